Source: an optimization exercise on an open RTL-to-GDS flow (aim: small area and a short achievable clock period). Production flows keep margins and buffers that such runs may drop. Where RTL was checked, it was by simulation tests only, not by an equivalence proof against the original. The runs stand in the order in which they began. Some may have run side by side, so a run need not build on the results above it, and the first need not be the original design. The series may have gaps, and a smaller design here may also do less where the tests do not look. Only the layout flow was run in runs 2 and 6; the RTL was not checked for function there. No driver is modelled on the clock port, so clocking that relies on it looks cheaper here than on a real chip.

## design/flow/config.mk

```make
export PLATFORM = sky130hd
export DESIGN_NAME = commit_trace_buffer
export DESIGN_NICKNAME = commit_trace_buffer
export VERILOG_FILES = /design/flow/design.v
export SDC_FILE = /design/flow/constraint.sdc
export NUM_CORES = 4
export LEC_CHECK = 0
export CAP_MARGIN = 20
export CORE_MARGIN = 2
export CORE_UTILIZATION = 40
export SLEW_MARGIN = 20
```

## design/flow/constraint.sdc

```tcl
create_clock -name core_clock -period 5.5 [get_ports {clk}]
set_input_delay 1.1000 -clock core_clock [delete_from_list [all_inputs] [get_ports {clk}]]
set_output_delay 1.1000 -clock core_clock [all_outputs]
set_load 0.01 [all_outputs]
```

## design/flow/design.v

```verilog
module commit_trace_buffer #(
   parameter int DEPTH      = 16,
   parameter int DROP_CNT_W = 16
) (
   input  logic                      clk,
   input  logic                      rst_n,
   input  logic                      commit_valid,
   input  logic [31:0]               commit_pc,
   input  logic [31:0]               commit_instr,
   input  logic [4:0]                commit_rd,
   input  logic [31:0]               commit_data,
   output logic                      trace_valid,
   input  logic                      trace_ready,
   output logic [31:0]               trace_pc,
   output logic [31:0]               trace_instr,
   output logic [4:0]                trace_rd,
   output logic [31:0]               trace_data,
   output logic [15:0]               trace_seq,
   input  logic                      flush,
   input  logic                      clear_stats,
   output logic                      overflow,
   output logic [DROP_CNT_W-1:0]     drop_count,
   output logic [63:0]               retired_count,
   output logic [$clog2(DEPTH):0]    fill_level
);
   localparam int AW = $clog2(DEPTH);
   localparam logic [AW:0]           PTR_ONE  = 1;
   localparam logic [DROP_CNT_W-1:0] DROP_ONE = 1;
   logic [AW:0]           wr_ptr_q, wr_ptr_d;
   logic [AW:0]           rd_ptr_q, rd_ptr_d;
   logic [15:0]           seq_q, seq_d;
   logic                  overflow_q, overflow_d;
   logic [DROP_CNT_W-1:0] drop_cnt_q, drop_cnt_d;
   logic [63:0]           retired_q, retired_d;
   logic [31:0] pc_mem    [DEPTH];
   logic [31:0] instr_mem [DEPTH];
   logic [4:0]  rd_mem    [DEPTH];
   logic [31:0] data_mem  [DEPTH];
   logic [15:0] seq_mem   [DEPTH];
   logic          full;
   logic          empty;
   logic          pop;
   logic          push;
   logic          drop;
   logic [AW-1:0] wr_idx;
   logic [AW-1:0] rd_idx;
   assign wr_idx = wr_ptr_q[AW-1:0];
   assign rd_idx = rd_ptr_q[AW-1:0];
   assign empty  = (wr_ptr_q == rd_ptr_q);
   assign full   = (wr_ptr_q[AW] != rd_ptr_q[AW]) && (wr_idx == rd_idx);
   assign pop  = !empty && trace_ready && !flush;
   assign push = commit_valid && !flush && (!full || pop);
   assign drop = commit_valid && !flush && full && !pop;
   always_comb begin
      wr_ptr_d   = wr_ptr_q;
      rd_ptr_d   = rd_ptr_q;
      seq_d      = seq_q;
      overflow_d = overflow_q;
      drop_cnt_d = drop_cnt_q;
      retired_d  = retired_q;
      if (flush) begin
         wr_ptr_d = '0;
         rd_ptr_d = '0;
      end else begin
         if (push) wr_ptr_d = wr_ptr_q + PTR_ONE;
         if (pop)  rd_ptr_d = rd_ptr_q + PTR_ONE;
      end
      if (commit_valid) seq_d = seq_q + 16'd1;
      if (clear_stats) begin
         overflow_d = 1'b0;
         drop_cnt_d = '0;
         retired_d  = '0;
      end else begin
         if (drop) begin
            overflow_d = 1'b1;
            if (drop_cnt_q != {DROP_CNT_W{1'b1}}) drop_cnt_d = drop_cnt_q + DROP_ONE;
         end
         if (commit_valid) retired_d = retired_q + 64'd1;
      end
   end
   always_ff @(posedge clk or negedge rst_n) begin
      if (!rst_n) begin
         wr_ptr_q   <= '0;
         rd_ptr_q   <= '0;
         seq_q      <= '0;
         overflow_q <= 1'b0;
         drop_cnt_q <= '0;
         retired_q  <= '0;
      end else begin
         wr_ptr_q   <= wr_ptr_d;
         rd_ptr_q   <= rd_ptr_d;
         seq_q      <= seq_d;
         overflow_q <= overflow_d;
         drop_cnt_q <= drop_cnt_d;
         retired_q  <= retired_d;
      end
   end
   always_ff @(posedge clk) begin
      if (push) begin
         pc_mem[wr_idx]    <= commit_pc;
         instr_mem[wr_idx] <= commit_instr;
         rd_mem[wr_idx]    <= commit_rd;
         data_mem[wr_idx]  <= commit_data;
         seq_mem[wr_idx]   <= seq_q;
      end
   end
   assign trace_valid   = !empty;
   assign trace_pc      = trace_valid ? pc_mem[rd_idx]    : '0;
   assign trace_instr   = trace_valid ? instr_mem[rd_idx] : '0;
   assign trace_rd      = trace_valid ? rd_mem[rd_idx]    : '0;
   assign trace_data    = trace_valid ? data_mem[rd_idx]  : '0;
   assign trace_seq     = trace_valid ? seq_mem[rd_idx]   : '0;
   assign overflow      = overflow_q;
   assign drop_count    = drop_cnt_q;
   assign retired_count = retired_q;
   assign fill_level    = wr_ptr_q - rd_ptr_q;
endmodule
```

## design/flow/run.sh

```bash
#!/bin/bash
# synth_recipe.tcl (not shown) runs the flow's synth.tcl, then flattens the netlist and writes it again
# the make line also repeats each setting of config.mk as NAME=value (left out here)
make -C /OpenROAD-flow-scripts/flow DESIGN_CONFIG=/design/flow/config.mk WORK_HOME=/design/flow/orfs CLKGATE_MAP_FILE= SYNTH_SCRIPT=/design/flow/synth_recipe.tcl finish
```

==> results of run 1 <==
[kinds of logic (layout without fill, tap and decap cells)]
kind of cell    after synthesis  count (layout)  synth area share (%)
compound gates               83              83                 0.607
buf+inv                     179             786                 0.963
simple gates                408             408                  3.06
other cells                   0               4                     0
xor+xnor                     67              67                 0.768
fa+ha+maj                    13              13                 0.223
mux                         592             592                  17.3
flops                      1979            1979                  77.0
[worst reg2reg max path, stage by stage (launching register included)]
cell	delay, ns
dfrtp_4	0.78
inv_1	0.16
ha_1	0.36
nand4_1	0.12
or3_1	0.17
nand2_1	0.13
nor4b_1	0.68
and2_4	0.63
buf_4	0.47
[registers in the layout, summed over array words and instances (netlist names)]
name,count
data_mem,512
drop_cnt_q,16
instr_mem,512
overflow_q,1
pc_mem,512
rd_mem,80
rd_ptr_q,5
retired_q,64
seq_mem,256
seq_q,16
wr_ptr_q,5
[routing by layer]
layer / part of all wire, % / global-route usage, %
met4: 2.7 / 5.69
met3: 5.8 / 3.61
met1: 43 / 26.5
met2: 48 / 29.2
met5: 0.044 / 0
[placed cells by master (no fill, tap or decap), types with 8 or more instances in the layout]
cell type,netlist,layout
or3_1,31,31
clkinvlp_4,0,8
clkbuf_1,85,35
o21ai_1,14,14
and4_1,8,8
dfrtp_1,107,104
clkinv_1,0,63
o21ai_0,17,17
mux4_2,585,585
and2_1,132,120
buf_4,1,35
xor2_1,37,37
nor4_1,13,12
ha_1,12,12
and2_4,0,12
buf_12,0,53
and3_1,16,12
nand4_1,32,32
xnor2_1,30,30
inv_1,17,16
nor3_1,8,8
nor2_1,66,66
edfxtp_1,1872,1872
nand2_1,42,41
nand3_1,38,38
bufinv_16,0,14
clkbuf_16,0,207
clkinv_2,0,32
clkdlybuf4s50_1,0,308
a21oi_1,37,37
[path summary, 6_finish.rpt]
path / from / to / slack [ns]
worst max-delay path: rd_ptr_q[0]$_DFFE_PN0P_ / trace_pc[24] / 0.38
worst min-delay path: rst_n / retired_q[18]$_DFFE_PN0P_ / 0.40
worst max register to register: rd_ptr_q[3]$_DFFE_PN0P_ / instr_mem[9][8]$_DFFE_PP_ / 1.64
worst min register to register: wr_ptr_q[4]$_DFFE_PN0P_ / wr_ptr_q[4]$_DFFE_PN0P_ / 0.51
max in group asynchronous: rst_n / rd_ptr_q[3]$_DFFE_PN0P_ / 3.94
min in group core_clock: wr_ptr_q[4]$_DFFE_PN0P_ / wr_ptr_q[4]$_DFFE_PN0P_ / 0.51
[per-stage QoR]
stage / worst slack, ns / instance area (um2) / hold slack [ns] / instances / util, %
2_1_floorplan: 0.0122 / 76400 / 0.471 / 3321 / -
3_3_place_gp: 1.18 / 83400 / 0.485 / 6067 / 43.9
3_5_place_dp: 1.17 / 83400 / 0.498 / 6067 / 43.9
4_1_cts: 0.248 / 89800 / 0.404 / 6439 / 47.3
5_1_grt: 0.183 / 89800 / 0.468 / 6443 / 47.3
6_report: 0.385 / 89800 / 0.400 / 6443 / 47.3
[area by class of cell]
class,instances,area [um2]
fill,15400,100000
sequential,1979,58900
multi-input combinational,1163,16900
clock buffer,242,5310
timing repair buffer,397,4410
tap,2511,3140
clock inverter,130,1090
inverter,17,71.3
antenna,4,10.0
==> impl_metrics.tcl, run 1 <==
set metrics [dict create \
    fin_crit_sh_pct 93.0 \
    hold_violations 0 \
    status "finished clean" \
    cp_cell_sequence "buf_12 > buf_4 > mux4_2 > mux4_2 > and2_1 > clkdlybuf4s50_1" \
    grt_max_degree 115 \
    syn_inst 3321 \
    nNetsFinal 3879 \
    ys_warn_count 1 \
    grt_pass1_vias 37100 \
    skew_ns 0.0349 \
    rows 160 \
    placeableCoreArea_mm2 0.190 \
    cts_root_buf "clkbuf_16" \
    critPathRequiredTime_ns 4.40 \
    rsz0062_at_grt "false" \
    via_count 35700 \
    die_x_um 441 \
    path_max_fanout 26 \
    cpPeakStageDelay_ns 0.68 \
    initial_utilization_pct 40.2 \
    maxCapViolCount 0 \
    vias_per_cell 5.53 \
    drtIter0Drc 3485 \
    crit_family "buffers and inverters" \
    ys_seq_elements 1979 \
    track_usage_pct 18.6 \
    start_kind "register" \
    finalSetupViolCount 0 \
    wire_per_inst_um 28.0 \
    dr.pass1.iters 5 \
    fin_crit_ns 5.12 \
    hold_buffers 0 \
    async_reset_ff_share_pct 5.41 \
    dieArea_mm2 0.195 \
    crit_type "register to output port" \
    clock_latency_ns 0.83 \
    slew_headroom_pct 26.3 \
    worst_pin_slew_ns 1.10 \
    yosysTopAreaCellShare_pct 73.5 \
    ys_types 46 \
    tns_ns 0 \
    die_h_um 441 \
    cts_resized 0 \
    synth_edf_count 1872 \
    slew_violations 0 \
    yosysSeqAreaShare_pct 77.0 \
    crit_arrival_ns 4.02 \
    fmax_mhz 195 \
    drt-total-wl_mm 180 \
    yosysTopAreaCell "edfxtp_1" \
    area_delta_synth_final_pct 17.5 \
    grt-ovfl-total 0 \
    ant_nets 0 \
    syn_nets 3441 \
    gp_congestion 0.764 \
    path_depth 6 \
    synth_flop_cell "edfxtp_1" \
    cts_buffers 201 \
    dp_hpwl_mm 94.8 \
    htree_num_levels 4 \
    drc 0 \
    cts_buffer_depth 3 \
    clock_sinks 1979 \
    hold_path_class "input pin to asynchronous set/reset pin" \
    path_clk_slew_ns 0.06 \
    synth_common_cells "1872 x edfxtp_1, 585 x mux4_2, 132 x and2_1, 107 x dfrtp_1, 85 x clkbuf_1" \
    postCtsSetupRepairBufs 0 \
    synth_most_common_cell "edfxtp_1" \
    netlist_area_mm2 0.0764 \
    syn_avg_cell_area_um2 23.0 \
    io_pins 311 \
    cts_tree "done" \
    end_kind "output port" \
    reg2reg_depth 8 \
    drive_gt1_share_pct 25.0 \
    crit_top_cell "mux4_2" \
    grt_pass1_wl_mm 262 \
    portBuffers 310 \
    slowest_stage "dfrtp_4" \
    antenna_found_initial 24 \
    cp_num_buf_inv 3 \
    yosys-top-cells-area "edfxtp_1 74%, mux4_2 17%, dfrtp_1 3.5%, and2_1 1.1%, xor2_1 0.42%" \
]
Power of run 1 is not shown: the default activity estimate is doubtful for this run.
==> run 2, diff against run 1 <==
==> design/flow/design.v (replaced) <==
module commit_trace_buffer #(
   parameter int DEPTH      = 16,
   parameter int DROP_CNT_W = 16
) (
   input  logic                      clk,
   input  logic                      rst_n,
   input  logic                      commit_valid,
   input  logic [31:0]               commit_pc,
   input  logic [31:0]               commit_instr,
   input  logic [4:0]                commit_rd,
   input  logic [31:0]               commit_data,
   output logic                      trace_valid,
   input  logic                      trace_ready,
   output logic [31:0]               trace_pc,
   output logic [31:0]               trace_instr,
   output logic [4:0]                trace_rd,
   output logic [31:0]               trace_data,
   output logic [15:0]               trace_seq,
   input  logic                      flush,
   input  logic                      clear_stats,
   output logic                      overflow,
   output logic [DROP_CNT_W-1:0]     drop_count,
   output logic [63:0]               retired_count,
   output logic [$clog2(DEPTH):0]    fill_level
);
   localparam int AW = $clog2(DEPTH);
   localparam int RW = 32 + 32 + 5 + 32 + 16;
   logic [AW:0]           cnt_q;       
   logic                  valid_q;     
   logic                  more_q;      
   logic                  full_q;      
   logic [AW-1:0]         wr_q;        
   logic [AW-1:0]         rd_q;        
   logic [15:0]           seq_q;
   logic                  overflow_q;
   logic [DROP_CNT_W-1:0] drop_cnt_q;
   logic [63:0]           retired_q;
   localparam int NS = DEPTH - 1;    
   logic [RW-1:0] mem [NS];
   logic [NS-1:0] wr_dec, rd_dec;
   logic [RW-1:0] rd_data;
   logic [RW-1:0] head_q;
   logic [RW-1:0] rec_in;
   logic pop, push, drop, to_store;
   assign rec_in = {commit_pc, commit_instr, commit_rd, commit_data, seq_q};
   assign pop      = valid_q && trace_ready && !flush;
   assign push     = commit_valid && !flush && (!full_q || trace_ready);
   assign drop     = commit_valid && !flush && full_q && !trace_ready;
   assign to_store = more_q || (valid_q && !trace_ready);
   always_ff @(posedge clk or negedge rst_n) begin
      if (!rst_n) begin
         cnt_q   <= '0;
         valid_q <= 1'b0;
         more_q  <= 1'b0;
         full_q  <= 1'b0;
         wr_q    <= '0;
         rd_q    <= '0;
      end else if (flush) begin
         cnt_q   <= '0;
         valid_q <= 1'b0;
         more_q  <= 1'b0;
         full_q  <= 1'b0;
         wr_q    <= '0;
         rd_q    <= '0;
      end else begin
         case ({push, pop})
            2'b10: begin
               cnt_q   <= cnt_q + 1'b1;
               valid_q <= 1'b1;
               more_q  <= valid_q;
               full_q  <= (cnt_q == DEPTH - 1);
            end
            2'b01: begin
               cnt_q   <= cnt_q - 1'b1;
               valid_q <= more_q;
               more_q  <= (cnt_q > 2);
               full_q  <= 1'b0;
            end
            default: ;
         endcase
         if (push && to_store) wr_q <= (wr_q == AW'(NS - 1)) ? '0 : wr_q + 1'b1;
         if (pop && more_q)    rd_q <= (rd_q == AW'(NS - 1)) ? '0 : rd_q + 1'b1;
      end
   end
   always_comb begin
      rd_data = '0;
      for (int i = 0; i < NS; i++) begin
         wr_dec[i] = (wr_q == AW'(i));
         rd_dec[i] = (rd_q == AW'(i));
         rd_data   = rd_data | ({RW{rd_dec[i]}} & mem[i]);
      end
   end
   always_ff @(posedge clk) begin
      for (int i = 0; i < NS; i++)
         if (wr_dec[i] && (!full_q || trace_ready)) mem[i] <= rec_in;
      if (!valid_q || trace_ready) head_q <= more_q ? rd_data : rec_in;
   end
   always_ff @(posedge clk or negedge rst_n) begin
      if (!rst_n) begin
         seq_q      <= '0;
         overflow_q <= 1'b0;
         drop_cnt_q <= '0;
         retired_q  <= '0;
      end else begin
         if (commit_valid) seq_q <= seq_q + 16'd1;
         if (clear_stats) begin
            overflow_q <= 1'b0;
            drop_cnt_q <= '0;
            retired_q  <= '0;
         end else begin
            if (drop) begin
               overflow_q <= 1'b1;
               if (drop_cnt_q != {DROP_CNT_W{1'b1}}) drop_cnt_q <= drop_cnt_q + 1'b1;
            end
            if (commit_valid) retired_q <= retired_q + 64'd1;
         end
      end
   end
   assign trace_valid   = valid_q;
   assign {trace_pc, trace_instr, trace_rd, trace_data, trace_seq} = head_q;
   assign overflow      = overflow_q;
   assign drop_count    = drop_cnt_q;
   assign retired_count = retired_q;
   assign fill_level    = cnt_q;
endmodule
--- a/design/flow/config.mk
+++ b/design/flow/config.mk
@@ -10,2 +10,3 @@
 export CORE_UTILIZATION = 40
+export SETUP_SLACK_MARGIN = 2.6
 export SLEW_MARGIN = 20
==> impl_metrics.tcl, run 2 <==
set metrics [dict create \
    slew_headroom_pct 5.60 \
    slowest_stage "dfrtp_4" \
    crit_arrival_ns 3.49 \
    critPathRequiredTime_ns 6.07 \
    synth_edf_count 1872 \
    clock_sinks 1985 \
    placeableCoreArea_mm2 0.185 \
    track_usage_pct 23.9 \
    async_reset_ff_share_pct 5.69 \
    die_h_um 436 \
    dieArea_mm2 0.190 \
    drive_gt1_share_pct 13.6 \
    largest_reg_flops 1755 \
    fmax_mhz 343 \
    grt_pass1_wl_mm 328 \
    syn_inst 4313 \
    htree_num_levels 4 \
    dr.pass1.iters 7 \
    via_count 45200 \
    synth_common_cells "1872 x edfxtp_1, 416 x a22oi_1, 214 x nor2_1, 165 x nand2_1" \
    netlist_area_mm2 0.0745 \
    regMostFlops "mem" \
    layout_commonest_cell "edfxtp_1" \
    start_kind "register" \
    yosys-top-cells-area "edfxtp_1 75%, a22oi_1 4.2%, dfrtp_1 3.8%, a22o_1 1.5%, a221oi_1 1.1%" \
    path_max_fanout 17 \
    drtIter0Drc 6211 \
    synth_flop_cell "edfxtp_1" \
    ant_nets 0 \
    ys_warn_count 2 \
    drt-total-wl_mm 232 \
    fillers 15500 \
    finalSetupViolCount 0 \
    nNetsFinal 4871 \
    io_pins 311 \
    slew_violations 0 \
    rsz0062_at_grt "true" \
    crit_type "register to register" \
    fin_crit_sh_pct 53.0 \
    crit_start "rd_q[1]$_DFFE_PN0P_" \
    reg.largest.list "mem x1755, head_q x117, retired_q x64" \
    end_kind "register" \
    die_x_um 436 \
    dp_hpwl_mm 124 \
    reg2reg_depth 6 \
    yosysSeqAreaShare_pct 79.3 \
    worst_pin_slew_ns 1.42 \
    grt_max_degree 118 \
    grt_pass1_vias 43700 \
    drc 0 \
    synth_most_common_cell "edfxtp_1" \
    r2r_start "rd_q[1]$_DFFE_PN0P_" \
    yosysTopAreaCell "edfxtp_1" \
    portBuffers 310 \
    rows 158 \
    initial_utilization_pct 40.2 \
    final_cell_mix "1872 x edfxtp_1, 416 x a22oi_1, 198 x clkbuf_16" \
    area_delta_synth_final_pct 18.8 \
    cts_root_buf "clkbuf_16" \
    cp_cell_sequence "buf_12 > and3b_1 > buf_4 > a32o_1 > a2111oi_0 > a31oi_1" \
    antenna_found_initial 13 \
    maxCapViolCount 0 \
    hold_violations 0 \
    clock_latency_ns 0.84 \
    hold_path_class "input pin to asynchronous set/reset pin" \
    path_clk_slew_ns 0.06 \
    cpPeakStageDelay_ns 0.68 \
    fin_crit_ns 2.91 \
    grt-ovfl-total 0 \
    cts_tree "done" \
    gp_congestion 0.800 \
    cts_buffer_depth 3 \
    wire_per_inst_um 31.4 \
    skew_ns 0.0555 \
    tns_ns 0 \
    syn_avg_cell_area_um2 17.3 \
    ys_seq_elements 1985 \
    vias_per_cell 6.10 \
    yosysTopAreaCellShare_pct 75.5 \
    syn_nets 4427 \
    multi_input_area_mm2 0.0147 \
    cts_buffers 198 \
    status "finished clean" \
    seq_area_mm2 0.0591 \
    ys_types 81 \
]
## run 2: cell types whose count changed after synthesis, sizes merged, moves of 73 or more
cell	previous run	this run
nor2	66	214
a22oi	0	416
and2	133	10
a222oi	0	73
nand2	42	165
a221oi	0	92
a22o	0	131
a21oi	37	126
mux4	585	2
## run 2: cell type report
| type | instances | area share, % |
|---|---|---|
| repair buffers | 513 | 5.94 |
| flip-flops and latches | 1985 | 66.8 |
| clock buffers | 247 | 5.82 |
| multi-input cells | 2040 | 16.6 |
| clock inverters | 116 | 1.22 |
| inverters | 19 | 0.0806 |
| diodes | 4 | 0.0113 |
| well taps | 2480 | 3.51 |
## run 2: final timing paths
check | slack (ns) | end
hold reg to reg | 0.51 | overflow_q$_DFFE_PN0P_
max in group asynchronous | 4.39 | retired_q[46]$_DFFE_PN0P_
setup / recovery | 2.59 | head_q[1]$_DFFE_PN_
min in group core_clock | 0.51 | overflow_q$_DFFE_PN0P_
hold / removal | 0.09 | retired_q[22]$_DFFE_PN0P_
setup reg to reg | 2.59 | head_q[1]$_DFFE_PN_
## run 2: per-layer routing
| metal | GRT usage (%) | routed length [um] | vias to the layer above |
|---|---|---|---|
| met1 | 31.9 | 89900 | 23500 |
| li1 | - | - | 18700 |
| met2 | 39.2 | 111000 | 2574 |
| met3 | 4.94 | 23300 | 415 |
| met4 | 8.06 | 8160 | 10 |
| met5 | 0 | 69 | - |
## run 2: kinds of logic after synthesis
group | count (synthesis) | share of synthesized area [%]
mux | 114 | 1.67
compound gates | 1126 | 11.6
flops | 1985 | 79.3
xor+xnor | 64 | 0.753
buf+inv | 290 | 1.67
fa+ha+maj | 7 | 0.128
simple gates | 727 | 4.95
## run 2: worst max-delay path, delay by kind of cell, from the launching register on
family / cells / cell delay [ns]
AOI/OAI and AO/OA: 3 / 0.97
buffers and inverters: 2 / 0.59
DFF: 1 / 0.68
and+or+nand+nor: 1 / 0.40
## run 2: through the flow
stage / worst slack [ns] / utilization (%) / hold WS [ns] / cell area (um2) / std cells
2_1_floorplan: 0.520 / - / 0.525 / 74700 / 4313
3_3_place_gp: 1.22 / 44.0 / 0.487 / 81500 / 6970
3_5_place_dp: 1.45 / 44.0 / 0.493 / 81500 / 6972
4_1_cts: 2.53 / 47.7 / 0.0394 / 88300 / 7388
5_1_grt: 2.42 / 47.8 / 0.0688 / 88500 / 7401
6_report: 2.59 / 47.8 / 0.0939 / 88500 / 7404
## run 2: timing repair
item | 4_1_cts | 5_1_grt
endpoints found under the setup margin | 346 | 534
gates cloned | 3 | 0
resized for setup | 191 | 19
setup buffers | 50 | 12
hold buffers | 0 | 0
pin swaps | 5 | 7
Power of run 2 is not shown: the default activity estimate is doubtful for this run.
==> run 3, diff against run 2 <==
--- a/design/flow/design.v
+++ b/design/flow/design.v
@@ -26,3 +26,4 @@
    localparam int AW = $clog2(DEPTH);
-   localparam int RW = 32 + 32 + 5 + 32 + 16;
+   localparam int RW = 32 + 32 + 5 + 32 + 16;    
+   localparam int NS = DEPTH - 1;                
    logic [AW:0]           cnt_q;       
@@ -31,4 +32,4 @@
    logic                  full_q;      
-   logic [AW-1:0]         wr_q;        
-   logic [AW-1:0]         rd_q;        
+   logic [NS-1:0]         wr_q;        
+   logic [NS-1:0]         rd_q;        
    logic [15:0]           seq_q;
@@ -37,8 +38,6 @@
    logic [63:0]           retired_q;
-   localparam int NS = DEPTH - 1;    
    logic [RW-1:0] mem [NS];
-   logic [NS-1:0] wr_dec, rd_dec;
-   logic [RW-1:0] rd_data;
    logic [RW-1:0] head_q;
    logic [RW-1:0] rec_in;
+   logic [RW-1:0] head_d;
    logic pop, push, drop, to_store;
@@ -55,4 +54,4 @@
          full_q  <= 1'b0;
-         wr_q    <= '0;
-         rd_q    <= '0;
+         wr_q    <= NS'(1);
+         rd_q    <= NS'(1);
       end else if (flush) begin
@@ -62,4 +61,3 @@
          full_q  <= 1'b0;
-         wr_q    <= '0;
-         rd_q    <= '0;
+         rd_q    <= wr_q;
       end else begin
@@ -80,4 +78,4 @@
          endcase
-         if (push && to_store) wr_q <= (wr_q == AW'(NS - 1)) ? '0 : wr_q + 1'b1;
-         if (pop && more_q)    rd_q <= (rd_q == AW'(NS - 1)) ? '0 : rd_q + 1'b1;
+         if (push && to_store) wr_q <= {wr_q[NS-2:0], wr_q[NS-1]};
+         if (pop && more_q)    rd_q <= {rd_q[NS-2:0], rd_q[NS-1]};
       end
@@ -85,8 +83,5 @@
    always_comb begin
-      rd_data = '0;
-      for (int i = 0; i < NS; i++) begin
-         wr_dec[i] = (wr_q == AW'(i));
-         rd_dec[i] = (rd_q == AW'(i));
-         rd_data   = rd_data | ({RW{rd_dec[i]}} & mem[i]);
-      end
+      head_d = {RW{!more_q}} & rec_in;
+      for (int i = 0; i < NS; i++)
+         head_d = head_d | ({RW{rd_q[i] && more_q}} & mem[i]);
    end
@@ -94,4 +89,4 @@
       for (int i = 0; i < NS; i++)
-         if (wr_dec[i] && (!full_q || trace_ready)) mem[i] <= rec_in;
-      if (!valid_q || trace_ready) head_q <= more_q ? rd_data : rec_in;
+         if (wr_q[i] && (!full_q || trace_ready)) mem[i] <= rec_in;
+      if (!valid_q || trace_ready) head_q <= head_d;
    end
--- a/design/flow/config.mk
+++ b/design/flow/config.mk
@@ -9,4 +9,4 @@
 export CORE_MARGIN = 2
-export CORE_UTILIZATION = 40
-export SETUP_SLACK_MARGIN = 2.6
+export CORE_UTILIZATION = 60
+export SETUP_SLACK_MARGIN = 2.9
 export SLEW_MARGIN = 20
==> impl_metrics.tcl, run 3 <==
set metrics [dict create \
    initial_utilization_pct 60.4 \
    drive_gt1_share_pct 15.0 \
    maxCapViolCount 0 \
    regMostFlops "mem" \
    fmax_mhz 373 \
    end_kind "register" \
    htree_num_levels 4 \
    crit_arrival_ns 3.06 \
    grt_pass1_vias 42800 \
    hold_buffers 0 \
    syn_inst 4096 \
    top_layer_used "met5" \
    hold_violations 0 \
    grt-ovfl-total 0 \
    largest_reg_flops 1755 \
    status "finished clean" \
    drtIter0Drc 6439 \
    gp_congestion 0.836 \
    drc 0 \
    cts_tree "done" \
    path_clk_slew_ns 0.07 \
    die_h_um 354 \
    synth_edf_count 1872 \
    netlist_area_mm2 0.0735 \
    vias_per_cell 6.91 \
    yosysTopAreaCell "edfxtp_1" \
    ys_warn_count 2 \
    rows 128 \
    slew_violations 0 \
    crit_type "register to register" \
    reg.largest.list "mem x1755, head_q x117, retired_q x64" \
    nNetsFinal 4707 \
    wire_per_inst_um 34.3 \
    reg2reg_depth 5 \
    r2r_start "more_q$_DFFE_PN0P_" \
    worst_pin_slew_ns 1.21 \
    placeableCoreArea_mm2 0.122 \
    cts_root_buf "clkbuf_16" \
    routed-wl-met2_mm 101 \
    critPathRequiredTime_ns 5.88 \
    die_x_um 354 \
    area_delta_synth_final_pct 17.7 \
    layout_commonest_cell "edfxtp_1" \
    start_kind "register" \
    fin_crit_sh_pct 48.8 \
    skew_ns 0.0259 \
    synth_flop_cell "edfxtp_1" \
    fin_crit_ns 2.68 \
    clock_latency_ns 0.83 \
    finalSetupViolCount 0 \
    ant_nets 0 \
    drt-total-wl_mm 219 \
    syn_avg_cell_area_um2 17.9 \
    synth_most_common_cell "edfxtp_1" \
    antenna_found_initial 20 \
    hold_path_class "input pin to asynchronous set/reset pin" \
    final_cell_mix "1872 x edfxtp_1, 460 x a221oi_1, 351 x a22o_1" \
    slew_headroom_pct 19.2 \
    placed_area_mm2 0.0790 \
    via_count 44200 \
    dr.pass1.iters 6 \
    tns_ns 0 \
    dr_wl_met3_mm 26.5 \
    wl_met1_mm 85.9 \
    grt_pass1_wl_mm 312 \
    ys_types 56 \
    clock_sinks 2007 \
    cts_buffer_depth 3 \
    syn_nets 4210 \
    track_usage_pct 35.1 \
    cts_buffers 196 \
    grt_max_degree 118 \
    ys_seq_elements 2007 \
    dp_hpwl_mm 103 \
    io_pins 311 \
    crit_start "more_q$_DFFE_PN0P_" \
    yosysTopAreaCellShare_pct 76.5 \
    synth_common_cells "1872 x edfxtp_1, 468 x a221oi_1, 351 x a22o_1, 211 x clkbuf_1, 184 x nor2_1" \
    dieArea_mm2 0.125 \
    path_max_fanout 17 \
    yosys-top-cells-area "edfxtp_1 77%, a221oi_1 5.6%, dfrtp_1 4.5%, a22o_1 4.2%, nand4_1 1.3%" \
    async_reset_ff_share_pct 6.73 \
    rsz0062_at_grt "true" \
    portBuffers 310 \
    yosysSeqAreaShare_pct 81.1 \
    postLayoutCellArea_mm2 0.0864 \
]
run 3: cell types whose count changed after synthesis, sizes merged, moves of 37 or more:
cell    previous run  this run
a22oi            416         1
a221oi            92       468
a22o             131       351
buf              140        42
clkbuf           131       212
nand4             68       149
a222oi            73         0
nand3             84        32
a41oi             41         0
mux2              60        19
o21ai             74        37
run 3: cells by family (layout without fill, tap and decap cells):
logic type | count (synthesis) | count (layout) | synth area share [%]
buffers and inverters | 271 | 903 | 1.41
adders and majority gates | 7 | 7 | 0.129
other | 0 | 4 | 0
xor gates and xnor gates | 68 | 68 | 0.811
muxes | 37 | 37 | 0.537
DFF | 2007 | 2007 | 81.1
and+or+nand+nor | 670 | 702 | 4.59
AOI/OAI and AO/OA | 1036 | 1036 | 11.4
run 3: through the flow:
stage	std cells	hold WS [ns]	worst slack, ns	utilization (%)
after floorplan	4096	0.463	2.40	-
after global placement	5875	0.481	1.60	65.0
after global routing	6389	0.321	2.77	71.1
after CTS	6377	0.286	2.83	71.0
after detailed placement	5875	0.486	1.56	65.0
final	6389	0.279	2.82	71.1
run 3: repair_timing:
item | CTS | global route
gates resized for setup | 513 | 61
setup buffers | 106 | 7
setup endpoints to repair | 1629 | 73
gates cloned | 31 | 1
pin swaps | 26 | 9
run 3: area by class of cell:
class                           instances  area, um2
Fill cell                            7598      35100
Antenna cell                            4       10.0
Tap cell                             1625       2030
Inverter                               17       63.8
Clock inverter                        116       1030
Clock buffer                          249       5250
Multi-Input combinational cell       1850      13300
Sequential cell                      2007      59700
Timing Repair Buffer                  521       5100
run 3: path summary, 6_finish.rpt:
kind                                         endpoint  slack, ns
max in group asynchronous   retired_q[50]$_DFFE_PN0P_       4.17
setup reg to reg                  head_q[2]$_DFFE_PN_       2.82
setup / recovery                  head_q[2]$_DFFE_PN_       2.82
hold / removal             drop_cnt_q[11]$_DFFE_PN0P_       0.28
hold reg to reg                overflow_q$_DFFE_PN0P_       0.53
min in group core_clock        overflow_q$_DFFE_PN0P_       0.53
run 3: worst max-delay path: stages, from the launching register on:
cell,delay (ns)
dfrtp_4,0.62
buf_12,0.23
and2_4,0.28
buf_4,0.24
a221oi_1,0.39
nand4_1,0.48
run 3: metal layers:
metal  track usage (%)  up-vias
met2              53.2     2919
met1              51.1    22700
met5                 0        -
met4              10.7       26
met3              8.73      406
li1                  -    18100
Power of run 3 is not shown: the default activity estimate is doubtful for this run.
==> run 4, diff against run 3 <==
--- a/design/flow/config.mk
+++ b/design/flow/config.mk
@@ -10,2 +10,5 @@
 export CORE_UTILIZATION = 60
+export CTS_BUF_LIST = sky130_fd_sc_hd__clkbuf_8 sky130_fd_sc_hd__clkbuf_16
+export CTS_CLUSTER_DIAMETER = 80
+export CTS_CLUSTER_SIZE = 30
 export SETUP_SLACK_MARGIN = 2.9
==> impl_metrics.tcl, run 4 <==
set metrics [dict create \
    hold_path_class "input pin to asynchronous set/reset pin" \
    ant_nets 0 \
    track_usage_pct 34.5 \
    layout_commonest_cell "edfxtp_1" \
    cts_tree "done" \
    grt_max_degree 118 \
    synth_most_common_cell "edfxtp_1" \
    yosysTopAreaCell "edfxtp_1" \
    rsz0062_at_grt "true" \
    finalSetupViolCount 0 \
    die_h_um 354 \
    io_pins 311 \
    placeableCoreArea_mm2 0.122 \
    path_clk_slew_ns 0.11 \
    initial_utilization_pct 60.4 \
    cts_buffers 81 \
    crit_arrival_ns 3.01 \
    reg.largest.list "mem x1755, head_q x117, retired_q x64" \
    seq_area_mm2 0.0597 \
    ys_seq_elements 2007 \
    yosys-top-cells-area "edfxtp_1 77%, a221oi_1 5.6%, dfrtp_1 4.5%, a22o_1 4.2%, nand4_1 1.3%" \
    r2r_start "more_q$_DFFE_PN0P_" \
    syn_avg_cell_area_um2 17.9 \
    async_reset_ff_share_pct 6.73 \
    hold_slack_ns 0.376 \
    gp_congestion 0.836 \
    via_count 43700 \
    synth_edf_count 1872 \
    fillers 7976 \
    tns_ns 0 \
    final_cell_mix "1872 x edfxtp_1, 457 x a221oi_1, 351 x a22o_1" \
    hold_buffers 0 \
    dp_hpwl_mm 103 \
    htree_num_levels 3 \
    dieArea_mm2 0.125 \
    path_max_fanout 41 \
    vias_per_cell 7.07 \
    drive_gt1_share_pct 11.5 \
    grt-ovfl-total 0 \
    finalNonFillerCells 6183 \
    synth_common_cells "1872 x edfxtp_1, 468 x a221oi_1, 351 x a22o_1, 211 x clkbuf_1, 184 x nor2_1" \
    grt_pass1_vias 41400 \
    status "finished clean" \
    slew_headroom_pct 16.5 \
    maxCapViolCount 0 \
    syn_nets 4210 \
    clock_sinks 2007 \
    worst_pin_slew_ns 1.25 \
    multi_input_area_mm2 0.0133 \
    skew_ns 0.0264 \
    cts_root_buf "clkbuf_16" \
    ys_warn_count 2 \
    critPathRequiredTime_ns 5.85 \
    slew_violations 0 \
    cts_buffer_depth 3 \
    wire_per_inst_um 35.6 \
    die_x_um 354 \
    syn_inst 4096 \
    rows 128 \
    clock_latency_ns 0.72 \
    drt-total-wl_mm 220 \
    regMostFlops "mem" \
    fin_crit_sh_pct 48.3 \
    crit_type "register to register" \
    grt_pass1_wl_mm 308 \
    place_ws_ns 1.56 \
    end_kind "register" \
    yosysSeqAreaShare_pct 81.1 \
    fin_crit_ns 2.66 \
    setup_slack_ns 2.84 \
    largest_reg_flops 1755 \
    drc 0 \
    hold_violations 0 \
    portBuffers 310 \
    drtIter0Drc 6839 \
    start_kind "register" \
    antenna_found_initial 18 \
    nNetsFinal 4616 \
    yosysTopAreaCellShare_pct 76.5 \
    reg2reg_depth 7 \
    ys_types 56 \
    dr.pass1.iters 5 \
    synth_flop_cell "edfxtp_1" \
    netlist_area_mm2 0.0735 \
    fmax_mhz 376 \
    crit_start "more_q$_DFFE_PN0P_" \
    place_inst 5875 \
    area_delta_synth_final_pct 13.0 \
]
run 4: kinds of logic after synthesis:
logic type | after synthesis | synth area share (%)
muxes | 37 | 0.537
and+or+nand+nor | 670 | 4.59
xor gates and xnor gates | 68 | 0.811
adders and majority gates | 7 | 0.129
buffers and inverters | 271 | 1.41
AOI/OAI and AO/OA | 1036 | 11.4
DFF | 2007 | 81.1
run 4: critical path: stages, from the launching register on:
cell       delay, ns
dfrtp_4         0.54
clkbuf_4        0.26
buf_4           0.16
buf_8           0.28
clkbuf_16       0.32
a21oi_1         0.09
a221oi_1        0.22
nand4_1         0.35
run 4: metal layers:
metal	GRT usage, %	up-vias	share of wire (%)
met5	0	-	0.055
met4	9.24	18	2.8
met3	6.62	340	12
met2	53.7	2919	46
met1	50.9	22700	39
li1	-	17800	-
run 4: cell type report:
cell class	instances	share of cell area, %
Timing Repair Buffer	545	6.60
Multi-Input combinational cell	1850	16.1
Clock inverter	49	0.374
Inverter	17	0.0769
Clock buffer	84	2.53
Sequential cell	2007	71.9
Tap cell	1625	2.45
Antenna cell	6	0.0181
run 4: path summary, 6_finish.rpt:
kind,slack (ns),end
hold reg to reg,0.52,overflow_q$_DFFE_PN0P_
hold / removal,0.38,drop_cnt_q[11]$_DFFE_PN0P_
setup / recovery,2.84,head_q[68]$_DFFE_PN_
max in group asynchronous,4.09,retired_q[33]$_DFFE_PN0P_
setup reg to reg,2.84,head_q[68]$_DFFE_PN_
min in group core_clock,0.52,overflow_q$_DFFE_PN0P_
run 4: per-stage QoR:
| stage | area (um2) | util, % |
|---|---|---|
| floorplan | 73600 | - |
| global placement | 79000 | 65.0 |
| CTS | 82500 | 67.8 |
| finish | 83000 | 68.3 |
| detailed placement | 79000 | 65.0 |
| global route | 83000 | 68.3 |
run 4: what timing repair did:
item / in CTS / in global routing
resized for setup: 312 / 44
setup buffers: 105 / 25
cloned: 32 / 7
pin swaps: 29 / 10
setup endpoints to repair: 1784 / 160
Power of run 4 is not shown: the default activity estimate is doubtful for this run.
==> run 5, diff against run 4 <==
==> design/flow/flow/run.sh (new file) <==
#!/bin/bash
set -euo pipefail
bash standard.sh \
  BUFFER_PORTS_ARGS="-buffer_cell sky130_fd_sc_hd__buf_2" \
  CTS_ARGS="-sink_clustering_enable -repair_clock_nets -sink_clustering_size 30 -sink_clustering_max_diameter 80 -buf_list {sky130_fd_sc_hd__clkbuf_8 sky130_fd_sc_hd__clkbuf_16} -dont_use_dummy_load" \
  finish > standard_flow.log 2>&1
==> design/flow/standard.sh (new file) <==
#!/bin/bash
# synth_recipe.tcl (not shown) runs the flow's synth.tcl, then flattens the netlist and writes it again
# the make line also repeats each setting of config.mk as NAME=value (left out here)
make -C /OpenROAD-flow-scripts/flow DESIGN_CONFIG=/design/flow/config.mk WORK_HOME=/design/flow/orfs CLKGATE_MAP_FILE= SYNTH_SCRIPT=/design/flow/synth_recipe.tcl "${@:-finish}"
removed: design/flow/run.sh
==> impl_metrics.tcl, run 5 <==
set metrics [dict create \
    fin_crit_sh_pct 49.7 \
    cp_cell_sequence "buf_2 > nand2b_4 > and2_4 > buf_12" \
    postLayoutCellArea_mm2 0.0800 \
    path_clk_slew_ns 0.11 \
    die_h_um 354 \
    tns_ns 0 \
    regMostFlops "mem" \
    htree_num_levels 3 \
    wire_per_inst_um 36.4 \
    end_kind "register" \
    maxCapViolCount 0 \
    syn_inst 4096 \
    ys_warn_count 2 \
    synth_edf_count 1872 \
    clock_latency_ns 0.71 \
    fmax_mhz 366 \
    yosysTopAreaCellShare_pct 76.5 \
    path_max_fanout 50 \
    nNetsFinal 4482 \
    via_count 42800 \
    largest_reg_flops 1755 \
    drt-total-wl_mm 219 \
    start_kind "input pin" \
    track_usage_pct 33.5 \
    yosysSeqAreaShare_pct 81.1 \
    drive_gt1_share_pct 14.1 \
    synth_flop_cell "edfxtp_1" \
    cts_buffers 81 \
    vias_per_cell 7.12 \
    layout_commonest_cell "edfxtp_1" \
    ys_types 56 \
    cts_root_buf "clkbuf_16" \
    drc 0 \
    async_reset_ff_share_pct 6.73 \
    ant_nets 0 \
    die_x_um 354 \
    syn_nets 4210 \
    fin_crit_ns 2.73 \
    grt_max_degree 140 \
    dieArea_mm2 0.125 \
    finalSetupViolCount 0 \
    final_cell_mix "1872 x edfxtp_1, 465 x a221oi_1, 351 x a22o_1" \
    grt_pass1_wl_mm 299 \
    critPathRequiredTime_ns 5.84 \
    portBuffers 310 \
    area_delta_synth_final_pct 8.87 \
    yosysTopAreaCell "edfxtp_1" \
    synth_common_cells "1872 x edfxtp_1, 468 x a221oi_1, 351 x a22o_1, 211 x clkbuf_1, 184 x nor2_1" \
    fillers 8387 \
    hold_violations 0 \
    gp_congestion 0.798 \
    grt-ovfl-total 0 \
    synth_most_common_cell "edfxtp_1" \
    yosys-top-cells-area "edfxtp_1 77%, a221oi_1 5.6%, dfrtp_1 4.5%, a22o_1 4.2%, nand4_1 1.3%" \
    worst_pin_slew_ns 1.14 \
    antenna_found_initial 29 \
    slew_violations 0 \
    crit_arrival_ns 3.08 \
    placed_area_mm2 0.0773 \
    netlist_area_mm2 0.0735 \
    clock_sinks 2007 \
    io_pins 311 \
    syn_avg_cell_area_um2 17.9 \
    reg.largest.list "mem x1755, head_q x117, retired_q x64" \
    dp_hpwl_mm 102 \
    cts_tree "done" \
    hold_path_class "input pin to asynchronous set/reset pin" \
    status "finished clean" \
    slowest_stage "and2_4" \
    initial_utilization_pct 60.4 \
    cpPeakStageDelay_ns 0.74 \
    dr.pass1.iters 5 \
    grt_pass1_vias 40000 \
    rows 128 \
    rsz0062_at_grt "true" \
    skew_ns 0.0561 \
    drtIter0Drc 6335 \
    placeableCoreArea_mm2 0.122 \
    hold_buffers 0 \
    ys_seq_elements 2007 \
    crit_type "input pin to register" \
    cts_buffer_depth 3 \
    slew_headroom_pct 23.7 \
]
## run 5: final timing paths
path	startpoint	slack (ns)	cells after the start	to
max reg2reg	more_q$_DFFE_PN0P_	2.89	6	head_q[76]$_DFFE_PN_
max in group asynchronous	rst_n	4.18	2	retired_q[60]$_DFFE_PN0P_
min reg2reg	overflow_q$_DFFE_PN0P_	0.52	2	overflow_q$_DFFE_PN0P_
max	trace_ready	2.77	4	mem[11][42]$_DFFE_PP_
min	rst_n	0.35	1	drop_cnt_q[15]$_DFFE_PN0P_
min in group core_clock	overflow_q$_DFFE_PN0P_	0.52	2	overflow_q$_DFFE_PN0P_
## run 5: layout make-up
type                            count  area [um2]  area share, %
Sequential cell                  2007       59600           74.5
Timing Repair Buffer              421        3000           3.75
Tap cell                         1625        2030           2.54
Antenna cell                       13        32.5         0.0407
Multi-Input combinational cell   1840       13200           16.5
Inverter                           17        63.8         0.0798
Clock buffer                       81        2030           2.53
## run 5: cells by family after synthesis
logic type / count (synthesis) / synth area share [%]
flops: 2007 / 81.1
mux: 37 / 0.537
compound gates: 1036 / 11.4
buf+inv: 271 / 1.41
fa+ha+maj: 7 / 0.129
simple gates: 670 / 4.59
xor+xnor: 68 / 0.811
## run 5: metal layers
| layer | up-vias | global-route usage, % | part of all wire [%] | wire length (um) |
|---|---|---|---|---|
| met3 | 310 | 5.11 | 11 | 24000 |
| met5 | - | 0 | 0.065 | 142 |
| li1 | 17400 | - | - | - |
| met2 | 2604 | 53.8 | 48 | 104000 |
| met1 | 22400 | 49.7 | 39 | 85700 |
| met4 | 20 | 7.18 | 2.3 | 5010 |
## run 5: per-stage QoR
step	std cells	worst slack (ns)	utilization, %	hold WS, ns
after global placement	5867	1.76	63.6	0.482
after floorplan	4096	2.40	-	0.463
after detailed placement	5867	1.72	63.6	0.498
final	6004	2.77	65.8	0.345
after CTS	5972	2.71	65.5	0.341
after global routing	5997	2.74	65.8	0.370
## run 5: what timing repair did
action / CTS / global route
resized for setup: 23 / 11
pin swaps: 18 / 14
setup buffers: 10 / 7
setup endpoints to repair: 923 / 896
gates cloned: 14 / 12
## run 5: worst max-delay path, delay by kind of cell
family | cells | cell delay (ns)
simple gates | 2 | 1.23
buf+inv | 2 | 0.67
Power of run 5 is not shown: the default activity estimate is doubtful for this run.
==> run 6, diff against run 5 <==
--- a/design/flow/design.v
+++ b/design/flow/design.v
@@ -33,3 +33,3 @@
    logic [NS-1:0]         wr_q;        
-   logic [NS-1:0]         rd_q;        
+   logic [NS-1:0]         rs_q;        
    logic [15:0]           seq_q;
@@ -42,3 +42,5 @@
    logic [RW-1:0] head_d;
-   logic pop, push, drop, to_store;
+   logic [NS-1:0] we;
+   logic pop, push, drop, to_store, adv;
+   logic [AW:0] cnt_d;
    assign rec_in = {commit_pc, commit_instr, commit_rd, commit_data, seq_q};
@@ -48,2 +50,11 @@
    assign to_store = more_q || (valid_q && !trace_ready);
+   assign adv      = !valid_q || trace_ready;
+   always_comb begin
+      cnt_d = cnt_q;
+      case ({push, pop})
+         2'b10:   cnt_d = cnt_q + 1'b1;
+         2'b01:   cnt_d = cnt_q - 1'b1;
+         default: ;
+      endcase
+   end
    always_ff @(posedge clk or negedge rst_n) begin
@@ -55,3 +66,3 @@
          wr_q    <= NS'(1);
-         rd_q    <= NS'(1);
+         rs_q    <= '0;
       end else if (flush) begin
@@ -61,21 +72,13 @@
          full_q  <= 1'b0;
-         rd_q    <= wr_q;
+         rs_q    <= '0;
       end else begin
-         case ({push, pop})
-            2'b10: begin
-               cnt_q   <= cnt_q + 1'b1;
-               valid_q <= 1'b1;
-               more_q  <= valid_q;
-               full_q  <= (cnt_q == DEPTH - 1);
-            end
-            2'b01: begin
-               cnt_q   <= cnt_q - 1'b1;
-               valid_q <= more_q;
-               more_q  <= (cnt_q > 2);
-               full_q  <= 1'b0;
-            end
-            default: ;
-         endcase
+         cnt_q   <= cnt_d;
+         valid_q <= (cnt_d != 0);
+         more_q  <= (cnt_d > 1);
+         full_q  <= (cnt_d == DEPTH);
          if (push && to_store) wr_q <= {wr_q[NS-2:0], wr_q[NS-1]};
-         if (pop && more_q)    rd_q <= {rd_q[NS-2:0], rd_q[NS-1]};
+         if (pop && more_q)
+            rs_q <= (cnt_d > 1) ? {rs_q[NS-2:0], rs_q[NS-1]} : '0;
+         else if (push && to_store && !more_q)
+            rs_q <= wr_q;
       end
@@ -83,10 +86,13 @@
    always_comb begin
-      head_d = {RW{!more_q}} & rec_in;
+      head_d = ({RW{!adv}} & head_q) | ({RW{adv && !more_q}} & rec_in);
       for (int i = 0; i < NS; i++)
-         head_d = head_d | ({RW{rd_q[i] && more_q}} & mem[i]);
+         head_d = head_d | ({RW{adv && rs_q[i]}} & mem[i]);
    end
+   always_comb
+      for (int i = 0; i < NS; i++)
+         we[i] = (wr_q[i] && !full_q) || (wr_q[i] && full_q && trace_ready);
    always_ff @(posedge clk) begin
       for (int i = 0; i < NS; i++)
-         if (wr_q[i] && (!full_q || trace_ready)) mem[i] <= rec_in;
-      if (!valid_q || trace_ready) head_q <= head_d;
+         if (we[i]) mem[i] <= rec_in;
+      head_q <= head_d;
    end
==> impl_metrics.tcl, run 6 <==
set metrics [dict create \
    cts_buffers 82 \
    portBuffers 310 \
    yosysSeqAreaShare_pct 80.6 \
    vias_per_cell 6.94 \
    synth_common_cells "1755 x edfxtp_1, 583 x a22oi_1, 182 x a221oi_1, 182 x nand4_1, 144 x nand2_1" \
    netlist_area_mm2 0.0725 \
    nNetsFinal 4559 \
    slew_headroom_pct 24.7 \
    track_usage_pct 32.5 \
    io_pins 311 \
    syn_avg_cell_area_um2 17.5 \
    grt-ovfl-total 0 \
    rr_endpoint "rs_q[14]$_DFFE_PN0P_" \
    cpPeakStageDelay_ns 0.40 \
    area_delta_synth_final_pct 9.21 \
    ys_warn_count 2 \
    yosysTopAreaCellShare_pct 72.7 \
    hold_buffers 0 \
    die_h_um 352 \
    largest_reg_flops 1755 \
    wire_per_inst_um 33.9 \
    via_count 42100 \
    clock_latency_ns 0.71 \
    hold_violations 0 \
    skew_ns 0.0622 \
    finalSetupViolCount 0 \
    status "finished clean" \
    cts_buffer_depth 3 \
    drt-total-wl_mm 206 \
    dr.pass1.iters 6 \
    yosys-top-cells-area "edfxtp_1 73%, a22oi_1 6.0%, dfrtp_1 4.6%, dfxtp_1 3.2%, a221oi_1 2.2%" \
    fin_crit_ns 2.82 \
    crit_start "commit_valid" \
    end_kind "register" \
    die_x_um 352 \
    drtIter0Drc 5925 \
    path_clk_slew_ns 0.11 \
    fillers 8348 \
    async_reset_ff_share_pct 6.73 \
    cts_tree "done" \
    drive_gt1_share_pct 14.7 \
    ys_types 56 \
    reg2reg_depth 13 \
    dp_hpwl_mm 99.7 \
    initial_utilization_pct 60.5 \
    ant_nets 0 \
    synth_most_common_cell "edfxtp_1" \
    clock_sinks 2007 \
    grt_pass1_vias 39300 \
    synth_edf_count 1755 \
    path_max_fanout 8 \
    maxCapViolCount 0 \
    start_kind "input pin" \
    dieArea_mm2 0.124 \
    slew_violations 0 \
    gp_congestion 0.775 \
    cts_root_buf "clkbuf_16" \
    final_cell_mix "1755 x edfxtp_1, 582 x a22oi_1, 306 x buf_2" \
    crit_family "compound AO/OA/AOI/OAI gates" \
    hold_path_class "input pin to asynchronous set/reset pin" \
    layout_commonest_cell "edfxtp_1" \
    reg2reg_slack_ns 2.78 \
    syn_nets 4252 \
    grt_pass1_wl_mm 285 \
    synth_flop_cell "edfxtp_1" \
    crit_type "input pin to register" \
    rsz0062_at_grt "true" \
    placeableCoreArea_mm2 0.120 \
    r2r_start "valid_q$_DFF_PN0_" \
    hold_slack_ns 0.387 \
    fmax_mhz 355 \
    critPathRequiredTime_ns 6.08 \
    crit_arrival_ns 3.40 \
    rows 127 \
    utilization_pct 66.1 \
    drc 0 \
    syn_inst 4137 \
    worst_pin_slew_ns 1.13 \
    tns_ns 0 \
    cp_num_buf_inv 4 \
    cp_cell_sequence "buf_6 > buf_12 > nor2b_4 > nand2_4 > ha_4 > fa_2 > a211oi_4 > o21ba_2 > o221ai_2 > a21o_1 > a41oi_4 > buf_6 > buf_12 > o21ai_1" \
    slowest_stage "fa_2" \
    grt_max_degree 109 \
    antenna_found_initial 20 \
    reg.largest.list "mem x1755, head_q x117, retired_q x64" \
    regMostFlops "mem" \
    htree_num_levels 3 \
    ys_seq_elements 2007 \
    fin_crit_sh_pct 51.3 \
    yosysTopAreaCell "edfxtp_1" \
]
## run 6: cell count changes in the layout (fill, tap and decap cells not counted), sizes merged, moves of 117 or more
cell    change
edfxtp    -117
a21oi     -136
a22oi     +582
dfxtp     +117
a221oi    -286
a22o      -232
## run 6: worst max-delay path by stage
stage / end / slack, ns / depth (start not counted)
finish: rs_q[14]$_DFFE_PN0P_ / 2.68 / 14
global route: rs_q[14]$_DFFE_PN0P_ / 2.62 / 14
CTS: rs_q[1]$_DFFE_PN0P_ / 2.75 / 14
detailed placement: rs_q[1]$_DFFE_PN0P_ / 1.30 / 12
global placement: rs_q[2]$_DFFE_PN0P_ / 1.42 / 12
floorplan: rs_q[4]$_DFFE_PN0P_ / 2.15 / 13
## run 6: logic make-up after synthesis
| group | Yosys count | share of synthesized area, % |
|---|---|---|
| compound gates | 1043 | 11.2 |
| xor+xnor | 93 | 1.12 |
| fa+ha+maj | 8 | 0.148 |
| buf+inv | 292 | 1.80 |
| flops | 2007 | 80.6 |
| mux | 19 | 0.290 |
| simple gates | 675 | 4.84 |
## run 6: layout make-up
| class | count | area [um2] | share of cell area (%) |
|---|---|---|---|
| sequential | 2007 | 58400 | 73.8 |
| multi-input combinational | 1850 | 13200 | 16.6 |
| timing repair buffer | 458 | 3270 | 4.14 |
| clock buffer | 82 | 2050 | 2.59 |
| tap | 1612 | 2020 | 2.55 |
| inverter | 45 | 169 | 0.213 |
| antenna | 9 | 22.5 | 0.0285 |
## run 6: what timing repair did
item                       in CTS  in global routing
setup endpoints to repair     257                739
gates resized for setup        32                 40
pin swaps                      16                 12
setup buffers                  28                  7
gates cloned                    7                  9
## run 6: per-layer routing
metal / wire length (um) / vias up / share of wire [%] / global-route usage [%]
met5: 127 / - / 0.062 / 0
met2: 97800 / 2294 / 48 / 52.0
met3: 20600 / 248 / 10 / 4.81
met1: 82900 / 22100 / 40 / 48.2
met4: 4250 / 20 / 2.1 / 6.89
li1: - / 17500 / - / -
## run 6: metrics by stage
stage                     std cells  worst slack [ns]  cell area (um2)
after global placement         5921              1.42            76200
after CTS                      6038              2.75            78800
final                          6063              2.68            79100
after floorplan                4137              2.15            72600
after detailed placement       5921              1.30            76200
after global routing           6059              2.62            79100
Power of run 6 is not shown: the default activity estimate is doubtful for this run.
==> run 7, diff against run 6 <==
--- a/design/flow/design.v
+++ b/design/flow/design.v
@@ -31,2 +31,3 @@
    logic                  more_q;      
+   logic                  ge3_q;       
    logic                  full_q;      
@@ -44,3 +45,2 @@
    logic pop, push, drop, to_store, adv;
-   logic [AW:0] cnt_d;
    assign rec_in = {commit_pc, commit_instr, commit_rd, commit_data, seq_q};
@@ -51,10 +51,5 @@
    assign adv      = !valid_q || trace_ready;
-   always_comb begin
-      cnt_d = cnt_q;
-      case ({push, pop})
-         2'b10:   cnt_d = cnt_q + 1'b1;
-         2'b01:   cnt_d = cnt_q - 1'b1;
-         default: ;
-      endcase
-   end
+   logic up, dn;
+   assign up = push && !pop;
+   assign dn = pop && !push;
    always_ff @(posedge clk or negedge rst_n) begin
@@ -64,2 +59,3 @@
          more_q  <= 1'b0;
+         ge3_q   <= 1'b0;
          full_q  <= 1'b0;
@@ -71,2 +67,3 @@
          more_q  <= 1'b0;
+         ge3_q   <= 1'b0;
          full_q  <= 1'b0;
@@ -74,9 +71,18 @@
       end else begin
-         cnt_q   <= cnt_d;
-         valid_q <= (cnt_d != 0);
-         more_q  <= (cnt_d > 1);
-         full_q  <= (cnt_d == DEPTH);
+         if (up) begin
+            cnt_q   <= cnt_q + 1'b1;
+            valid_q <= 1'b1;
+            more_q  <= valid_q;
+            ge3_q   <= more_q;
+            full_q  <= (cnt_q == (AW+1)'(DEPTH - 1));
+         end else if (dn) begin
+            cnt_q   <= cnt_q - 1'b1;
+            valid_q <= more_q;
+            more_q  <= ge3_q;
+            ge3_q   <= (cnt_q >= 4);
+            full_q  <= 1'b0;
+         end
          if (push && to_store) wr_q <= {wr_q[NS-2:0], wr_q[NS-1]};
          if (pop && more_q)
-            rs_q <= (cnt_d > 1) ? {rs_q[NS-2:0], rs_q[NS-1]} : '0;
+            rs_q <= (push || ge3_q) ? {rs_q[NS-2:0], rs_q[NS-1]} : '0;
          else if (push && to_store && !more_q)
--- a/design/flow/config.mk
+++ b/design/flow/config.mk
@@ -10,5 +10,2 @@
 export CORE_UTILIZATION = 60
-export CTS_BUF_LIST = sky130_fd_sc_hd__clkbuf_8 sky130_fd_sc_hd__clkbuf_16
-export CTS_CLUSTER_DIAMETER = 80
-export CTS_CLUSTER_SIZE = 30
 export SETUP_SLACK_MARGIN = 2.9
==> impl_metrics.tcl, run 7 <==
set metrics [dict create \
    synth_most_common_cell "edfxtp_1" \
    grt_max_degree 119 \
    netlist_area_mm2 0.0728 \
    cp_cell_sequence "buf_2 > nand2b_4 > and2_4 > buf_4" \
    start_kind "input pin" \
    wire_per_inst_um 34.6 \
    cts_buffer_depth 3 \
    dr_wl_met3_mm 19.4 \
    tns_ns 0 \
    status "finished clean" \
    slew_violations 0 \
    cts_tree "done" \
    cts_root_buf "clkbuf_16" \
    largest_reg_flops 1755 \
    routed-wl-met2_mm 96.8 \
    fin_crit_ns 2.67 \
    crit_start "trace_ready" \
    async_reset_ff_share_pct 6.77 \
    regMostFlops "mem" \
    grt_pass1_vias 39900 \
    portBuffers 310 \
    clock_latency_ns 0.72 \
    critPathRequiredTime_ns 5.84 \
    reg.largest.list "mem x1755, head_q x117, retired_q x64" \
    area_delta_synth_final_pct 8.19 \
    drive_gt1_share_pct 13.8 \
    ys_seq_elements 2008 \
    r2r_start "rs_q[1]$_DFFE_PN0P_" \
    gp_congestion 0.798 \
    track_usage_pct 32.1 \
    drtIter0Drc 5789 \
    drc 0 \
    skew_ns 0.0617 \
    yosysTopAreaCell "edfxtp_1" \
    postLayoutCellArea_mm2 0.0787 \
    via_count 41900 \
    yosysTopAreaCellShare_pct 72.4 \
    yosys-top-cells-area "edfxtp_1 72%, dfrtp_1 4.6%, a221oi_1 3.7%, a22o_1 3.5%, dfxtp_1 3.2%" \
    cpPeakStageDelay_ns 0.79 \
    placeableCoreArea_mm2 0.120 \
    maxCapViolCount 0 \
    syn_nets 4140 \
    path_clk_slew_ns 0.11 \
    slew_headroom_pct 28.6 \
    dieArea_mm2 0.124 \
    path_max_fanout 44 \
    end_kind "register" \
    synth_edf_count 1755 \
    htree_num_levels 3 \
    finalSetupViolCount 0 \
    crit_type "input pin to register" \
    dp_hpwl_mm 102 \
    top_layer_used "met5" \
    rsz0062_at_grt "true" \
    syn_inst 4026 \
    fin_crit_sh_pct 48.6 \
    placed_area_mm2 0.0764 \
    die_x_um 352 \
    syn_avg_cell_area_um2 18.1 \
    rows 127 \
    grt-ovfl-total 0 \
    ant_nets 0 \
    crit_arrival_ns 3.01 \
    antenna_found_initial 15 \
    slowest_stage "and2_4" \
    io_pins 311 \
    grt_pass1_wl_mm 289 \
    drt-total-wl_mm 203 \
    worst_pin_slew_ns 1.07 \
    reg2reg_slack_ns 2.89 \
    hold_violations 0 \
    synth_common_cells "1755 x edfxtp_1, 310 x a221oi_1, 293 x a22o_1, 209 x clkbuf_1, 193 x a22oi_1" \
    vias_per_cell 7.13 \
    ys_types 74 \
    hold_path_class "input pin to asynchronous set/reset pin" \
    synth_flop_cell "edfxtp_1" \
    initial_utilization_pct 60.6 \
    fmax_mhz 374 \
    dr.pass1.iters 7 \
    die_h_um 352 \
    final_cell_mix "1755 x edfxtp_1, 309 x a221oi_1, 308 x buf_2" \
    yosysSeqAreaShare_pct 80.3 \
    nNetsFinal 4370 \
    clock_sinks 2008 \
    wl_met1_mm 82.1 \
    layout_commonest_cell "edfxtp_1" \
    ys_warn_count 2 \
    cts_buffers 82 \
]
[run 7: cell types whose count changed in the layout (fill, tap and decap cells not counted), sizes merged, moves of 63 or more]
cell and change:
o21ai -63, a22oi -390, a221oi +128, a22o +174, nand4 -139, nand2 -80, a41oi +99, a221o +78
[run 7: routing by layer]
| layer | track usage [%] | vias to the layer above |
|---|---|---|
| met5 | 0 | - |
| met1 | 47.1 | 21900 |
| met4 | 7.61 | 12 |
| met2 | 51.3 | 2293 |
| li1 | - | 17400 |
| met3 | 5.16 | 266 |
[run 7: worst max-delay path: cells and delay by family]
kind / cells / cell delay [ns]
AND/OR/NAND/NOR: 2 / 1.06
buffers and inverters: 2 / 0.80
[run 7: final timing paths]
check	endpoint	depth (start not counted)
setup / recovery	mem[3][73]$_DFFE_PP_	4
hold / removal	retired_q[61]$_DFFE_PN0P_	1
setup reg to reg	head_q[86]$_DFF_P_	3
hold reg to reg	head_q[21]$_DFF_P_	1
max in group asynchronous	seq_q[4]$_DFFE_PN0P_	2
min in group core_clock	head_q[21]$_DFF_P_	1
[run 7: area by class of cell]
class                           count  area [um2]
Sequential cell                  2008       58500
Fill cell                        8234       41400
Multi-Input combinational cell   1727       13400
Timing Repair Buffer              411        2680
Clock buffer                       82        2050
Tap cell                         1612        2020
Inverter                           26         105
Antenna cell                        6        15.0
[run 7: what timing repair did]
item                                    4_1_cts  5_1_grt
setup buffers                                 6        4
hold buffers                                  0        0
gates resized for setup                       8       14
gates cloned                                  0        3
pin swaps                                     5        2
endpoints found under the setup margin      284      532
[run 7: cell families (layout without fill, tap and decap cells)]
kind of cell               after synthesis  after routing  share of synthesized area [%]
DFF                                   2008           2008                           80.3
AOI/OAI and AO/OA                     1169           1169                           13.5
and+or+nand+nor                        466            469                           3.37
buffers and inverters                  294            519                           1.58
xor gates and xnor gates                59             59                          0.710
muxes                                   23             23                          0.349
adders and majority gates                7              7                          0.131
other                                    0              6                              0
[run 7: metrics by stage]
step / instances / utilization (%) / hold WS [ns] / setup WS [ns]
floorplan: 4026 / - / 0.448 / 2.68
detailed placement: 5771 / 63.6 / 0.454 / 2.07
finish: 5872 / 65.5 / 0.425 / 2.83
global placement: 5771 / 63.6 / 0.450 / 2.08
global route: 5869 / 65.5 / 0.470 / 2.81
CTS: 5859 / 65.4 / 0.429 / 2.83
Power of run 7 is not shown: the default activity estimate is doubtful for this run.
==> run 8, diff against run 7 <==
--- a/design/flow/config.mk
+++ b/design/flow/config.mk
@@ -10,3 +10,3 @@
 export CORE_UTILIZATION = 60
-export SETUP_SLACK_MARGIN = 2.9
+export SETUP_SLACK_MARGIN = 3.2
 export SLEW_MARGIN = 20
==> impl_metrics.tcl, run 8 <==
set metrics [dict create \
    status "finished clean" \
    netlist_area_mm2 0.0728 \
    multi_input_area_mm2 0.0137 \
    slew_violations 0 \
    ys_warn_count 2 \
    postLayoutCellArea_mm2 0.0822 \
    r2r_start "rs_q[2]$_DFFE_PN0P_" \
    final_cell_mix "1755 x edfxtp_1, 304 x a221oi_1, 293 x a22o_1" \
    finalNonFillerCells 6045 \
    hold_slack_ns 0.418 \
    wire_per_inst_um 36.2 \
    reg2reg_slack_ns 3.17 \
    yosysTopAreaCellShare_pct 72.4 \
    clock_sinks 2008 \
    drc 0 \
    slew_headroom_pct 31.1 \
    reg.largest.list "mem x1755, head_q x117, retired_q x64" \
    portBuffers 310 \
    area_delta_synth_final_pct 12.9 \
    worst_pin_slew_ns 1.03 \
    gp_congestion 0.814 \
    tns_ns 0 \
    dp_hpwl_mm 100 \
    crit_family "flip-flops" \
    cp_cell_sequence "buf_6" \
    cts_buffer_depth 3 \
    placed_area_mm2 0.0764 \
    syn_avg_cell_area_um2 18.1 \
    cp_num_buf_inv 1 \
    grt_max_degree 100 \
    via_count 43600 \
    dr.pass1.iters 9 \
    crit_end "retired_count[24]" \
    skew_ns 0.0581 \
    htree_num_levels 3 \
    yosysTopAreaCell "edfxtp_1" \
    regMostFlops "mem" \
    yosys-top-cells-area "edfxtp_1 72%, dfrtp_1 4.6%, a221oi_1 3.7%, a22o_1 3.5%, dfxtp_1 3.2%" \
    hold_violations 0 \
    placeableCoreArea_mm2 0.120 \
    nNetsFinal 4543 \
    critPathRequiredTime_ns 4.40 \
    slowest_stage "dfrtp_2" \
    grt_pass1_wl_mm 306 \
    async_reset_ff_share_pct 6.77 \
    cts_buffers 83 \
    fmax_mhz 418 \
    hold_path_class "input pin to asynchronous set/reset pin" \
    reg2reg_depth 3 \
    syn_inst 4026 \
    ys_types 74 \
    track_usage_pct 34.3 \
    end_kind "output port" \
    path_clk_slew_ns 0.09 \
    yosysSeqAreaShare_pct 80.3 \
    crit_arrival_ns 1.29 \
    fin_crit_ns 2.39 \
    ys_seq_elements 2008 \
    place_inst 5760 \
    grt_pass1_vias 41300 \
    initial_utilization_pct 60.6 \
    synth_edf_count 1755 \
    crit_type "register to output port" \
    fin_crit_sh_pct 43.5 \
    drt-total-wl_mm 219 \
    rr_endpoint "head_q[90]$_DFF_P_" \
    start_kind "register" \
    ant_nets 0 \
    layout_commonest_cell "edfxtp_1" \
    path_depth 1 \
    cts_root_buf "clkbuf_16" \
    path_max_fanout 6 \
    fillers 7868 \
    syn_nets 4140 \
    cts_tree "done" \
    rsz0062_at_grt "true" \
    die_x_um 352 \
    rows 127 \
    crit_start "retired_q[24]$_DFFE_PN0P_" \
    cpPeakStageDelay_ns 0.47 \
    clock_latency_ns 0.72 \
    maxCapViolCount 0 \
    synth_most_common_cell "edfxtp_1" \
    vias_per_cell 7.21 \
    finalSetupViolCount 0 \
    drtIter0Drc 7095 \
    synth_common_cells "1755 x edfxtp_1, 310 x a221oi_1, 293 x a22o_1, 209 x clkbuf_1, 193 x a22oi_1" \
    die_h_um 352 \
    drive_gt1_share_pct 21.4 \
    synth_flop_cell "edfxtp_1" \
    dieArea_mm2 0.124 \
    largest_reg_flops 1755 \
    io_pins 311 \
    antenna_found_initial 15 \
    grt-ovfl-total 0 \
    seq_area_mm2 0.0588 \
]
==> run 8: cell types whose count changed in the layout (fill, tap and decap cells not counted), sizes merged <==
cell / change
buf: +151
and2: +10
bufbuf: +7
clkbuf: +3
nand2b: +1
or4: +1
==> run 8: kinds of logic (layout without fill, tap and decap cells) <==
family	Yosys count	after routing	share of synthesized area [%]
AND/OR/NAND/NOR	466	481	3.37
buffers and inverters	294	680	1.58
XOR/XNOR	59	59	0.710
adder cells (fa/ha/maj)	7	7	0.131
AO/OA/AOI/OAI	1169	1169	13.5
other	0	6	0
multiplexers	23	23	0.349
flip-flops	2008	2008	80.3
==> run 8: worst min path at each step <==
stage | cells after the start | slack [ns] | startpoint | end
detailed placement | 1 | 0.45 | mem[2][31]$_DFFE_PP_ | head_q[31]$_DFF_P_
global placement | 1 | 0.45 | mem[10][69]$_DFFE_PP_ | head_q[69]$_DFF_P_
finish | 1 | 0.42 | rst_n | retired_q[50]$_DFFE_PN0P_
CTS | 1 | 0.38 | rst_n | drop_cnt_q[3]$_DFFE_PN0P_
global route | 1 | 0.43 | rst_n | drop_cnt_q[3]$_DFFE_PN0P_
floorplan | 1 | 0.45 | mem[10][100]$_DFFE_PP_ | head_q[100]$_DFF_P_
==> run 8: cell type report <==
type | instances | share of cell area [%]
diodes | 6 | 0.0183
clock buffers | 83 | 2.53
inverters | 26 | 0.128
multi-input cells | 1739 | 16.6
flip-flops and latches | 2008 | 71.6
well taps | 1612 | 2.45
repair buffers | 571 | 6.69
==> run 8: worst register-to-register path: cells and delay by family (launching register included) <==
kind	cells	cell delay, ns
buffers and inverters	1	0.29
AND/OR/NAND/NOR	1	0.91
flip-flops	1	0.79
AO/OA/AOI/OAI	1	0.29
==> run 8: what timing repair did <==
item	in CTS	in global routing
endpoints found under the setup margin	1311	572
cloned	20	5
gates resized for setup	419	64
pin swaps	12	13
setup buffers	132	39
hold buffers	0	0
==> run 8: per-stage QoR <==
stage          setup slack, ns  utilization, %
6_report                  3.11            68.4
5_1_grt                   3.07            68.4
4_1_cts                   3.05            67.8
3_5_place_dp              1.99            63.6
3_3_place_gp              2.05            63.6
2_1_floorplan             2.69               -
==> run 8: metal layers <==
metal	part of all wire (%)	vias up	GRT usage, %
met2	47	2850	53.7
met3	12	321	5.61
li1	-	17700	-
met1	39	22700	51.7
met5	0.039	-	0
met4	2.5	14	7.32
Power of run 8 is not shown: the default activity estimate is doubtful for this run.
==> run 9, diff against run 8 <==
--- a/design/flow/config.mk
+++ b/design/flow/config.mk
@@ -9,3 +9,4 @@
 export CORE_MARGIN = 2
-export CORE_UTILIZATION = 60
+export CORE_UTILIZATION = 72
+export PLACE_DENSITY = 0.8
 export SETUP_SLACK_MARGIN = 3.2
==> impl_metrics.tcl, run 9 <==
set metrics [dict create \
    end_kind "register" \
    die_h_um 322 \
    drive_gt1_share_pct 20.4 \
    seq_area_mm2 0.0588 \
    rows 116 \
    ys_types 74 \
    ant_nets 0 \
    synth_edf_count 1755 \
    rsz0062_at_grt "true" \
    path_max_fanout 55 \
    postLayoutCellArea_mm2 0.0812 \
    clock_sinks 2008 \
    netlist_area_mm2 0.0728 \
    dr.pass1.iters 9 \
    tns_ns 0 \
    crit_arrival_ns 2.76 \
    cts_tree "done" \
    htree_num_levels 3 \
    finalSetupViolCount 0 \
    cts_root_buf "clkbuf_16" \
    via_count 45400 \
    hold_violations 0 \
    dp_hpwl_mm 94.8 \
    ys_warn_count 2 \
    area_delta_synth_final_pct 11.6 \
    reg.largest.list "mem x1755, head_q x117, retired_q x64" \
    skew_ns 0.0411 \
    async_reset_ff_share_pct 6.77 \
    io_pins 311 \
    cts_buffers 78 \
    grt_pass1_vias 43100 \
    synth_flop_cell "edfxtp_1" \
    maxCapViolCount 0 \
    regMostFlops "mem" \
    hold_slack_ns 0.477 \
    syn_nets 4140 \
    path_clk_slew_ns 0.10 \
    antenna_found_initial 24 \
    nNetsFinal 4537 \
    slew_headroom_pct 32.1 \
    grt_pass1_wl_mm 295 \
    drtIter0Drc 8406 \
    clock_latency_ns 0.71 \
    grt-ovfl-total 0 \
    yosysSeqAreaShare_pct 80.3 \
    fmax_mhz 412 \
    track_usage_pct 40.2 \
    die_x_um 322 \
    crit_type "input pin to register" \
    ys_seq_elements 2008 \
    gp_congestion 0.858 \
    yosys-top-cells-area "edfxtp_1 72%, dfrtp_1 4.6%, a221oi_1 3.7%, a22o_1 3.5%, dfxtp_1 3.2%" \
    slew_violations 0 \
    largest_reg_flops 1755 \
    yosysTopAreaCell "edfxtp_1" \
    layout_commonest_cell "edfxtp_1" \
    cts_buffer_depth 3 \
    yosysTopAreaCellShare_pct 72.4 \
    portBuffers 310 \
    final_cell_mix "1755 x edfxtp_1, 310 x a221oi_1, 293 x a22o_1" \
    hold_buffers 0 \
    synth_common_cells "1755 x edfxtp_1, 310 x a221oi_1, 293 x a22o_1, 209 x clkbuf_1, 193 x a22oi_1" \
    fin_crit_ns 2.43 \
    multi_input_area_mm2 0.0136 \
    hold_path_class "register to register" \
    grt_max_degree 120 \
    syn_avg_cell_area_um2 18.1 \
    synth_most_common_cell "edfxtp_1" \
    fillers 4788 \
    status "finished clean" \
    placeableCoreArea_mm2 0.100 \
    start_kind "input pin" \
    fin_crit_sh_pct 44.2 \
    drt-total-wl_mm 214 \
    critPathRequiredTime_ns 5.83 \
    syn_inst 4026 \
    worst_pin_slew_ns 1.02 \
    vias_per_cell 7.91 \
    drc 0 \
    placed_area_mm2 0.0759 \
    initial_utilization_pct 72.7 \
    dieArea_mm2 0.104 \
    wire_per_inst_um 37.2 \
]
-- run 9: cell count changes in the layout (fill, tap and decap cells not counted), moves of 6 or more --
cell | previous run | this run
buf_2 | 149 | 183
buf_6 | 174 | 148
dfrtp_1 | 76 | 91
dfrtp_2 | 44 | 29
dfxtp_2 | 70 | 55
dfxtp_1 | 1 | 13
diode_2 | 6 | 15
buf_12 | 34 | 27
a221oi_1 | 304 | 310
a221oi_2 | 6 | 0
buf_4 | 189 | 183
-- run 9: kinds of logic (layout without fill, tap and decap cells) --
logic type	count (synthesis)	count (layout)	synth area share [%]
flip-flops	2008	2008	80.3
AO/OA/AOI/OAI	1169	1169	13.5
AND/OR/NAND/NOR	466	486	3.37
buffers and inverters	294	669	1.58
XOR/XNOR	59	59	0.710
multiplexers	23	23	0.349
adder cells (fa/ha/maj)	7	7	0.131
other	0	15	0
-- run 9: worst paths after layout --
check	startpoint	end	slack, ns	depth (start not counted)
max in group asynchronous	rst_n	retired_q[43]$_DFFE_PN0P_	3.80	2
worst min-delay path	mem[11][26]$_DFFE_PP_	head_q[26]$_DFF_P_	0.48	1
min in group asynchronous	rst_n	drop_cnt_q[12]$_DFFE_PN0P_	0.50	1
worst max-delay path	trace_ready	mem[2][104]$_DFFE_PP_	3.07	6
worst min register to register	mem[11][26]$_DFFE_PP_	head_q[26]$_DFF_P_	0.48	1
worst max register to register	full_q$_DFFE_PN0P_	mem[2][104]$_DFFE_PP_	3.14	5
-- run 9: worst max-delay path, stage by stage --
cell	delay, ns
buf_4	0.18
nand2b_4	0.16
buf_4	0.17
buf_4	0.12
and2_4	0.48
buf_12	0.46
-- run 9: routing by layer --
layer  track usage (%)  share of wire (%)  vias to the layer above
li1                  -                  -                    17700
met1              55.5                 33                    22500
met2              61.8                 46                     4406
met3              10.3                 17                      701
met4              17.8                4.8                       20
met5                 0              0.059                        -
-- run 9: layout make-up --
class	instances	area share, %
repair buffers	565	6.28
diodes	15	0.0462
well taps	1298	2.00
clock buffers	78	2.40
inverters	26	0.136
multi-input cells	1744	16.8
flip-flops and latches	2008	72.4
-- run 9: what timing repair did --
item	4_1_cts	5_1_grt
resized for setup	329	78
endpoints found under the hold margin	0	0
setup buffers	127	48
pin swaps	16	12
setup endpoints to repair	1509	648
gates cloned	20	8
-- run 9: metrics by stage --
stage               utilization (%)  std cells  setup slack [ns]
global placement               75.8       5438              2.10
detailed placement             75.8       5438              2.06
finish                         81.1       5734              3.07
CTS                            80.2       5663              3.09
global route                   81.1       5727              3.09
floorplan                         -       4026              2.69
Power of run 9 is not shown: the default activity estimate is doubtful for this run.
==> run 10, diff against run 9 <==
--- a/design/flow/config.mk
+++ b/design/flow/config.mk
@@ -9,5 +9,4 @@
 export CORE_MARGIN = 2
-export CORE_UTILIZATION = 72
-export PLACE_DENSITY = 0.8
-export SETUP_SLACK_MARGIN = 3.2
+export CORE_UTILIZATION = 60
+export SETUP_SLACK_MARGIN = 3.4
 export SLEW_MARGIN = 20
==> impl_metrics.tcl, run 10 <==
set metrics [dict create \
    yosysSeqAreaShare_pct 80.3 \
    r2r_start "retired_q[44]$_DFFE_PN0P_" \
    netlist_area_mm2 0.0728 \
    path_max_fanout 2 \
    crit_type "register to output port" \
    skew_ns 0.0629 \
    drtIter0Drc 7509 \
    syn_avg_cell_area_um2 18.1 \
    hold_path_class "register to register" \
    placeableCoreArea_mm2 0.120 \
    portBuffers 310 \
    fillers 7611 \
    yosysTopAreaCell "edfxtp_1" \
    hold_violations 0 \
    seq_area_mm2 0.0588 \
    io_pins 311 \
    status "finished clean" \
    cts_buffer_depth 3 \
    async_reset_ff_share_pct 6.77 \
    start_kind "register" \
    drt-total-wl_mm 232 \
    crit_family "flip-flops" \
    grt_pass1_wl_mm 322 \
    yosys-top-cells-area "edfxtp_1 72%, dfrtp_1 4.6%, a221oi_1 3.7%, a22o_1 3.5%, dfxtp_1 3.2%" \
    crit_end "retired_count[15]" \
    slew_violations 0 \
    wire_per_inst_um 37.3 \
    synth_edf_count 1755 \
    cp_num_buf_inv 1 \
    reg2reg_slack_ns 3.26 \
    rows 127 \
    cts_root_buf "clkbuf_16" \
    yosysTopAreaCellShare_pct 72.4 \
    reg2reg_depth 8 \
    synth_flop_cell "edfxtp_1" \
    layout_commonest_cell "edfxtp_1" \
    fin_crit_ns 2.38 \
    ys_seq_elements 2008 \
    dr.pass1.iters 8 \
    cts_tree "done" \
    synth_most_common_cell "edfxtp_1" \
    die_h_um 352 \
    maxCapViolCount 0 \
    syn_nets 4140 \
    rsz0062_at_grt "true" \
    cp_cell_sequence "buf_6" \
    via_count 45200 \
    clock_latency_ns 0.72 \
    antenna_found_initial 18 \
    dieArea_mm2 0.124 \
    worst_pin_slew_ns 0.999 \
    drc 0 \
    dp_hpwl_mm 104 \
    tns_ns 0 \
    die_x_um 352 \
    finalSetupViolCount 0 \
    nNetsFinal 4716 \
    final_cell_mix "1755 x edfxtp_1, 298 x buf_4, 293 x a22o_1" \
    hold_buffers 0 \
    crit_arrival_ns 1.28 \
    regMostFlops "mem" \
    drive_gt1_share_pct 25.9 \
    vias_per_cell 7.27 \
    reg.largest.list "mem x1755, head_q x117, retired_q x64" \
    multi_input_area_mm2 0.0141 \
    critPathRequiredTime_ns 4.40 \
    grt_max_degree 93 \
    cts_buffers 83 \
    fin_crit_sh_pct 43.3 \
    area_delta_synth_final_pct 15.9 \
    cpPeakStageDelay_ns 0.45 \
    end_kind "output port" \
    track_usage_pct 36.7 \
    initial_utilization_pct 60.6 \
    grt_pass1_vias 42600 \
    ant_nets 0 \
    gp_congestion 0.820 \
    syn_inst 4026 \
    largest_reg_flops 1755 \
    fmax_mhz 420 \
    rr_endpoint "retired_q[56]$_DFFE_PN0P_" \
    path_depth 1 \
    ys_warn_count 2 \
    clock_sinks 2008 \
    slew_headroom_pct 33.4 \
    ys_types 74 \
    htree_num_levels 3 \
    synth_common_cells "1755 x edfxtp_1, 310 x a221oi_1, 293 x a22o_1, 209 x clkbuf_1, 193 x a22oi_1" \
    crit_start "retired_q[15]$_DFFE_PN0P_" \
    slowest_stage "dfrtp_2" \
    path_clk_slew_ns 0.11 \
    grt-ovfl-total 0 \
]
-- run 10: worst min path at each step --
stage	startpoint	end	slack, ns	cells past startpoint
finish	mem[1][10]$_DFFE_PP_	head_q[10]$_DFF_P_	0.46	1
global route	mem[1][65]$_DFFE_PP_	head_q[65]$_DFF_P_	0.48	1
CTS	mem[1][10]$_DFFE_PP_	head_q[10]$_DFF_P_	0.46	1
detailed placement	mem[10][77]$_DFFE_PP_	head_q[77]$_DFF_P_	0.45	1
global placement	mem[11][51]$_DFFE_PP_	head_q[51]$_DFF_P_	0.45	1
floorplan	mem[10][100]$_DFFE_PP_	head_q[100]$_DFF_P_	0.45	1
-- run 10: cells by family after synthesis --
family,Yosys count,synth area share [%]
multiplexers,23,0.349
AND/OR/NAND/NOR,466,3.37
XOR/XNOR,59,0.710
AO/OA/AOI/OAI,1169,13.5
flip-flops,2008,80.3
buffers and inverters,294,1.58
adder cells (fa/ha/maj),7,0.131
-- run 10: timing repair --
item / CTS / global route
setup endpoints to repair: 1922 / 421
cloned: 30 / 3
endpoints found under the hold margin: 0 / 0
pin swaps: 48 / 31
setup buffers: 269 / 56
resized for setup: 533 / 104
-- run 10: layout make-up --
type | count | share of cell area, %
flip-flops and latches | 2008 | 69.7
well taps | 1612 | 2.39
clock buffers | 83 | 2.46
diodes | 7 | 0.0208
inverters | 26 | 0.147
multi-input cells | 1750 | 16.7
repair buffers | 733 | 8.49
-- run 10: per-layer routing --
metal | vias to the layer above | GRT usage, % | part of all wire (%)
met2 | 3055 | 57.8 | 47
li1 | 18100 | - | -
met3 | 477 | 6.87 | 12
met5 | - | 0 | 0.034
met4 | 12 | 11.2 | 3.8
met1 | 23600 | 52.7 | 37
-- run 10: per-stage QoR --
stage,instances,hold slack [ns],instance area [um2],utilization (%),setup slack (ns)
CTS,6153,0.460,83400,69.4,3.09
finish,6219,0.457,84400,70.2,3.12
detailed placement,5771,0.454,76600,63.8,2.01
global route,6213,0.482,84400,70.2,3.08
floorplan,4026,0.448,73100,-,2.69
global placement,5770,0.449,76600,63.8,2.01
Power of run 10 is not shown: the default activity estimate is doubtful for this run.
==> run 11, diff against run 10 <==
--- a/design/flow/config.mk
+++ b/design/flow/config.mk
@@ -9,4 +9,4 @@
 export CORE_MARGIN = 2
-export CORE_UTILIZATION = 60
-export SETUP_SLACK_MARGIN = 3.4
+export CORE_UTILIZATION = 55
+export SETUP_SLACK_MARGIN = 3.25
 export SLEW_MARGIN = 20
==> impl_metrics.tcl, run 11 <==
set metrics [dict create \
    postLayoutCellArea_mm2 0.0834 \
    top_layer_used "met5" \
    maxCapViolCount 0 \
    regMostFlops "mem" \
    synth-compound-area-share_pct 13.5 \
    ys_types 74 \
    placeableCoreArea_mm2 0.131 \
    utilization_pct 63.4 \
    layout_commonest_cell "edfxtp_1" \
    portBuffers 310 \
    worst_pin_slew_ns 1.27 \
    die_x_um 368 \
    drtIter0Drc 7110 \
    via_count 44500 \
    dr_wl_met3_mm 26.0 \
    yosysTopAreaCell "edfxtp_1" \
    die_h_um 368 \
    finalSetupViolCount 0 \
    ant_nets 0 \
    synth_fa_ha_area_share_pct 0.131 \
    grt_pass1_vias 41800 \
    gp_congestion 0.801 \
    nNetsFinal 4652 \
    drt-total-wl_mm 231 \
    crit_type "register to output port" \
    final_cell_mix "1755 x edfxtp_1, 300 x a221oi_1, 293 x a22o_1" \
    start_kind "register" \
    synth_most_common_cell "edfxtp_1" \
    ys_seq_elements 2008 \
    synth_comb_area_leader "compound AO/OA/AOI/OAI gates" \
    clock_latency_ns 0.74 \
    cts_buffers 86 \
    grt-ovfl-total 0 \
    yosys-top-cells-area "edfxtp_1 72%, dfrtp_1 4.6%, a221oi_1 3.7%, a22o_1 3.5%, dfxtp_1 3.2%" \
    hold_slack_ns 0.449 \
    reg.largest.list "mem x1755, head_q x117, retired_q x64" \
    dieArea_mm2 0.135 \
    vias_per_cell 7.08 \
    yosysTopAreaCellShare_pct 72.4 \
    wire_per_inst_um 36.6 \
    synth_common_cells "1755 x edfxtp_1, 310 x a221oi_1, 293 x a22o_1, 209 x clkbuf_1, 193 x a22oi_1" \
    skew_ns 0.0606 \
    cp_num_buf_inv 1 \
    yosysSeqAreaShare_pct 80.3 \
    syn_inst 4026 \
    end_kind "output port" \
    syn_avg_cell_area_um2 18.1 \
    drive_gt1_share_pct 23.7 \
    crit_arrival_ns 1.34 \
    synthSimpleGateAreaFrac_pct 3.37 \
    clock_sinks 2008 \
    track_usage_pct 33.4 \
    dp_hpwl_mm 110 \
    cts_tree "done" \
    hold_violations 0 \
    path_max_fanout 6 \
    fin_crit_sh_pct 44.3 \
    slew_violations 0 \
    fmax_mhz 410 \
    slew_headroom_pct 15.2 \
    status "finished clean" \
    async_reset_ff_share_pct 6.77 \
    drc 0 \
    cts_buffer_depth 3 \
    area_delta_synth_final_pct 14.6 \
    wl_met1_mm 92.6 \
    cp_cell_sequence "buf_6" \
    htree_num_levels 3 \
    routed-wl-met2_mm 106 \
    netlist_area_mm2 0.0728 \
    rsz0062_at_grt "true" \
    cpPeakStageDelay_ns 0.47 \
    placed_area_mm2 0.0769 \
    synth_edf_count 1755 \
    cts_root_buf "clkbuf_16" \
    synthXorXnorAreaFrac_pct 0.710 \
    initial_utilization_pct 55.4 \
    synthMuxAreaShare_pct 0.349 \
    grt_max_degree 89 \
    fin_crit_ns 2.44 \
    rows 133 \
    hold_path_class "register to register" \
    largest_reg_flops 1755 \
    syn_nets 4140 \
    tns_ns 0 \
    critPathRequiredTime_ns 4.40 \
    slowest_stage "dfrtp_2" \
    io_pins 311 \
    path_clk_slew_ns 0.11 \
    dr.pass1.iters 6 \
    synth_flop_cell "edfxtp_1" \
    crit_family "flip-flops" \
    antenna_found_initial 19 \
    grt_pass1_wl_mm 321 \
    ys_warn_count 2 \
]
run 11: cell count changes in the layout (fill, tap and decap cells not counted), moves of 9 or more:
cell / delta
a21oi_1: +18
a21oi_2: -18
a221oi_1: +11
a221oi_2: -13
and2_4: -9
buf_12: -10
buf_4: -18
buf_6: -21
run 11: routing by layer:
metal	up-vias	track usage, %
met2	2836	51.6
met5	-	0
li1	18000	-
met3	311	4.75
met4	8	8.22
met1	23400	50.7
run 11: timing repair:
| item | CTS | global route |
|---|---|---|
| pin swaps | 16 | 23 |
| resized for setup | 472 | 58 |
| endpoints found under the setup margin | 1668 | 437 |
| setup buffers | 168 | 83 |
| hold buffers | 0 | 0 |
| gates cloned | 21 | 2 |
run 11: worst paths after layout:
path	startpoint	to	slack, ns	cells after the start
min in group asynchronous	rst_n	drop_cnt_q[9]$_DFFE_PN0P_	0.46	1
max in group asynchronous	rst_n	rs_q[13]$_DFFE_PN0P_	3.76	2
hold / removal	mem[1][11]$_DFFE_PP_	head_q[11]$_DFF_P_	0.45	1
setup / recovery	retired_q[18]$_DFFE_PN0P_	retired_count[18]	3.06	1
hold reg to reg	mem[1][11]$_DFFE_PP_	head_q[11]$_DFF_P_	0.45	1
setup reg to reg	retired_q[9]$_DFFE_PN0P_	retired_q[55]$_DFFE_PN0P_	3.10	7
run 11: layout make-up:
cell class              instances  area (um2)
inverters                      26         103
repair buffers                671        6310
clock buffers                  86        2150
flip-flops and latches       2008       58800
well taps                    1755        2200
diodes                          3        7.51
multi-input cells            1745       13800
fillers                      9289       48100
run 11: logic make-up (layout without fill, tap and decap cells):
| family | Yosys count | in the layout |
|---|---|---|
| compound gates | 1169 | 1169 |
| xor+xnor | 59 | 59 |
| fa+ha+maj | 7 | 7 |
| buf+inv | 294 | 783 |
| flops | 2008 | 2008 |
| mux | 23 | 23 |
| other cells | 0 | 3 |
| simple gates | 466 | 487 |
run 11: stage by stage:
stage	std cells	setup WS, ns
2_1_floorplan	4026	2.69
3_3_place_gp	5930	1.95
3_5_place_dp	5931	1.84
4_1_cts	6206	3.02
5_1_grt	6292	3.03
6_report	6294	3.06
Power of run 11 is not shown: the default activity estimate is doubtful for this run.
==> run 12, diff against run 11 <==
--- a/design/flow/config.mk
+++ b/design/flow/config.mk
@@ -9,4 +9,4 @@
 export CORE_MARGIN = 2
-export CORE_UTILIZATION = 55
-export SETUP_SLACK_MARGIN = 3.25
+export CORE_UTILIZATION = 65
+export SETUP_SLACK_MARGIN = 3.15
 export SLEW_MARGIN = 20
==> impl_metrics.tcl, run 12 <==
set metrics [dict create \
    status "finished clean" \
    dr.pass1.iters 6 \
    ys_seq_elements 2008 \
    syn_nets 4140 \
    multi_input_area_mm2 0.0136 \
    fin_crit_sh_pct 45.8 \
    tns_ns 0 \
    via_count 43900 \
    io_pins 311 \
    rows 122 \
    die_h_um 339 \
    yosys-top-cells-area "edfxtp_1 72%, dfrtp_1 4.6%, a221oi_1 3.7%, a22o_1 3.5%, dfxtp_1 3.2%" \
    synth_common_cells "1755 x edfxtp_1, 310 x a221oi_1, 293 x a22o_1, 209 x clkbuf_1, 193 x a22oi_1" \
    grt_pass1_wl_mm 302 \
    grt-ovfl-total 0 \
    clock_latency_ns 0.70 \
    critPathRequiredTime_ns 5.85 \
    portBuffers 310 \
    wire_per_inst_um 36.5 \
    dieArea_mm2 0.115 \
    place_ws_ns 1.98 \
    fin_crit_ns 2.52 \
    final_cell_mix "1755 x edfxtp_1, 305 x a221oi_1, 293 x a22o_1" \
    ys_types 74 \
    yosysTopAreaCellShare_pct 72.4 \
    synth_most_common_cell "edfxtp_1" \
    vias_per_cell 7.43 \
    synth_flop_cell "edfxtp_1" \
    yosysSeqAreaShare_pct 80.3 \
    track_usage_pct 36.5 \
    antenna_found_initial 13 \
    regMostFlops "mem" \
    layout_commonest_cell "edfxtp_1" \
    syn_avg_cell_area_um2 18.1 \
    end_kind "register" \
    crit_arrival_ns 2.87 \
    reg2reg_depth 4 \
    place_inst 5638 \
    drc 0 \
    rsz0062_at_grt "true" \
    slew_headroom_pct 26.6 \
    drt-total-wl_mm 216 \
    drtIter0Drc 6995 \
    cts_root_buf "clkbuf_16" \
    area_delta_synth_final_pct 11.5 \
    finalSetupViolCount 0 \
    cts_tree "done" \
    ant_nets 0 \
    hold_buffers 0 \
    clock_sinks 2008 \
    synth_edf_count 1755 \
    hold_slack_ns 0.467 \
    worst_pin_slew_ns 1.10 \
    seq_area_mm2 0.0587 \
    crit_type "input pin to register" \
    drive_gt1_share_pct 19.9 \
    dp_hpwl_mm 98.9 \
    grt_max_degree 106 \
    cts_buffers 79 \
    grt_pass1_vias 41500 \
    path_clk_slew_ns 0.11 \
    yosysTopAreaCell "edfxtp_1" \
    hold_path_class "register to register" \
    start_kind "input pin" \
    nNetsFinal 4527 \
    fmax_mhz 397 \
    netlist_area_mm2 0.0728 \
    hold_depth 1 \
    path_max_fanout 48 \
    largest_reg_flops 1755 \
    cts_buffer_depth 3 \
    gp_congestion 0.843 \
    async_reset_ff_share_pct 6.77 \
    reg.largest.list "mem x1755, head_q x117, retired_q x64" \
    syn_inst 4026 \
    finalNonFillerCells 5904 \
    fillers 6680 \
    slew_violations 0 \
    maxCapViolCount 0 \
    setup_slack_ns 2.98 \
    hold_violations 0 \
    initial_utilization_pct 65.7 \
    ys_warn_count 2 \
    htree_num_levels 3 \
    die_x_um 339 \
    skew_ns 0.0539 \
    placeableCoreArea_mm2 0.111 \
]
==> run 12: changes by cell type in the layout (fill, tap and decap cells not counted), moves of 5 or more <==
cell      delta
nor3_1       +9
dfxtp_2     -28
and2_2      -12
dfxtp_1     +44
buf_2       +94
a221oi_1     +5
dfrtp_1      +5
dfrtp_2      -5
dfxtp_4     -16
buf_6      -107
nor3_2       -9
buf_4       -95
==> run 12: timing repair <==
item | CTS | global route
setup buffers | 117 | 46
resized for setup | 283 | 45
cloned | 14 | 5
pin swaps | 12 | 8
setup endpoints to repair | 1317 | 350
==> run 12: cell type report <==
type / count / area share, %
sequential: 2008 / 72.4
multi-input combinational: 1738 / 16.8
timing repair buffer: 560 / 5.98
clock buffer: 79 / 2.44
tap: 1488 / 2.29
inverter: 26 / 0.136
antenna: 5 / 0.0154
==> run 12: path summary, 6_finish.rpt <==
kind                                        from                        end  slack [ns]
max in group asynchronous                  rst_n       rs_q[13]$_DFFE_PN0P_        3.86
min in group asynchronous                  rst_n  retired_q[48]$_DFFE_PN0P_        0.49
min reg2reg                mem[11][94]$_DFFE_PP_         head_q[94]$_DFF_P_        0.47
max                                  trace_ready       mem[5][76]$_DFFE_PP_        2.98
max reg2reg                   full_q$_DFFE_PN0P_       mem[5][76]$_DFFE_PP_        3.12
min                        mem[11][94]$_DFFE_PP_         head_q[94]$_DFF_P_        0.47
==> run 12: critical path: stages <==
cell and delay [ns]:
buf_4 0.20, nand2b_4 0.19, buf_4 0.19, and2_4 0.54, bufbuf_16 0.60
==> run 12: stage by stage <==
step / instance area (um2) / util (%)
global placement: 76300 / 68.8
floorplan: 72900 / -
CTS: 80400 / 72.5
detailed placement: 76300 / 68.8
finish: 81200 / 73.2
global route: 81100 / 73.2
==> run 12: logic make-up after synthesis <==
logic type,synth area share [%]
compound gates,13.5
xor+xnor,0.710
fa+ha+maj,0.131
buf+inv,1.58
flops,80.3
mux,0.349
simple gates,3.37
==> run 12: per-layer routing <==
metal	share of wire, %	GRT usage, %	vias to the layer above	routed length (um)
met5	0.024	0	-	52
met4	3.1	9.50	8	6670
met3	13	6.26	386	27100
met2	47	57.9	3116	102000
met1	37	53.7	22600	80200
li1	-	-	17700	-
Power of run 12 is not shown: the default activity estimate is doubtful for this run.
==> run 13, diff against run 12 <==
--- a/design/flow/config.mk
+++ b/design/flow/config.mk
@@ -7,6 +7,6 @@
 export LEC_CHECK = 0
-export CAP_MARGIN = 20
+export CAP_MARGIN = 10
 export CORE_MARGIN = 2
-export CORE_UTILIZATION = 65
-export SETUP_SLACK_MARGIN = 3.15
-export SLEW_MARGIN = 20
+export CORE_UTILIZATION = 60
+export SETUP_SLACK_MARGIN = 3.2
+export SLEW_MARGIN = 10
==> impl_metrics.tcl, run 13 <==
set metrics [dict create \
    wl_met1_mm 85.8 \
    final_cell_mix "1755 x edfxtp_1, 304 x a221oi_1, 293 x a22o_1" \
    place_ws_ns 1.99 \
    clock_latency_ns 0.72 \
    synth_most_common_cell "edfxtp_1" \
    fmax_mhz 418 \
    area_delta_synth_final_pct 12.9 \
    yosys-top-cells-area "edfxtp_1 72%, dfrtp_1 4.6%, a221oi_1 3.7%, a22o_1 3.5%, dfxtp_1 3.2%" \
    drive_gt1_share_pct 21.4 \
    slew_violations 0 \
    io_pins 311 \
    hold_path_class "input pin to asynchronous set/reset pin" \
    via_count 43600 \
    worst_pin_slew_ns 1.03 \
    cts_root_buf "clkbuf_16" \
    reg.largest.list "mem x1755, head_q x117, retired_q x64" \
    netlist_area_mm2 0.0728 \
    syn_nets 4140 \
    skew_ns 0.0581 \
    cts_buffer_depth 3 \
    antenna_found_initial 15 \
    grt_pass1_wl_mm 306 \
    synth_edf_count 1755 \
    fin_crit_ns 2.39 \
    drc 0 \
    nNetsFinal 4543 \
    hold_violations 0 \
    vias_per_cell 7.21 \
    status "finished clean" \
    grt_max_degree 100 \
    grt-ovfl-total 0 \
    htree_num_levels 3 \
    die_h_um 352 \
    rsz0062_at_grt "true" \
    dr_wl_met3_mm 25.5 \
    regMostFlops "mem" \
    yosysTopAreaCellShare_pct 72.4 \
    wire_per_inst_um 36.2 \
    yosysSeqAreaShare_pct 80.3 \
    ant_nets 0 \
    ys_types 74 \
    die_x_um 352 \
    async_reset_ff_share_pct 6.77 \
    crit_type "register to output port" \
    gp_congestion 0.814 \
    grt_pass1_vias 41300 \
    fin_crit_sh_pct 43.5 \
    top_layer_used "met5" \
    path_max_fanout 6 \
    start_kind "register" \
    crit_family "flip-flops" \
    dp_hpwl_mm 100 \
    synth_flop_cell "edfxtp_1" \
    yosysTopAreaCell "edfxtp_1" \
    path_clk_slew_ns 0.09 \
    drt-total-wl_mm 219 \
    tns_ns 0 \
    portBuffers 310 \
    cpPeakStageDelay_ns 0.47 \
    routed-wl-met2_mm 102 \
    rows 127 \
    placeableCoreArea_mm2 0.120 \
    cts_tree "done" \
    end_kind "output port" \
    track_usage_pct 34.3 \
    cp_num_buf_inv 1 \
    utilization_pct 68.4 \
    synth_common_cells "1755 x edfxtp_1, 310 x a221oi_1, 293 x a22o_1, 209 x clkbuf_1, 193 x a22oi_1" \
    ys_warn_count 2 \
    initial_utilization_pct 60.6 \
    layout_commonest_cell "edfxtp_1" \
    hold_buffers 0 \
    setup_slack_ns 3.11 \
    cts_buffers 83 \
    dr.pass1.iters 9 \
    dieArea_mm2 0.124 \
    clock_sinks 2008 \
    drtIter0Drc 7095 \
    slowest_stage "dfrtp_2" \
    ys_seq_elements 2008 \
    place_inst 5760 \
    finalSetupViolCount 0 \
    critPathRequiredTime_ns 4.40 \
    syn_avg_cell_area_um2 18.1 \
    largest_reg_flops 1755 \
    finalNonFillerCells 6045 \
    syn_inst 4026 \
    maxCapViolCount 0 \
    slew_headroom_pct 31.1 \
    cp_cell_sequence "buf_6" \
    crit_arrival_ns 1.29 \
]
## run 13: changes by cell type in the layout (fill, tap and decap cells not counted), sizes merged
cell / previous run / this run
nor2b: 11 / 10
diode: 5 / 6
clkbuf: 84 / 86
bufbuf: 1 / 7
and2: 30 / 32
buf: 554 / 561
## run 13: per-stage QoR
step	instance area, um2	hold slack [ns]
global route	82200	0.433
detailed placement	76400	0.455
global placement	76400	0.450
CTS	81400	0.384
floorplan	73000	0.448
finish	82200	0.418
## run 13: cell type report
class / instances / area (um2)
sequential: 2008 / 58800
antenna: 6 / 15.0
timing repair buffer: 571 / 5500
tap: 1612 / 2020
inverter: 26 / 105
multi-input combinational: 1739 / 13700
clock buffer: 83 / 2080
fill: 7868 / 37900
## run 13: metal layers
| layer | vias up | GRT usage [%] |
|---|---|---|
| li1 | 17700 | - |
| met1 | 22700 | 51.7 |
| met2 | 2850 | 53.7 |
| met3 | 321 | 5.61 |
| met4 | 14 | 7.32 |
| met5 | - | 0 |
## run 13: cell families after synthesis
kind of cell,Yosys count,synth area share (%)
fa+ha+maj,7,0.131
simple gates,466,3.37
mux,23,0.349
compound gates,1169,13.5
buf+inv,294,1.58
xor+xnor,59,0.710
flops,2008,80.3
## run 13: final timing paths
check                      slack [ns]  cells past startpoint                 startpoint                   endpoint
min reg2reg                      0.46                      1       mem[1][65]$_DFFE_PP_         head_q[65]$_DFF_P_
max in group asynchronous        4.02                      2                      rst_n        rs_q[0]$_DFFE_PN0P_
min in group core_clock          0.46                      1       mem[1][65]$_DFFE_PP_         head_q[65]$_DFF_P_
max                              3.11                      1  retired_q[24]$_DFFE_PN0P_          retired_count[24]
min                              0.42                      1                      rst_n  retired_q[50]$_DFFE_PN0P_
max reg2reg                      3.17                      3        rs_q[2]$_DFFE_PN0P_         head_q[90]$_DFF_P_
## run 13: what timing repair did
item	in CTS	in global routing
resized for setup	419	64
pin swaps	12	13
hold endpoints to repair	0	0
setup buffers	132	39
cloned	20	5
endpoints found under the setup margin	1311	572
Power of run 13 is not shown: the default activity estimate is doubtful for this run.
==> run 14, diff against run 13 <==
--- a/design/flow/config.mk
+++ b/design/flow/config.mk
@@ -7,6 +7,6 @@
 export LEC_CHECK = 0
-export CAP_MARGIN = 10
+export CAP_MARGIN = 20
 export CORE_MARGIN = 2
 export CORE_UTILIZATION = 60
-export SETUP_SLACK_MARGIN = 3.2
-export SLEW_MARGIN = 10
+export SETUP_SLACK_MARGIN = 3.3
+export SLEW_MARGIN = 20
==> impl_metrics.tcl, run 14 <==
set metrics [dict create \
    status "finished clean" \
    fillers 7802 \
    placed_area_mm2 0.0766 \
    cts_buffers 81 \
    reg2reg_depth 8 \
    grt_pass1_wl_mm 308 \
    final_cell_mix "1755 x edfxtp_1, 306 x a221oi_1, 293 x a22o_1" \
    via_count 44000 \
    yosys-top-cells-area "edfxtp_1 72%, dfrtp_1 4.6%, a221oi_1 3.7%, a22o_1 3.5%, dfxtp_1 3.2%" \
    drc 0 \
    yosysSeqAreaShare_pct 80.3 \
    synth_edf_count 1755 \
    async_reset_ff_share_pct 6.77 \
    drtIter0Drc 6639 \
    postLayoutCellArea_mm2 0.0830 \
    crit_type "register to output port" \
    slew_headroom_pct 29.9 \
    yosysTopAreaCellShare_pct 72.4 \
    fin_crit_ns 2.38 \
    rr_endpoint "retired_q[57]$_DFFE_PN0P_" \
    cts_buffer_depth 3 \
    setup_slack_ns 3.12 \
    grt_max_degree 120 \
    syn_inst 4026 \
    gp_congestion 0.815 \
    reg2reg_slack_ns 3.25 \
    tns_ns 0 \
    die_h_um 352 \
    cts_tree "done" \
    skew_ns 0.0645 \
    finalSetupViolCount 0 \
    place_ws_ns 2.02 \
    portBuffers 310 \
    clock_latency_ns 0.72 \
    hold_path_startpoint "mem[10][28]$_DFFE_PP_" \
    path_max_fanout 7 \
    antenna_found_initial 19 \
    maxCapViolCount 0 \
    netlist_area_mm2 0.0728 \
    start_kind "register" \
    drive_gt1_share_pct 23.1 \
    ys_seq_elements 2008 \
    synth_most_common_cell "edfxtp_1" \
    slew_violations 0 \
    end_kind "output port" \
    reg.largest.list "mem x1755, head_q x117, retired_q x64" \
    path_clk_slew_ns 0.11 \
    initial_utilization_pct 60.6 \
    path_depth 1 \
    hold_violations 0 \
    clock_sinks 2008 \
    dp_hpwl_mm 100 \
    hold_slack_ns 0.451 \
    r2r_start "retired_q[13]$_DFFE_PN0P_" \
    htree_num_levels 3 \
    multi_input_area_mm2 0.0138 \
    area_delta_synth_final_pct 14.1 \
    fin_crit_sh_pct 43.4 \
    syn_avg_cell_area_um2 18.1 \
    rsz0062_at_grt "true" \
    ant_nets 0 \
    cp_num_buf_inv 1 \
    critPathRequiredTime_ns 4.40 \
    hold_path_class "register to register" \
    slowest_stage "dfrtp_2" \
    crit_arrival_ns 1.28 \
    ys_warn_count 2 \
    yosysTopAreaCell "edfxtp_1" \
    rows 127 \
    hold_depth 1 \
    syn_nets 4140 \
    synth_flop_cell "edfxtp_1" \
    grt-ovfl-total 0 \
    crit_family "flip-flops" \
    grt_pass1_vias 41700 \
    die_x_um 352 \
    largest_reg_flops 1755 \
    synth_common_cells "1755 x edfxtp_1, 310 x a221oi_1, 293 x a22o_1, 209 x clkbuf_1, 193 x a22oi_1" \
    regMostFlops "mem" \
    fmax_mhz 419 \
    seq_area_mm2 0.0588 \
    io_pins 311 \
    layout_commonest_cell "edfxtp_1" \
    nNetsFinal 4624 \
    ys_types 74 \
    cpPeakStageDelay_ns 0.47 \
    drt-total-wl_mm 220 \
    worst_pin_slew_ns 1.05 \
    cts_root_buf "clkbuf_16" \
    min_to "head_q[28]$_DFF_P_" \
    wire_per_inst_um 35.8 \
    dr.pass1.iters 9 \
    cp_cell_sequence "buf_6" \
    dieArea_mm2 0.124 \
    vias_per_cell 7.17 \
    placeableCoreArea_mm2 0.120 \
    track_usage_pct 34.6 \
]
==> run 14: cell counts after synthesis <==
No cell type changed its count.
==> run 14: what timing repair did <==
item,4_1_cts,5_1_grt
pin swaps,28,25
gates cloned,19,5
setup endpoints to repair,1549,479
gates resized for setup,461,60
hold buffers,0,0
hold endpoints to repair,0,0
setup buffers,178,66
==> run 14: worst register-to-register path, stage by stage, from the launching register on <==
cell and delay [ns]:
dfrtp_2 0.40, buf_6 0.12, and4_4 0.27, nand2_4 0.08, or4_4 0.57, buf_6 0.16
buf_4 0.14, o31ai_1 0.25, a21oi_1 0.10
==> run 14: kinds of logic after synthesis <==
family                   count (synthesis)  share of synthesized area, %
flip-flops                            2008                          80.3
buffers and inverters                  294                          1.58
adder cells (fa/ha/maj)                  7                         0.131
AND/OR/NAND/NOR                        466                          3.37
multiplexers                            23                         0.349
XOR/XNOR                                59                         0.710
AO/OA/AOI/OAI                         1169                          13.5
==> run 14: worst max path at each step <==
stage,startpoint,endpoint,slack (ns)
after floorplan,commit_valid,retired_q[63]$_DFFE_PN0P_,2.69
after global placement,clear_stats,retired_q[62]$_DFFE_PN0P_,2.08
after detailed placement,flush,rs_q[5]$_DFFE_PN0P_,2.02
after CTS,retired_q[18]$_DFFE_PN0P_,retired_count[18],3.08
after global routing,retired_q[18]$_DFFE_PN0P_,retired_count[18],3.06
final,retired_q[18]$_DFFE_PN0P_,retired_count[18],3.12
==> run 14: through the flow <==
stage               std cells  util [%]
finish                   6132      69.1
global route             6121      69.1
CTS                      6049      68.4
detailed placement       5771      63.8
global placement         5771      63.8
floorplan                4026         -
==> run 14: area by class of cell <==
type | instances | share of cell area [%]
multi-input combinational | 1743 | 16.6
antenna | 12 | 0.0362
tap | 1612 | 2.43
timing repair buffer | 649 | 7.49
clock buffer | 81 | 2.44
timing repair inverter | 1 | 0.0136
inverter | 26 | 0.149
sequential | 2008 | 70.8
==> run 14: routing by layer <==
layer	vias to the layer above	GRT usage, %	wire [um]
met1	22900	51.2	85600
met3	356	5.69	24400
met2	2769	54.8	103000
li1	17900	-	-
met5	-	0	93
met4	14	8.14	6060
Power of run 14 is not shown: the default activity estimate is doubtful for this run.

[separate check: timing with driven ports]
The flow's constraints put no driver on any port. The routed layouts listed below were extracted and timed again, unchanged, in two steps. Step 1 sets driving cells, clkbuf_16 on the clock port and buf_2 on the other inputs (assumed; they add their load-dependent delay and slew). Step 2, shift: input delay + t, output delay - t, t = (earliest + latest rising clock arrival at the registers) / 2. This alone moves slack from input paths to output paths. a / b / c = ideal ports / drivers / drivers and shift; a / b = the first two.
| run | shift t [ns] | slack for setup (ns) | slew at the worst register clock pin (ns) | worst slew at a driven data input, ns | cell pins on the clock port's net |
|---|---|---|---|---|---|
| run 1 | 0.897 | 0.385 / 0.305 / 1.180 | 0.06 / 0.06 | 0.17 | 1 |
| run 2 | 0.906 | 2.585 / 2.570 / 1.791 | 0.07 / 0.07 | 0.17 | 1 |
| run 3 | 0.889 | 2.816 / 2.774 / 2.073 | 0.07 / 0.07 | 0.20 | 1 |
| run 4 | 0.788 | 2.841 / 2.825 / 2.217 | 0.12 / 0.12 | 0.18 | 1 |
| run 5 | 0.772 | 2.765 / 2.827 / 2.056 | 0.12 / 0.12 | 0.19 | 1 |
| run 6 | 0.765 | 2.680 / 2.719 / 1.954 | 0.12 / 0.12 | 0.15 | 1 |
| run 7 | 0.758 | 2.828 / 2.810 / 2.052 | 0.12 / 0.12 | 0.12 | 1 |
| run 8 | 0.768 | 3.108 / 3.027 / 2.387 | 0.12 / 0.12 | 0.16 | 1 |
| run 9 | 0.772 | 3.071 / 3.041 / 2.345 | 0.12 / 0.12 | 0.16 | 1 |
| run 10 | 0.761 | 3.119 / 3.041 / 2.508 | 0.12 / 0.12 | 0.12 | 1 |
| run 11 | 0.790 | 3.061 / 2.980 / 2.378 | 0.12 / 0.12 | 0.26 | 1 |
| run 12 | 0.767 | 2.979 / 3.008 / 2.263 | 0.12 / 0.12 | 0.13 | 1 |
| run 13 | 0.768 | 3.108 / 3.027 / 2.387 | 0.12 / 0.12 | 0.16 | 1 |
| run 14 | 0.758 | 3.115 / 3.037 / 2.473 | 0.12 / 0.12 | 0.18 | 1 |
After both steps every run listed still meets setup and hold. The setup slack of run 2, which loses most, moves by -0.015 ns with the drivers and by -0.794 ns with both steps.
